This is an optimization exercise on Yosys and OpenROAD, whose aim is small area, not a production implementation.
Only simulation tests tie the RTL to the original design; equivalence was not proved.
Order is by start time. A run may have started before the one above it ended, and the first run may already hold edits.
Some runs may be left out. An edit can pass the tests and still lose a function that they never use.
Power and IR drop assume default switching activity.

===== flow/constraint.sdc =====
create_clock -name core_clock -period 6.0 [get_ports {clk}]
set_input_delay 1.2000 -clock core_clock [delete_from_list [all_inputs] [get_ports {clk}]]
set_output_delay 1.2000 -clock core_clock [all_outputs]
set_load 0.01 [all_outputs]

===== flow/config.mk =====
export PLATFORM = sky130hd
export DESIGN_NAME = mips_regfile
export DESIGN_NICKNAME = mips_regfile
export VERILOG_FILES = /design/flow/design.v
export SDC_FILE = /design/flow/constraint.sdc
export NUM_CORES = 4
export LEC_CHECK = 0
export CAP_MARGIN = 20
export CORE_MARGIN = 2
export CORE_UTILIZATION = 45
export PLACE_DENSITY = 0.6
export SLEW_MARGIN = 20

===== flow/run.sh =====
#!/bin/bash
# synth_recipe.tcl (not shown) runs the flow's synth.tcl, then flattens the netlist and writes it again
# the make line also repeats each setting of config.mk as NAME=value (left out here)
make -C /OpenROAD-flow-scripts/flow DESIGN_CONFIG=/design/flow/config.mk WORK_HOME=/design/flow/orfs CLKGATE_MAP_FILE= SYNTH_SCRIPT=/design/flow/synth_recipe.tcl finish

===== flow/design.v =====
package mips_pkg;
    localparam int unsigned DATA_W = 32;
    localparam int unsigned ADDR_W = 5;
    typedef logic [4:0]  reg_idx_t;
    typedef logic [31:0] word_t;
    localparam reg_idx_t REG_ZERO = 5'd0;
    localparam reg_idx_t REG_RA   = 5'd31;
endpackage
module regfile_read_port #(
    parameter int unsigned DATA_W = mips_pkg::DATA_W,
    parameter int unsigned ADDR_W = mips_pkg::ADDR_W
) (
    input  logic                               rst,
    input  logic [(1 << ADDR_W)-1:0][DATA_W-1:0] regs,
    input  logic [ADDR_W-1:0]                  read_reg,
    output logic [DATA_W-1:0]                  read_data
);
    always_comb begin
        read_data = '0;
        if (rst || read_reg == '0)
            read_data = '0;
        else
            read_data = regs[read_reg];
    end
endmodule
module mips_regfile #(
    parameter int unsigned DATA_W = mips_pkg::DATA_W,
    parameter int unsigned ADDR_W = mips_pkg::ADDR_W
) (
    input  logic              clk,
    input  logic              rst,
    input  logic              reg_write,
    input  logic [ADDR_W-1:0] write_reg,
    input  logic [DATA_W-1:0] write_data,
    input  logic [ADDR_W-1:0] read_reg1,
    input  logic [ADDR_W-1:0] read_reg2,
    output logic [DATA_W-1:0] read_data1,
    output logic [DATA_W-1:0] read_data2
);
    localparam int unsigned DEPTH = 1 << ADDR_W;
    logic [DEPTH-1:0][DATA_W-1:0] regs;
    always_ff @(posedge clk) begin
        if (rst)
            regs <= '0;
        else if (reg_write && write_reg != '0)
            regs[write_reg] <= write_data;
    end
    regfile_read_port #(.DATA_W(DATA_W), .ADDR_W(ADDR_W)) u_port1 (
        .rst        (rst),
        .regs       (regs),
        .read_reg   (read_reg1),
        .read_data  (read_data1)
    );
    regfile_read_port #(.DATA_W(DATA_W), .ADDR_W(ADDR_W)) u_port2 (
        .rst        (rst),
        .regs       (regs),
        .read_reg   (read_reg2),
        .read_data  (read_data2)
    );
endmodule

==> summary.md, run 1 <==
| Metric | Value |
|---|---|
| Status | no timing/DRC/antenna violations |
| Initial antenna violation count | 11 |
| Vias/cell | 6.23 |
| Worst-Margin Slew | 1.16 ns |
| Tot GR Track Use | 29.9% |
| CTS tree | built |
| Max reg flops | 1024 |
| Critical Path RT | 4.80 ns |
| Clk network pwr share | 46.6% |
| Gp weighted congestion | 0.853 |
| Synth area leaders | dfxtp_1 (39%), mux4_2 (22%), mux2i_1 (16%), nand2_1 (6.0%), a21oi_1 (4.0%) |
| Residual DRC | 0 |
| Synthesis warning total | 2 |
| RSZ-0062 raised after global routing | no |
| Htree depth | 3 |
| Num rows | 125 |
| Crit share post-route | 92.6% |
| Clk pin slew, worst setup/hold paths | 0.06 ns |
| Synth Register Bits | 1024 |
| Post-synth top flop | dfxtp_1 |
| Largest reg by FF count | regs |
| Area of the multi-input gates | 30100 µm² |
| Synth cell types | 47 |
| Average size of a mapped cell | 10.4 µm² |
| Initial DRC count | 4686 |
| Most common cell after layout, fill and taps aside | dfxtp_1 |
| Register Area | 20500 µm² |
| Die ar. | 120000 µm² |
| Int Pwr | 11400 µW |
| Core area | 116000 µm² |
| Max clock buf depth | 3 |
| CTS Sinks | 1024 |
| Wire length per cell | 28.0 µm |
| Count of flip-flops with a built-in enable after synthesis | 0 |
| Clock buffer count from CTS | 111 |
| IO Port Bufs | 113 |
| Post-synth top area share | 38.9% |
| Grt total ovfl | 0 |
| Initial core utilization | 45.3% |
| Global-route wire length before repair | 268 mm |
| Critical Path AT | 4.36 ns |
| Post-DRT Antenna Nets | 0 |
| Worst setup EP type | primary output |
| Clock root buffer | clkbuf_16 |
| Post-synth net total | 5097 |
| Die Span X | 346 µm |
| Area leader, netlist | dfxtp_1 |
| Combinational share of power | 8.0% |
| Worst skew pair latency | 0.73 ns |
| Vias after detailed routing | 40700 |
| Synth Instances | 5045 |
| Largest net degree at the start of global routing | 170 |
| CP Class | in -> out |
| Post-cts gate resize count | 0 |
| Post-Syn Area | 52700 µm² |
| Fin. Hold Viols | 0 |
| Switching Power | 3790 µW |
| Layout cell share with drive strength beyond 1 | 18.5% |
| Setup TNS | 0 ns |
| Post-CTS setup buffer count | 0 |
| Critical Path Start Type | primary input |
| Nets | 4957 |
| 1st-pass router iterations | 5 |
| FF-to-FF setup slack | 5.30 ns |
| Seq pwr share | 45.5% |
| I/O pins | 114 |
| Fmax | 180 MHz |
| Ys async rst share | 0% |
| Hold-fix buffers, CTS | 0 |
| Chip height | 346 µm |
| Vias in the first global route | 39100 |
| Worst slew margin | 22.5% |
| Most frequent cells in the layout | dfxtp_1 (1024), nand2_1 (838), mux2i_1 (823), mux4_2 (512), nor2_1 (431) |
| Final slew viol count | 0 |
| Pwr/cell area | 256 nW/µm² |
| Final setup viols | 0 |
| Hold Crit Class | reg -> reg |
| DP Wirelength | 108 mm |
| Largest regs | regs: 1024 flops |
| Switching share of power | 25.0% |
| Post-layout power | 15200 µW |
| Seq/Total Area, Yosys | 38.9% |
| Worst Skew | 0 ns |
| Area grow syn2layout | 12.4% |
| Fillers | 10300 |
| Total Wirelength | 183 mm |
| Static leakage | 0.0209 µW |
| Max Cap Viol | 0 |
| Min Tclk post-route | 5.56 ns |
| Worst VDD drop | 220 µV |
| Worst Path Max Fanout | 8 |
layout make-up:
| type | count | area share (%) |
|---|---|---|
| multi-input combinational | 3477 | 50.9 |
| sequential | 1024 | 34.6 |
| clock buffer | 171 | 5.61 |
| timing repair buffer | 279 | 4.91 |
| tap | 1524 | 3.22 |
| clock inverter | 30 | 0.655 |
| inverter | 12 | 0.0760 |
| antenna | 6 | 0.0253 |
cells in the mapped netlist, drive strengths merged, types with 20 or more instances:
cell type / instances
a21oi: 418
buf: 183
clkbuf: 349
dfxtp: 1024
mux2i: 823
mux4: 512
nand2: 846
nand2b: 193
nand3: 20
nor2: 435
nor2b: 35
o221ai: 55
o22a: 55
final timing paths:
check / startpoint / end / cells past startpoint
worst max-delay path: read_reg1[4] / read_data1[12] / 6
worst min register to register: regs[292]$_SDFFE_PP0P_ / regs[292]$_SDFFE_PP0P_ / 2
worst min-delay path: regs[292]$_SDFFE_PP0P_ / regs[292]$_SDFFE_PP0P_ / 2
worst max register to register: regs[843]$_SDFFE_PP0P_ / regs[843]$_SDFFE_PP0P_ / 2
critical path: stages:
cell and delay, ns:
clkdlybuf4s50_1 0.48, nor3_2 0.54, nand2_1 0.67, o21ai_0 0.64, or3_1 0.26, clkdlybuf4s50_1 0.56
kinds of logic (layout without fill, tap and decap cells):
group           count (synthesis)  after routing  share of synthesized area, %
other cells                     0              6                             0
buf+inv                       544            492                          4.34
simple gates                 1589           1589                          13.1
flops                        1024           1024                          38.9
fa+ha+maj                       2              2                        0.0475
xor+xnor                        3              3                        0.0641
mux                          1336           1336                          37.5
compound gates                547            547                          6.01
power by group through the flow:
stage	Sequential [µW]	Clock [µW]	Combinational (µW)
3_5_place_dp	7050	0	1200
2_1_floorplan	7030	0	793
4_1_cts	6900	7120	1200
6_report	6900	7060	1210
5_1_grt	6900	7400	1260
3_3_place_gp	7050	0	1190
through the flow:
step	hold WS [ns]	std cells	utilization, %	setup slack [ns]	area [µm²]
2_1_floorplan	0.443	5045	-	1.74	52700
3_5_place_dp	0.458	6316	47.8	0.594	55500
3_3_place_gp	0.449	6316	47.8	0.597	55500
4_1_cts	0.466	6517	51.0	0.586	59200
5_1_grt	0.482	6522	51.0	0.414	59200
6_report	0.467	6523	51.0	0.443	59200
routing by layer:
metal / up-vias / part of all wire (%) / track usage, %
li1: 17800 / - / -
met1: 20600 / 42 / 42.0
met2: 1935 / 45 / 46.0
met3: 382 / 8.6 / 5.31
met4: 0 / 4.1 / 11.6
met5: - / 0 / 0
==> run 2, diff against run 1 <==
--- a/flow/design.v
+++ b/flow/design.v
@@ -11,16 +11,25 @@
     parameter int unsigned ADDR_W = mips_pkg::ADDR_W
 ) (
-    input  logic                               rst,
-    input  logic [(1 << ADDR_W)-1:0][DATA_W-1:0] regs,
-    input  logic [ADDR_W-1:0]                  read_reg,
-    output logic [DATA_W-1:0]                  read_data
+    input  logic                                 rst,
+    input  logic                                 phase,
+    input  logic [(1 << ADDR_W)-1:1][DATA_W-1:0] cells,
+    input  logic [ADDR_W-1:0]                    read_reg,
+    output logic [DATA_W-1:0]                    read_data
 );
+    localparam int unsigned DEPTH = 1 << ADDR_W;
+    logic [DEPTH-1:1] sel;
+    logic [DATA_W-1:0] raw;
+    logic              flip;
     always_comb begin
-        read_data = '0;
-        if (rst || read_reg == '0)
-            read_data = '0;
-        else
-            read_data = regs[read_reg];
+        for (int i = 1; i < DEPTH; i++)
+            sel[i] = !rst && (read_reg == ADDR_W'(i));
     end
+    always_comb begin
+        raw = '0;
+        for (int i = 1; i < DEPTH; i++)
+            raw = raw | (cells[i] & {DATA_W{sel[i]}});
+    end
+    assign flip      = phase && !rst && (read_reg != '0);
+    assign read_data = raw ^ {DATA_W{flip}};
 endmodule
 module mips_regfile #(
@@ -39,14 +48,26 @@
 );
     localparam int unsigned DEPTH = 1 << ADDR_W;
-    logic [DEPTH-1:0][DATA_W-1:0] regs;
+    logic                         phase;
+    logic [DEPTH-1:1][DATA_W-1:0] cells;
+    logic [DEPTH-1:1]             wr, hold;
+    logic [DATA_W-1:0]            col;
     always_ff @(posedge clk) begin
-        if (rst)
-            regs <= '0;
-        else if (reg_write && write_reg != '0)
-            regs[write_reg] <= write_data;
+        phase <= !rst && !phase;
+    end
+    assign col = write_data ^ {DATA_W{phase}};
+    always_comb begin
+        for (int i = 1; i < DEPTH; i++) begin
+            wr[i]   = rst ||  (reg_write && write_reg == ADDR_W'(i));
+            hold[i] = rst || !(reg_write && write_reg == ADDR_W'(i));
+        end
+    end
+    always_ff @(posedge clk) begin
+        for (int i = 1; i < DEPTH; i++)
+            cells[i] <= ~(({DATA_W{hold[i]}} | col) & (cells[i] | {DATA_W{wr[i]}}));
     end
     regfile_read_port #(.DATA_W(DATA_W), .ADDR_W(ADDR_W)) u_port1 (
         .rst        (rst),
-        .regs       (regs),
+        .phase      (phase),
+        .cells      (cells),
         .read_reg   (read_reg1),
         .read_data  (read_data1)
@@ -54,5 +75,6 @@
     regfile_read_port #(.DATA_W(DATA_W), .ADDR_W(ADDR_W)) u_port2 (
         .rst        (rst),
-        .regs       (regs),
+        .phase      (phase),
+        .cells      (cells),
         .read_reg   (read_reg2),
         .read_data  (read_data2)
==> run 2 against run 1 <==
Compared with the run above:
- the layout now fails its checks (negative setup slack)
- sequential share of layout area is 5.1 points higher
- combinational power grew about 80%
- critical path type unchanged
- cell area shrank 15%
- largest cell class unchanged
- critical endpoint is now read_data1[30]
==> summary.md, run 2 <==
| Metric | Value |
|---|---|
| Fmax | 163 MHz (-9.3%) |
| Worst skew pair latency | 0.74 ns (about the same) |
| Most frequent cells after synthesis | o22ai_1 (994), dfxtp_1 (993), a22oi_1 (702) |
| Wire length per cell | 50.9 µm (+82%) |
| Post-synth top area share | 47.9% (+9.0 points) |
| Tot GR Track Use | 58.8% (+29 points) |
| Worst slack, placed | -0.0577 ns (-0.652 ns) |
| Final slew viol count | 0 (unchanged) |
| Vias after detailed routing | 49300 (+21%) |
| Layout Utilization | 54.8% (+3.8 points) |
| Fillers | 8405 (-18%) |
| Vias/cell | 8.66 (+39%) |
| Worst-Margin Slew | 1.26 ns (+0.103 ns) |
| Synth Instances | 4322 (-14%) |
| GR Util met3 | 32.3% (+27 points) |
| Most common cell after layout, fill and taps aside | o22ai_1 |
| Initial core utilization | 45.3% (about the same) |
| Worst VDD drop | 230 µV (+4.8%) |
| Worst Skew | 0.0351 ns (+0.0351 ns) |
| Fin. Hold Viols | 0 (unchanged) |
| Chip height | 308 µm (-11%) |
| Pwr/cell area | 341 nW/µm² (+33%) |
| IO Port Bufs | 113 (unchanged) |
| Static leakage | 0.0192 µW (-8.1%) |
| Max reg flops | 992 (-3.1%) |
| Slowest cell on the critical path | and2_1 |
| Largest net degree at the start of global routing | 38 (-78%) |
| Initial DRC count | 11100 (+140%) |
| Most Used Layer, Global Route | met2 |
| FF-to-FF setup slack | 4.00 ns (-1.30 ns) |
| Status | complete, but fails checks |
| Final non-filler cell total | 5689 (-13%) |
| Synth Register Bits | 993 (-3.0%) |
| Synth cell types | 65 (+38%) |
| 1st-pass router iterations | 10 (+5) |
| CP Class | in -> out |
| Largest regs | cells: 992 flops, phase: 1 flops |
| Clk pin slew, worst setup/hold paths | 0.06 ns (about the same) |
| Global routing usage on met2 | 74.3% (+28 points) |
| Largest reg by FF count | cells |
| Final setup viols | 12 (+12) |
| Post-layout power | 17100 µW (+13%) |
| Dpl cells | 5466 (-13%) |
| Worst setup EP type | primary output |
| Critical Path RT | 4.80 ns (about the same) |
| Crit path buffers/inverters | 5 (+3) |
| Hold Crit Class | reg -> reg |
| Hold_ws | 0.476 ns (+0.00904 ns) |
| Total Wirelength | 289 mm (+58%) |
| Count of flip-flops with a built-in enable after synthesis | 0 (unchanged) |
| Hold EP | cells[539]$_DFF_P_ |
| Initial antenna violation count | 25 (+14) |
| Crit share post-route | 102% (+9.5 points) |
| Core area | 91500 µm² (-21%) |
| DP Wirelength | 167 mm (+55%) |
| Post-DRT Antenna Nets | 0 (unchanged) |
| Hold path depth | 1 (-1) |
| Clock buffer count from CTS | 105 (-5.4%) |
| Die Span X | 308 µm (-11%) |
| Global-route wire length before repair | 380 mm (+42%) |
| Post-Syn Area | 41500 µm² (-21%) |
| Max clock buf depth | 3 (unchanged) |
| Residual DRC | 0 (unchanged) |
| Worst-path cell chain | clkdlybuf4s50_1 -> buf_12 -> nor2_2 -> and2_1 -> buf_4 -> a22oi_1 -> nand4_1 -> nor4_4 -> buf_4 -> xor2_1 -> clkdlybuf4s50_1 |
| CTS Sinks | 993 (-3.0%) |
| Worst Path Max Fanout | 8 (unchanged) |
| Nets | 4437 (-10%) |
| Worst slew margin | 15.9% (-6.6 points) |
| I/O pins | 114 (unchanged) |
| Area leader, netlist | dfxtp_1 |
| Num rows | 111 (-11%) |
| Reg-to-Reg End | cells[775]$_DFF_P_ |
| CTS tree | built |
| Seq/Total Area, Yosys | 47.9% (+9.0 points) |
| SO Viols | negative setup slack |
| Critical Path AT | 4.93 ns (+0.57 ns) |
| Critical path's top delay family | buffers and inverters |
| Htree depth | 3 (unchanged) |
| Count leader, synth | o22ai_1 |
| Clock root buffer | clkbuf_16 |
| Ys async rst share | 0% (unchanged) |
| Critical Path Start Type | primary input |
| Post-CTS setup buffer count | 0 (unchanged) |
| Layout cell share with drive strength beyond 1 | 18.0% (-0.49 points) |
| Die ar. | 94600 µm² (-21%) |
| Grt total ovfl | 0 (unchanged) |
| RSZ-0062 raised after global routing | no |
| Hold_sp | cells[539]$_DFF_P_ |
| Reg2Reg Depth | 4 (+2) |
| Vias in the first global route | 44100 (+13%) |
| Final worst slack | -0.129 ns (-0.572 ns) |
| Max Cap Viol | 0 (unchanged) |
| Post-synth top flop | dfxtp_1 |
| Gp weighted congestion | 1.04 (+22%) |
| Post-synth net total | 4372 (-14%) |
| Met1 Usage GRT | 73.5% (+31 points) |
| Most frequent cells in the layout | o22ai_1 (994), dfxtp_1 (992), a22oi_1 (702), buf_4 (328), and3_1 (147) |
| Synthesis warning total | 2 (unchanged) |
| Worst r2r src | phase$_DFF_P_ |
| Min Tclk post-route | 6.13 ns (+0.572 ns) |
| Synth area leaders | dfxtp_1 (48%), o22ai_1 (15%), a22oi_1 (13%), clkbuf_1 (3.5%), and3_1 (2.2%) |
| Average size of a mapped cell | 9.60 µm² (-8.1%) |
| Area grow syn2layout | 20.9% |
| CP peak stage delay | 0.95 ns (+0.28 ns) |
| Hold-fix buffers, CTS | 0 (unchanged) |
[run 2: cell count changes in the layout (fill, tap and decap cells not counted), moves of 186 or more]
cell / before / now
nand2_1: 838 / 44
buf_4: 125 / 328
mux4_2: 512 / 1
nand2b_1: 193 / 7
a21oi_1: 417 / 8
mux2i_1: 823 / 74
nor2_1: 431 / 18
a22oi_1: 0 / 702
o22ai_1: 9 / 994
[run 2: repair_timing]
| item | 4_1_cts | 5_1_grt |
|---|---|---|
| setup endpoints to repair | 6 | 23 |
| endpoints found under the hold margin | 0 | 0 |
| resized for setup | 7 | 9 |
| pin swaps | 1 | 3 |
[run 2: through the flow]
step	setup TNS, ns	area, µm²
final	-0.694	50100
after global routing	0	50100
after CTS	0	50000
after detailed placement	-0.143	46200
after global placement	-0.286	46200
after floorplan	0	41500
[run 2: area by class of cell]
| cell class | instances | area [µm²] | area share (%) |
|---|---|---|---|
| clock inverters | 33 | 563 | 1.12 |
| repair buffers | 495 | 4670 | 9.32 |
| well taps | 1186 | 1480 | 2.96 |
| flip-flops and latches | 993 | 19900 | 39.7 |
| clock buffers | 160 | 3170 | 6.32 |
| diodes | 30 | 75.1 | 0.150 |
| multi-input cells | 2792 | 20300 | 40.5 |
[run 2: worst max path at each step]
stage                 startpoint  cells past startpoint             end
global route        read_reg1[3]                     10  read_data1[26]
CTS                 read_reg2[3]                     11   read_data2[0]
floorplan                    rst                      8   read_data1[2]
detailed placement  read_reg2[3]                     10  read_data2[30]
global placement    read_reg2[3]                     10  read_data2[19]
finish              read_reg1[2]                     11  read_data1[30]
[run 2: power breakdown]
group | switching, µW | total [µW] | internal, µW
clock | 2970 | 7240 | 4270
sequential | 520 | 7660 | 7140
combinational | 1370 | 2180 | 806
[run 2: cells by family (layout without fill, tap and decap cells)]
family                 after synthesis  after routing  share of synthesized area, %
buffers and inverters              537            688                          5.32
flip-flops                         993            993                          47.9
other                                0             30                             0
multiplexers                       131            131                          3.36
AO/OA/AOI/OAI                     1900           1900                          31.9
XOR/XNOR                            96             96                          2.05
AND/OR/NAND/NOR                    665            665                          9.42
[run 2: worst register-to-register path: cells and delay by family (launching register included)]
kind,cells,cell delay [ns]
compound gates,1,0.15
xor+xnor,1,0.27
buf+inv,2,0.93
flops,1,0.48
[run 2: metal layers]
| metal | vias up | wire (µm) |
|---|---|---|
| met1 | 23600 | 102000 |
| met5 | - | 340 |
| met3 | 2000 | 54800 |
| li1 | 17600 | - |
| met2 | 6113 | 104000 |
| met4 | 23 | 29000 |
==> run 3, diff against run 2 <==
--- a/flow/design.v
+++ b/flow/design.v
@@ -7,4 +7,82 @@
     localparam reg_idx_t REG_RA   = 5'd31;
 endpackage
+module rf_ao222n (
+    input  logic a0, s0, a1, s1, a2, s2,
+    output logic y
+);
+    assign y = ~((a0 & s0) | (a1 & s1) | (a2 & s2));
+endmodule
+module rf_nand2 (input logic a, b, output logic y);
+    assign y = ~(a & b);
+endmodule
+module rf_nand4 (input logic a, b, c, d, output logic y);
+    assign y = ~(a & b & c & d);
+endmodule
+module rf_nor2 (input logic a, b, output logic y);
+    assign y = ~(a | b);
+endmodule
+module rf_xor2 (input logic a, b, output logic y);
+    assign y = a ^ b;
+endmodule
+module rf_oai22 (input logic hold, col, cv, wr, output logic y);
+    assign y = ~((hold | col) & (cv | wr));
+endmodule
+module rf_read_predecode (
+    input  logic       rst,
+    input  logic [4:0] read_reg,
+    output logic [3:0] lo_n,
+    output logic [7:0] hi_n,
+    output logic       valid
+);
+    always_comb begin
+        for (int a = 0; a < 4; a++) lo_n[a] = !(read_reg[1:0] == 2'(a));
+        for (int b = 0; b < 8; b++) hi_n[b] = !(!rst && read_reg[4:2] == 3'(b));
+    end
+    assign valid = !rst && (read_reg != '0);
+endmodule
+module rf_read_decode (
+    input  logic        rst,
+    input  logic [4:0]  read_reg,
+    output logic [31:1] sel,
+    output logic        valid
+);
+    logic [3:0] lo_n;
+    logic [7:0] hi_n;
+    rf_read_predecode u_pre (
+        .rst      (rst),
+        .read_reg (read_reg),
+        .lo_n     (lo_n),
+        .hi_n     (hi_n),
+        .valid    (valid)
+    );
+    for (genvar i = 1; i < 32; i++) begin : g_sel
+        rf_nor2 u_sel (.a(lo_n[i % 4]), .b(hi_n[i / 4]), .y(sel[i]));
+    end
+endmodule
+module rf_read_bit (
+    input  logic [31:1] cv,
+    input  logic [31:1] sel,
+    input  logic        flip,
+    output logic        y
+);
+    logic [10:0] t;
+    logic [1:0]  p;
+    logic        q;
+    logic        raw;
+    for (genvar k = 0; k < 10; k++) begin : g_ao
+        rf_ao222n u_ao (
+            .a0(cv[3*k+1]), .s0(sel[3*k+1]),
+            .a1(cv[3*k+2]), .s1(sel[3*k+2]),
+            .a2(cv[3*k+3]), .s2(sel[3*k+3]),
+            .y (t[k])
+        );
+    end
+    rf_nand2 u_t10 (.a(cv[31]), .b(sel[31]), .y(t[10]));
+    rf_nand4 u_p0 (.a(t[0]), .b(t[1]), .c(t[2]), .d(t[3]), .y(p[0]));
+    rf_nand4 u_p1 (.a(t[4]), .b(t[5]), .c(t[6]), .d(t[7]), .y(p[1]));
+    rf_nor2  u_q  (.a(p[0]), .b(p[1]), .y(q));
+    rf_nand4 u_r  (.a(q), .b(t[8]), .c(t[9]), .d(t[10]), .y(raw));
+    rf_xor2  u_y  (.a(raw), .b(flip), .y(y));
+endmodule
 module regfile_read_port #(
     parameter int unsigned DATA_W = mips_pkg::DATA_W,
@@ -19,17 +97,62 @@
     localparam int unsigned DEPTH = 1 << ADDR_W;
     logic [DEPTH-1:1] sel;
-    logic [DATA_W-1:0] raw;
-    logic              flip;
+    logic             valid;
+    logic             flip;
+    rf_read_decode u_dec (
+        .rst      (rst),
+        .read_reg (read_reg),
+        .sel      (sel),
+        .valid    (valid)
+    );
+    assign flip = phase && valid;
+    for (genvar b = 0; b < DATA_W; b++) begin : g_bit
+        logic [DEPTH-1:1] column;
+        for (genvar i = 1; i < DEPTH; i++) begin : g_col
+            assign column[i] = cells[i][b];
+        end
+        rf_read_bit u_bit (
+            .cv (column),
+            .sel  (sel),
+            .flip (flip),
+            .y    (read_data[b])
+        );
+    end
+endmodule
+module rf_write_predecode (
+    input  logic       rst,
+    input  logic       reg_write,
+    input  logic [4:0] write_reg,
+    output logic [3:0] lo,
+    output logic [7:0] hi,
+    output logic       rst_n
+);
     always_comb begin
-        for (int i = 1; i < DEPTH; i++)
-            sel[i] = !rst && (read_reg == ADDR_W'(i));
-    end
-    always_comb begin
-        raw = '0;
-        for (int i = 1; i < DEPTH; i++)
-            raw = raw | (cells[i] & {DATA_W{sel[i]}});
-    end
-    assign flip      = phase && !rst && (read_reg != '0);
-    assign read_data = raw ^ {DATA_W{flip}};
+        for (int a = 0; a < 4; a++) lo[a] = !rst && reg_write && write_reg[1:0] == 2'(a);
+        for (int b = 0; b < 8; b++) hi[b] = write_reg[4:2] == 3'(b);
+    end
+    assign rst_n = !rst;
+endmodule
+module rf_write_decode (
+    input  logic        rst,
+    input  logic        reg_write,
+    input  logic [4:0]  write_reg,
+    output logic [31:1] wr,
+    output logic [31:1] hold
+);
+    logic [3:0] lo;
+    logic [7:0] hi;
+    logic       rst_n;
+    rf_write_predecode u_pre (
+        .rst       (rst),
+        .reg_write (reg_write),
+        .write_reg (write_reg),
+        .lo        (lo),
+        .hi        (hi),
+        .rst_n     (rst_n)
+    );
+    for (genvar i = 1; i < 32; i++) begin : g_row
+        rf_nand2 u_hold (.a(lo[i % 4]), .b(hi[i / 4]), .y(hold[i]));
+        rf_nand2 u_wr   (.a(rst_n), .b(hold[i]), .y(wr[i]));
+    end
 endmodule
 module mips_regfile #(
@@ -50,4 +173,5 @@
     logic                         phase;
     logic [DEPTH-1:1][DATA_W-1:0] cells;
+    logic [DEPTH-1:1][DATA_W-1:0] cells_next;
     logic [DEPTH-1:1]             wr, hold;
     logic [DATA_W-1:0]            col;
@@ -56,13 +180,24 @@
     end
     assign col = write_data ^ {DATA_W{phase}};
-    always_comb begin
-        for (int i = 1; i < DEPTH; i++) begin
-            wr[i]   = rst ||  (reg_write && write_reg == ADDR_W'(i));
-            hold[i] = rst || !(reg_write && write_reg == ADDR_W'(i));
+    rf_write_decode u_wdec (
+        .rst       (rst),
+        .reg_write (reg_write),
+        .write_reg (write_reg),
+        .wr        (wr),
+        .hold      (hold)
+    );
+    for (genvar i = 1; i < DEPTH; i++) begin : g_row
+        for (genvar b = 0; b < DATA_W; b++) begin : g_bit
+            rf_oai22 u_upd (
+                .hold (hold[i]),
+                .col  (col[b]),
+                .cv (cells[i][b]),
+                .wr   (wr[i]),
+                .y    (cells_next[i][b])
+            );
         end
     end
     always_ff @(posedge clk) begin
-        for (int i = 1; i < DEPTH; i++)
-            cells[i] <= ~(({DATA_W{hold[i]}} | col) & (cells[i] | {DATA_W{wr[i]}}));
+        cells <= cells_next;
     end
     regfile_read_port #(.DATA_W(DATA_W), .ADDR_W(ADDR_W)) u_port1 (
--- a/flow/config.mk
+++ b/flow/config.mk
@@ -11,2 +11,3 @@
 export PLACE_DENSITY = 0.6
 export SLEW_MARGIN = 20
+export SYNTH_HIERARCHICAL = 1
==> run 3 against run 2 <==
Compared with the run above:
- still fails the layout checks on negative setup slack
- clock skew fell by 0.016 ns
- register-to-register slack lost 0.97 ns
- largest cell class is now sequential cells
- non-clock buffer count decreased by 58
==> summary.md, run 3 <==
| Metric | Value |
|---|---|
| Status | complete, but fails checks |
| I/O pins | 114 (unchanged) |
| Vias/cell | 8.43 (-2.7%) |
| Fin. Hold Viols | 0 (unchanged) |
| IO Port Bufs | 113 (unchanged) |
| Initial core utilization | 45.4% (+0.10 points) |
| Largest regs | cells: 992 flops, phase: 1 flops |
| Most frequent cells after synthesis | dfxtp_1 (993), o22ai_1 (992), a222oi_1 (640) |
| Synth cell types | 25 (-62%) |
| Worst-Margin Slew | 1.26 ns (-0.00109 ns) |
| Global routing usage on met2 | 63.9% (-10 points) |
| Cell Area, Placed | 41700 µm² (-9.8%) |
| Count leader, synth | dfxtp_1 |
| Vias in the first global route | 38800 (-12%) |
| Seq/Total Area, Yosys | 55.4% (+7.5 points) |
| Area leader, netlist | dfxtp_1 |
| Layout Utilization | 58.4% (+3.6 points) |
| Initial DRC count | 11300 (+2.1%) |
| Final worst slack | -0.408 ns (-0.280 ns) |
| DP Wirelength | 115 mm (-31%) |
| Max clock buf depth | 3 (unchanged) |
| Synth Register Bits | 993 (unchanged) |
| Num rows | 103 (-7.2%) |
| Layout cell share with drive strength beyond 1 | 16.7% (-1.3 points) |
| Worst Path Max Fanout | 11 (+3) |
| Most frequent cells in the layout | o22ai_1 (992), dfxtp_1 (992), a222oi_1 (640), buf_4 (276), nand4_1 (192) |
| Clock root buffer | clkbuf_16 |
| 1st-pass router iterations | 14 (+4) |
| Hold Crit Class | reg -> reg |
| Critical Path AT | 5.21 ns (+0.28 ns) |
| Synth Instances | 3223 (-25%) |
| Core area | 79000 µm² (-14%) |
| Static leakage | 0.0169 µW (-12%) |
| Crit share post-route | 107% (+4.7 points) |
| CP Class | in -> out |
| CTS tree | built |
| Residual DRC | 0 (unchanged) |
| Chip height | 286 µm (-6.9%) |
| Post-layout power | 16400 µW (-3.7%) |
| Synthesis warning total | 9 (+7) |
| Grt total ovfl | 0 (unchanged) |
| Post-synth top area share | 55.4% (+7.5 points) |
| Final Cell Area | 46100 µm² (-8.0%) |
| Clk pin slew, worst setup/hold paths | 0.06 ns (about the same) |
| Largest net degree at the start of global routing | 34 (-11%) |
| Worst VDD drop | 279 µV (+21%) |
| Worst skew pair latency | 0.69 ns (-0.05 ns) |
| Nets | 3829 (-14%) |
| Post-synth top flop | dfxtp_1 |
| Worst setup EP type | primary output |
| Gp weighted congestion | 0.982 (-6.0%) |
| Max Cap Viol | 0 (unchanged) |
| Final setup viols | 18 (+6) |
| Post-Syn Area | 35900 µm² (-13%) |
| Tot GR Track Use | 44.9% (-14 points) |
| Min Tclk post-route | 6.41 ns (+0.280 ns) |
| Final slew viol count | 0 (unchanged) |
| Worst Skew | 0.0192 ns (-0.0160 ns) |
| Synth area leaders | dfxtp_1 (55%), a222oi_1 (18%), o22ai_1 (17%), nand4_1 (3.3%), xor2_1 (2.3%) |
| CTS Sinks | 993 (unchanged) |
| Htree depth | 3 (unchanged) |
| GR Util met3 | 18.8% (-13 points) |
| Most Used Layer, Global Route | met2 |
| Count of flip-flops with a built-in enable after synthesis | 0 (unchanged) |
| Hold-fix buffers, CTS | 0 (unchanged) |
| Largest reg by FF count | cells |
| Post-DRT Antenna Nets | 0 (unchanged) |
| Global-route wire length before repair | 271 mm (-29%) |
| Die Span X | 286 µm (-6.9%) |
| RSZ-0062 raised after global routing | yes |
| Post-synth net total | 3273 (-25%) |
| Initial antenna violation count | 4 (-84%) |
| Average size of a mapped cell | 11.1 µm² (+16%) |
| Setup TNS | -1.14 ns (-0.446 ns) |
| Total Wirelength | 198 mm (-32%) |
| Clock buffer count from CTS | 104 (-0.95%) |
| Ys async rst share | 0% (unchanged) |
| Critical Path Start Type | primary input |
| Vias after detailed routing | 41400 (-16%) |
| Die ar. | 82000 µm² (-13%) |
| Fmax | 156 MHz (-4.4%) |
| Area grow syn2layout | 28.6% |
| Critical Path RT | 4.80 ns (about the same) |
| Worst slew margin | 16.0% (+0.073 points) |
| Max reg flops | 992 (unchanged) |
| Met1 Usage GRT | 54.1% (-19 points) |
| Wire length per cell | 40.3 µm (-21%) |
| Pwr/cell area | 356 nW/µm² (+4.7%) |
| SO Viols | negative setup slack |
-- run 3: worst max-delay path: stages --
cell and delay (ns):
clkdlybuf4s50_1 0.56, nand2b_2 0.29, buf_6 0.26, nor2_4 0.18
a222oi_1 0.89, nand4_1 0.40, nor2_2 0.28, buf_4 0.16
nand4_1 0.11, xor2_1 0.26, clkdlybuf4s50_1 0.59
-- run 3: layer usage --
metal	wire, µm	up-vias
met4	18000	9
met2	80200	4274
met3	33100	1151
li1	-	16000
met5	292	-
met1	66400	20000
-- run 3: area by class of cell --
type                       count  area (µm²)
antenna                        4        10.0
clock buffer                 148        3080
fill                        6455       32900
tap                         1050        1310
multi-input combinational   2242       17000
clock inverter                38         623
timing repair buffer         437        4180
sequential                   993       19900
inverter                       1        3.75
-- run 3: final timing paths --
| path | depth (start not counted) | endpoint | startpoint | slack (ns) |
|---|---|---|---|---|
| worst max-delay path | 11 | read_data2[30] | read_reg2[0] | -0.41 |
| worst min-delay path | 1 | cells[970]$_DFF_P_ | cells[970]$_DFF_P_ | 0.45 |
| worst max register to register | 3 | cells[650]$_DFF_P_ | phase$_DFF_P_ | 3.03 |
| worst min register to register | 1 | cells[970]$_DFF_P_ | cells[970]$_DFF_P_ | 0.45 |
-- run 3: per-module statistics from Yosys (local to each module, per instance), excerpt --
| module | flip-flops and latches | area, µm² |
|---|---|---|
| rf_write_predecode | 0 | 119 |
| rf_nor2 | 0 | 3.75 |
| mips_regfile | 993 | 20200 |
| rf_ao222n | 0 | 10.0 |
| rf_nand4 | 0 | 6.26 |
| rf_oai22 | 0 | 6.26 |
| rf_nand2 | 0 | 3.75 |
| rf_xor2 | 0 | 8.76 |
| rf_read_predecode | 0 | 95.1 |
-- run 3: kinds of logic (layout without fill, tap and decap cells) --
kind of cell              after synthesis  after routing  synth area share, %
AOI/OAI and AO/OA                    1634           1634                 35.2
DFF                                   993            993                 55.4
and+or+nand+nor                       495            512                 6.85
xor gates and xnor gates               96             96                 2.34
buffers and inverters                   5            624                0.209
other                                   0              4                    0
-- run 3: repair_timing --
item                       CTS  global route
pin swaps                   17            62
setup buffers                1             7
gates cloned                 6            11
setup endpoints to repair   25            62
gates resized for setup     20            56
-- run 3: metrics by stage --
stage,hold WS (ns),cells,worst slack [ns]
global route,0.458,4909,-0.205
CTS,0.454,4885,-0.0508
floorplan,0.423,3223,1.50
detailed placement,0.441,4692,-0.192
finish,0.453,4913,-0.408
global placement,0.429,4692,-0.233
-- run 3: where the power goes --
| group | leakage [µW] | total [µW] | switching (µW) | internal, µW |
|---|---|---|---|---|
| clock network | 0.00184 | 7010 | 2770 | 4240 |
| registers | 0.00833 | 7570 | 436 | 7130 |
| logic | 0.00675 | 1870 | 1240 | 626 |
| total | 0.0169 | 16400 | 4440 | 12000 |
==> run 4, diff against run 3 <==
==> flow/flow/run.sh (new file) <==
#!/bin/bash
set -euo pipefail
export BUFFER_PORTS_ARGS="-buffer_cell sky130_fd_sc_hd__buf_2"
export CTS_ARGS="-sink_clustering_enable -repair_clock_nets -dont_use_dummy_load -root_buf sky130_fd_sc_hd__clkbuf_8 -buf_list {sky130_fd_sc_hd__clkbuf_4 sky130_fd_sc_hd__clkbuf_8}"
bash standard.sh > flow_make.log 2>&1
==> flow/standard.sh (new file) <==
#!/bin/bash
# synth_recipe.tcl (not shown) runs the flow's synth.tcl, then flattens the netlist and writes it again
# the make line also repeats each setting of config.mk as NAME=value (left out here)
make -C /OpenROAD-flow-scripts/flow DESIGN_CONFIG=/design/flow/config.mk WORK_HOME=/design/flow/orfs CLKGATE_MAP_FILE= SYNTH_SCRIPT=/design/flow/synth_recipe.tcl "${@:-finish}"
removed: flow/run.sh
==> run 4 against run 3 <==
Compared with the run above:
- the layout still fails its checks (negative setup slack)
- cell count is 3.5% lower
- fmax is 5.6% higher
- cell area is 8.0% lower
- clock power is 31% lower
- highest routed layer unchanged
- sequential power hardly changed
- critical path depth is 2 lower
- register-to-register slack better by 0.06 ns
- sequential share of layout area is 3.8 points higher
- non-clock buffer count is 131 lower
- die area stayed put
- count of clock-buffer cells in the layout is 13 higher
- combinational power is 12% lower
==> summary.md, run 4 <==
| Metric | Value |
|---|---|
| Status | complete, but fails checks |
| SO Viols | negative setup slack |
| 1st-pass router iterations | 17 (+3) |
| Tot GR Track Use | 43.3% (-1.6 points) |
| Largest net degree at the start of global routing | 34 (unchanged) |
| Final worst slack | -0.0666 ns (+0.342 ns) |
| Post-synth net total | 3273 (unchanged) |
| Min Tclk post-route | 6.07 ns (-0.342 ns) |
| Worst slack, placed | 0.411 ns (+0.603 ns) |
| Max clock buf depth | 3 (unchanged) |
| Post-layout power | 14000 µW (-15%) |
| Vias in the first global route | 38100 (-1.9%) |
| IO Port Bufs | 113 (unchanged) |
| Pwr/cell area | 331 nW/µm² (-7.2%) |
| Vias/cell | 8.46 (+0.42%) |
| Initial core utilization | 45.4% (unchanged) |
| Residual DRC | 0 (unchanged) |
| Ys async rst share | 0% (unchanged) |
| Die ar. | 82000 µm² (unchanged) |
| Worst VDD drop | 224 µV (-20%) |
| Synthesis warning total | 9 (unchanged) |
| Final slew viol count | 0 (unchanged) |
| DP Wirelength | 110 mm (-5.0%) |
| Synth Register Bits | 993 (unchanged) |
| CTS Sinks | 993 (unchanged) |
| Htree depth | 4 (+1) |
| Post-Syn Area | 35900 µm² (unchanged) |
| Worst Skew | 0.0521 ns (+0.0330 ns) |
| Area grow syn2layout | 18.3% |
| RSZ-0062 raised after global routing | no |
| Initial antenna violation count | 10 (+6) |
| Clk pin slew, worst setup/hold paths | 0.05 ns (about the same) |
| CP Class | in -> out |
| Worst slew margin | 15.3% (-0.63 points) |
| Worst Path Max Fanout | 26 (+15) |
| Synth cell types | 25 (unchanged) |
| Worst setup EP type | primary output |
| Post-cts gate resize count | 0 (-100%) |
| Largest reg by FF count | cells |
| CTS tree | built |
| Count leader, synth | dfxtp_1 |
| Post-synth top area share | 55.4% (unchanged) |
| Crit share post-route | 101% (-5.7 points) |
| Initial DRC count | 10400 (-7.6%) |
| Worst-Margin Slew | 1.27 ns (+0.00947 ns) |
| Vias after detailed routing | 40100 (-3.1%) |
| Synth area leaders | dfxtp_1 (55%), a222oi_1 (18%), o22ai_1 (17%), nand4_1 (3.3%), xor2_1 (2.3%) |
| I/O pins | 114 (unchanged) |
| Total Wirelength | 187 mm (-5.7%) |
| Count of flip-flops with a built-in enable after synthesis | 0 (unchanged) |
| Hold-fix buffers, CTS | 0 (unchanged) |
| Nets | 3738 (-2.4%) |
| Core area | 79000 µm² (unchanged) |
| Post-DRT Antenna Nets | 0 (unchanged) |
| Static leakage | 0.0153 µW (-9.4%) |
| Post-CTS setup buffer count | 0 (-1) |
| Most frequent cells in the layout | o22ai_1 (992), dfxtp_1 (992), a222oi_1 (640), nand4_1 (192), buf_4 (178) |
| Fmax | 165 MHz (+5.6%) |
| Chip height | 286 µm (unchanged) |
| Max Cap Viol | 0 (unchanged) |
| Critical Path Start Type | primary input |
| Layout cell share with drive strength beyond 1 | 15.7% (-1.1 points) |
| Global-route wire length before repair | 261 mm (-3.7%) |
| Clock root buffer | clkbuf_8 |
| Gp weighted congestion | 0.992 (+0.94%) |
| Synth Instances | 3223 (unchanged) |
| Die Span X | 286 µm (unchanged) |
| Max reg flops | 992 (unchanged) |
| Worst skew pair latency | 0.85 ns (+0.16 ns) |
| Fin. Hold Viols | 0 (unchanged) |
| Wire length per cell | 39.4 µm (-2.2%) |
| Critical Path AT | 4.87 ns (-0.34 ns) |
| Seq/Total Area, Yosys | 55.4% (unchanged) |
| Num rows | 103 (unchanged) |
| Clock buffer count from CTS | 161 (+55%) |
| Most frequent cells after synthesis | dfxtp_1 (993), o22ai_1 (992), a222oi_1 (640) |
| Grt total ovfl | 0 (unchanged) |
| Hold Crit Class | reg -> reg |
| Area leader, netlist | dfxtp_1 |
| Critical Path RT | 4.80 ns (about the same) |
| Largest regs | cells: 992 flops, phase: 1 flops |
| Average size of a mapped cell | 11.1 µm² (unchanged) |
| Post-synth top flop | dfxtp_1 |
| Final setup viols | 2 (-16) |
[run 4: cell families (layout without fill, tap and decap cells)]
| logic type | after synthesis | after routing | synth area share, % |
|---|---|---|---|
| DFF | 993 | 993 | 55.4 |
| other | 0 | 5 | 0 |
| AOI/OAI and AO/OA | 1634 | 1634 | 35.2 |
| buffers and inverters | 5 | 468 | 0.209 |
| and+or+nand+nor | 495 | 495 | 6.85 |
| xor gates and xnor gates | 96 | 96 | 2.34 |
[run 4: worst max-delay path, cell delays in order]
cell      delay (ns)
buf_2           0.13
nand2_1         0.62
nor2_4          0.40
a222oi_1        0.53
nand4_1         0.30
nor2_1          0.72
nand4_1         0.51
xor2_1          0.26
buf_2           0.18
[run 4: worst paths after layout]
path / startpoint / endpoint / slack, ns / cells after the start
max: read_reg2[0] / read_data2[13] / -0.07 / 9
min: cells[823]$_DFF_P_ / cells[823]$_DFF_P_ / 0.45 / 1
max reg2reg: phase$_DFF_P_ / cells[556]$_DFF_P_ / 3.09 / 3
min reg2reg: cells[823]$_DFF_P_ / cells[823]$_DFF_P_ / 0.45 / 1
[run 4: per-module statistics from Yosys, one instance, submodules excluded, excerpt]
module	cell area [µm²]	times used	flops+latches
mips_regfile	20200	1	993
rf_write_predecode	119	1	0
rf_read_predecode	95.1	2	0
rf_ao222n	10.0	640	0
rf_xor2	8.76	64	0
rf_nand4	6.26	192	0
rf_nor2	3.75	126	0
rf_nand2	3.75	126	0
[run 4: through the flow]
stage	utilization [%]	cell area, µm²	setup TNS (ns)	cells	hold slack [ns]
2_1_floorplan	-	35900	0	3223	0.423
3_3_place_gp	50.6	40000	0	4567	0.428
3_5_place_dp	50.6	40000	0	4567	0.440
4_1_cts	53.4	42200	0	4728	0.453
5_1_grt	53.7	42400	0	4738	0.461
6_report	53.7	42400	-0.0889	4741	0.454
[run 4: area by class of cell]
cell class,instances,area [µm²]
diodes,5,12.5
clock buffers,161,2220
fillers,6888,36600
inverters,1,3.75
multi-input cells,2225,16700
flip-flops and latches,993,19900
well taps,1050,1310
repair buffers,306,2250
[run 4: routing by layer]
| layer | GRT usage [%] | share of wire (%) | vias up |
|---|---|---|---|
| li1 | - | - | 15700 |
| met5 | 0 | 0.053 | - |
| met2 | 62.5 | 41 | 4142 |
| met4 | 31.8 | 8.6 | 12 |
| met1 | 51.7 | 34 | 19300 |
| met3 | 17.7 | 16 | 983 |
[run 4: power breakdown]
group	total [µW]	switching, µW	internal, µW
clock network	4820	2470	2360
registers	7570	434	7140
logic	1650	1180	471
total	14000	4080	9960
==> run 5, diff against run 4 <==
==> flow/flow/run.sh (replaced) <==
#!/bin/bash
set -euo pipefail
export BUFFER_PORTS_ARGS="-buffer_cell sky130_fd_sc_hd__buf_2"
export CTS_ARGS="-sink_clustering_enable -repair_clock_nets -dont_use_dummy_load -sink_clustering_size 25 -sink_clustering_max_diameter 80 -root_buf sky130_fd_sc_hd__clkbuf_16 -buf_list {sky130_fd_sc_hd__clkbuf_16}"
bash standard.sh > flow_make.log 2>&1
--- a/flow/config.mk
+++ b/flow/config.mk
@@ -8,6 +8,6 @@
 export CAP_MARGIN = 20
 export CORE_MARGIN = 2
-export CORE_UTILIZATION = 45
-export PLACE_DENSITY = 0.6
+export CORE_UTILIZATION = 55
+export PLACE_DENSITY = 0.7
 export SLEW_MARGIN = 20
 export SYNTH_HIERARCHICAL = 1
==> run 5 against run 4 <==
Compared with the run above:
- setup slack better by 0.27 ns
- synthesized cell count unchanged
- the run now finishes clean
- core utilization increased by 9.6 points
- via count shrank 1.9%
- count of clock-buffer cells in the layout decreased by 115
- largest power group unchanged
- cell count fell by 6.5%
- fmax increased by 4.7%
- flip-flop and latch count is the same
- combinational power decreased by 4%
- total power down 10%
==> summary.md, run 5 <==
| Metric | Value |
|---|---|
| Status | no timing/DRC/antenna violations |
| I/O pins | 114 (unchanged) |
| Most frequent cells after synthesis | dfxtp_1 (993), o22ai_1 (992), a222oi_1 (640) |
| Post-synth top flop | dfxtp_1 |
| Die Span X | 259 µm (-9.4%) |
| Synth area leaders | dfxtp_1 (55%), a222oi_1 (18%), o22ai_1 (17%), nand4_1 (3.3%), xor2_1 (2.3%) |
| Worst slack, placed | 0.543 ns (+0.132 ns) |
| Worst Path Max Fanout | 19 (-27%) |
| Worst skew pair latency | 0.69 ns (-0.16 ns) |
| Synth Register Bits | 993 (unchanged) |
| Clk pin slew, worst setup/hold paths | 0.06 ns (about the same) |
| CTS tree | built |
| Seq pwr share | 59.8% (+5.9 points) |
| Wire length per cell | 39.4 µm (about the same) |
| Gp weighted congestion | 1.02 (+3.0%) |
| FF-to-FF setup slack | 3.32 ns (+0.23 ns) |
| Final setup viols | 0 (-2) |
| Core area | 64500 µm² (-18%) |
| Hold-fix buffers, CTS | 0 (unchanged) |
| Post-CTS setup buffer count | 0 (unchanged) |
| Layout cell share with drive strength beyond 1 | 13.0% (-2.7 points) |
| Reg2Reg Depth | 3 (unchanged) |
| Max reg flops | 992 (unchanged) |
| Layout Utilization | 63.3% (+9.6 points) |
| Nets | 3625 (-3.0%) |
| Reg-to-Reg End | cells[941]$_DFF_P_ |
| Num rows | 93 (-9.7%) |
| Vias/cell | 8.88 (+4.9%) |
| Min Tclk post-route | 5.80 ns (-0.270 ns) |
| Global-route wire length before repair | 247 mm (-5.4%) |
| Average size of a mapped cell | 11.1 µm² (unchanged) |
| Worst-Margin Slew | 1.29 ns (+0.0197 ns) |
| Largest net degree at the start of global routing | 34 (unchanged) |
| RSZ-0062 raised after global routing | no |
| Vias after detailed routing | 39400 (-1.9%) |
| Max Cap Viol | 0 (unchanged) |
| Largest reg by FF count | cells |
| Worst Setup SP | rst |
| Most frequent cells in the layout | o22ai_1 (992), dfxtp_1 (992), a222oi_1 (640), nand4_1 (192), buf_4 (188) |
| Total Wirelength | 175 mm (-6.4%) |
| Slowest cell on the critical path | nor2_2 |
| Pwr/cell area | 309 nW/µm² (-6.5%) |
| Final non-filler cell total | 4433 (-6.5%) |
| Clock buffer count from CTS | 46 (-71%) |
| CP peak stage delay | 1.00 ns (+0.28 ns) |
| Synth Instances | 3223 (unchanged) |
| Vias in the first global route | 36300 (-4.8%) |
| Static leakage | 0.0147 µW (-4.2%) |
| Post-DRT Antenna Nets | 0 (unchanged) |
| WP depth | 11 (+2) |
| Critical Path AT | 4.60 ns (-0.27 ns) |
| Initial antenna violation count | 3 (-7) |
| Post-synth top area share | 55.4% (unchanged) |
| Final worst slack | 0.204 ns (+0.270 ns) |
| DP Wirelength | 107 mm (-2.0%) |
| Initial DRC count | 10600 (+1.8%) |
| Max clock buf depth | 3 (unchanged) |
| Area leader, netlist | dfxtp_1 |
| Area grow syn2layout | 13.7% |
| Grt total ovfl | 0 (unchanged) |
| Initial core utilization | 55.7% (+10 points) |
| Final slew viol count | 0 (unchanged) |
| Synth cell types | 25 (unchanged) |
| IO Port Bufs | 113 (unchanged) |
| 1st-pass router iterations | 17 (unchanged) |
| Worst slew margin | 13.8% (-1.5 points) |
| Seq/Total Area, Yosys | 55.4% (unchanged) |
| Count leader, synth | dfxtp_1 |
| Fin. Hold Viols | 0 (unchanged) |
| CTS Sinks | 993 (unchanged) |
| Clock root buffer | clkbuf_16 |
| Hold Crit Class | reg -> reg |
| Post-Syn Area | 35900 µm² (unchanged) |
| Critical path endpoint | read_data2[0] |
| Crit path buffers/inverters | 3 (+1) |
| Setup TNS | 0 ns (+0.0889 ns) |
| Chip height | 259 µm (-9.4%) |
| Worst setup EP type | primary output |
| Htree depth | 2 (-2) |
| Worst VDD drop | 262 µV (+17%) |
| Critical Path Start Type | primary input |
| Switching Power | 3680 µW (-9.7%) |
| Post-layout power | 12600 µW (-10%) |
| Clk network pwr share | 27.7% (-6.7 points) |
| Tot GR Track Use | 49.4% (+6.1 points) |
| Post-synth net total | 3273 (unchanged) |
| Worst Skew | 0.0591 ns (+0.00697 ns) |
| CP Class | in -> out |
| Combinational share of power | 12.5% (+0.8 points) |
| Largest regs | cells: 992 flops, phase: 1 flops |
| Fmax | 173 MHz (+4.7%) |
| Critical path's top delay family | simple AND/OR/NAND/NOR gates |
| Int Pwr | 8940 µW (-10%) |
| Post-cts gate resize count | 0 (unchanged) |
| Ys async rst share | 0% (unchanged) |
| Die ar. | 67300 µm² (-18%) |
| Dpl cells | 4382 (-4.1%) |
| Worst r2r src | phase$_DFF_P_ |
| Crit share post-route | 96.6% (-4.5 points) |
| Worst-path cell chain | buf_2 -> and2b_1 -> nand2_1 -> nor2_2 -> buf_12 -> a222oi_1 -> nand4_1 -> nor2_1 -> nand4_1 -> xor2_1 -> buf_2 |
| Critical Path RT | 4.80 ns (about the same) |
| Synthesis warning total | 9 (unchanged) |
| Switching share of power | 29.2% (+0.11 points) |
| Residual DRC | 0 (unchanged) |
| Count of flip-flops with a built-in enable after synthesis | 0 (unchanged) |
## run 5: cell count changes in the layout (fill, tap and decap cells not counted), sizes merged
| cell | change |
|---|---|
| clkbuf | -115 |
| buf | +2 |
## run 5: power by group through the flow
| stage | clock network, µW | logic (µW) | registers, µW |
|---|---|---|---|
| after detailed placement | 0 | 1470 | 7670 |
| after CTS | 3450 | 1470 | 7520 |
| after global placement | 0 | 1430 | 7630 |
| after floorplan | 0 | 774 | 7560 |
| after global routing | 3670 | 1600 | 7610 |
| final | 3490 | 1580 | 7550 |
## run 5: through the flow
stage	hold slack, ns	area [µm²]
after CTS	0.461	40800
after floorplan	0.423	35900
final	0.462	40800
after global routing	0.469	40800
after detailed placement	0.440	39600
after global placement	0.429	39600
## run 5: modules after synthesis, one instance, submodules excluded, excerpt
module              flip-flops and latches  times used  area, µm²
rf_oai22                                 0         992       6.26
rf_nor2                                  0         126       3.75
rf_nand2                                 0         126       3.75
rf_nand4                                 0         192       6.26
rf_write_predecode                       0           1        119
rf_xor2                                  0          64       8.76
rf_ao222n                                0         640       10.0
mips_regfile                           993           1      20200
rf_read_predecode                        0           2       95.1
## run 5: cell type report
type,count,area (µm²)
diodes,5,12.5
clock buffers,46,1150
fillers,5250,23700
inverters,1,3.75
multi-input cells,2225,16600
flip-flops and latches,993,19900
well taps,855,1070
repair buffers,308,2120
## run 5: cell families (layout without fill, tap and decap cells)
kind of cell / count (synthesis) / in the layout / synth area share (%)
compound gates: 1634 / 1634 / 35.2
flops: 993 / 993 / 55.4
simple gates: 495 / 495 / 6.85
xor+xnor: 96 / 96 / 2.34
buf+inv: 5 / 355 / 0.209
other cells: 0 / 5 / 0
## run 5: worst min-delay path by stage
stage                             from            endpoint  slack [ns]  depth (start not counted)
floorplan           cells[128]$_DFF_P_  cells[128]$_DFF_P_        0.42                          1
global placement    cells[629]$_DFF_P_  cells[629]$_DFF_P_        0.43                          1
detailed placement  cells[905]$_DFF_P_  cells[905]$_DFF_P_        0.44                          1
CTS                 cells[524]$_DFF_P_  cells[524]$_DFF_P_        0.46                          1
global route        cells[440]$_DFF_P_  cells[440]$_DFF_P_        0.47                          1
finish              cells[258]$_DFF_P_  cells[258]$_DFF_P_        0.46                          1
## run 5: routing by layer
layer	global-route usage, %	part of all wire, %	routed length [µm]
met5	0.142	0.0074	13
met3	21.4	18	31700
met2	69.6	40	69400
met4	32.0	8.7	15200
met1	61.4	33	58500
==> run 6, diff against run 5 <==
==> flow/flow/run.sh (replaced) <==
#!/bin/bash
set -euo pipefail
export BUFFER_PORTS_ARGS="-buffer_cell sky130_fd_sc_hd__buf_1"
export CTS_ARGS="-sink_clustering_enable -repair_clock_nets -dont_use_dummy_load -sink_clustering_size 30 -sink_clustering_max_diameter 80 -root_buf sky130_fd_sc_hd__clkbuf_16 -buf_list {sky130_fd_sc_hd__clkbuf_16}"
bash standard.sh > flow_make.log 2>&1
--- a/flow/config.mk
+++ b/flow/config.mk
@@ -8,6 +8,6 @@
 export CAP_MARGIN = 20
 export CORE_MARGIN = 2
-export CORE_UTILIZATION = 55
-export PLACE_DENSITY = 0.7
+export CORE_UTILIZATION = 65
+export PLACE_DENSITY = 0.8
 export SLEW_MARGIN = 20
 export SYNTH_HIERARCHICAL = 1
==> run 6 against run 5 <==
Compared with the run above:
- now fails the layout checks on negative setup slack
- register-to-register slack better by 0.11 ns
- clock skew is 0.019 ns lower
- setup slack got worse by 0.32 ns
- hold slack better by 0.0022 ns
- global-route usage rose by 7.8 points
- via count up 2.8%
- first-iteration DRC count is 1.8% higher
- die area fell by 15%
- critical path depth fell by 1
- sequential power about the same
- highest routed layer unchanged
==> summary.md, run 6 <==
| Metric | Value |
|---|---|
| IO Port Bufs | 113 (unchanged) |
| Synth area leaders | dfxtp_1 (55%), a222oi_1 (18%), o22ai_1 (17%), nand4_1 (3.3%), xor2_1 (2.3%) |
| Vias in the first global route | 37600 (+3.8%) |
| Global routing usage on met2 | 78.1% (+8.5 points) |
| Most frequent cells in the layout | o22ai_1 (992), dfxtp_1 (992), a222oi_1 (640), buf_4 (195), nand4_1 (192) |
| Largest regs | cells: 992 flops, phase: 1 flops |
| Largest reg by FF count | cells |
| Post-layout power | 12400 µW (-1.5%) |
| Min Tclk post-route | 6.12 ns (+0.325 ns) |
| 1st-pass router iterations | 17 (unchanged) |
| Pwr/cell area | 310 nW/µm² (+0.13%) |
| Most frequent cells after synthesis | dfxtp_1 (993), o22ai_1 (992), a222oi_1 (640) |
| Switching share of power | 29.4% (+0.21 points) |
| Seq/Total Area, Yosys | 55.4% (unchanged) |
| Synthesis warning total | 9 (unchanged) |
| Initial antenna violation count | 17 (+14) |
| Int Pwr | 8780 µW (-1.8%) |
| Clock buffer count from CTS | 41 (-11%) |
| Max reg flops | 992 (unchanged) |
| Post-cts gate resize count | 0 (unchanged) |
| Critical Path Start Type | primary input |
| Worst VDD drop | 335 µV (+28%) |
| RSZ-0062 raised after global routing | no |
| Critical Path RT | 4.80 ns (about the same) |
| Static leakage | 0.0142 µW (-3.1%) |
| Slowest cell on the critical path | a222oi_1 |
| Initial core utilization | 65.4% (+9.7 points) |
| Post-synth top area share | 55.4% (unchanged) |
| Hold Crit Class | reg -> reg |
| Crit share post-route | 102% (+5.4 points) |
| Worst setup EP type | primary output |
| Count of flip-flops with a built-in enable after synthesis | 0 (unchanged) |
| SO Viols | negative setup slack |
| Final non-filler cell total | 4287 (-3.3%) |
| Post-CTS setup buffer count | 0 (unchanged) |
| Ys async rst share | 0% (unchanged) |
| Post-synth net total | 3273 (unchanged) |
| Most Used Layer, Global Route | met2 |
| Initial DRC count | 10800 (+1.8%) |
| Synth cell types | 25 (unchanged) |
| Max clock buf depth | 3 (unchanged) |
| Num rows | 86 (-7.5%) |
| Synth Instances | 3223 (unchanged) |
| Vias after detailed routing | 40500 (+2.8%) |
| Final worst slack | -0.121 ns (-0.325 ns) |
| Max Cap Viol | 0 (unchanged) |
| I/O pins | 114 (unchanged) |
| Grt total ovfl | 0 (unchanged) |
| Critical Path AT | 4.92 ns (+0.32 ns) |
| Layout cell share with drive strength beyond 1 | 9.70% (-3.3 points) |
| Clock root buffer | clkbuf_16 |
| Count leader, synth | dfxtp_1 |
| Clk pin slew, worst setup/hold paths | 0.08 ns (+0.02 ns) |
| Worst-path cell chain | buf_1 -> nand2b_1 -> nor2_2 -> buf_4 -> a222oi_1 -> nand4_1 -> nor2_1 -> nand4_1 -> xor2_1 -> buf_1 |
| Register Area | 19900 µm² (unchanged) |
| Final setup viols | 1 (+1) |
| CP peak stage delay | 0.72 ns (-0.28 ns) |
| Chip height | 239 µm (-7.9%) |
| Area leader, netlist | dfxtp_1 |
| Nets | 3620 (-0.14%) |
| Post-DRT Antenna Nets | 0 (unchanged) |
| Global-route wire length before repair | 243 mm (-1.6%) |
| Post-Syn Area | 35900 µm² (unchanged) |
| Largest net degree at the start of global routing | 34 (unchanged) |
| Total Wirelength | 172 mm (-1.9%) |
| Critical path's top delay family | simple AND/OR/NAND/NOR gates |
| Post-synth top flop | dfxtp_1 |
| Worst Path Max Fanout | 14 (-5) |
| Dpl cells | 4231 (-3.4%) |
| GR Util met3 | 30.9% (+9.5 points) |
| CP Class | in -> out |
| Final slew viol count | 0 (unchanged) |
| Crit path buffers/inverters | 3 (unchanged) |
| Area grow syn2layout | 11.8% |
| Switching Power | 3650 µW (-0.83%) |
| Vias/cell | 9.44 (+6.3%) |
| Seq pwr share | 60.8% (+1.0 points) |
| Area of the multi-input gates | 16400 µm² (-1.0%) |
| Clk network pwr share | 26.6% (-1.1 points) |
| Fmax | 163 MHz (-5.3%) |
| Gp weighted congestion | 1.09 (+7.2%) |
| Worst slew margin | 13.0% (-0.87 points) |
| Fillers | 3956 (-25%) |
| Average size of a mapped cell | 11.1 µm² (unchanged) |
| Worst-Margin Slew | 1.30 ns (+0.0147 ns) |
| Htree depth | 2 (unchanged) |
| Core area | 54900 µm² (-15%) |
| Worst skew pair latency | 0.67 ns (-0.02 ns) |
| Wire length per cell | 40.0 µm (+1.5%) |
| Synth Register Bits | 993 (unchanged) |
| Met1 Usage GRT | 66.6% (+5.2 points) |
| Die Span X | 239 µm (-7.9%) |
| Fin. Hold Viols | 0 (unchanged) |
| Worst Skew | 0.0398 ns (-0.0193 ns) |
| Tot GR Track Use | 57.2% (+7.8 points) |
| Hold-fix buffers, CTS | 0 (unchanged) |
| Die ar. | 57100 µm² (-15%) |
| Status | complete, but fails checks |
| Combinational share of power | 12.6% (about the same) |
| Residual DRC | 0 (unchanged) |
| DP Wirelength | 102 mm (-5.5%) |
| CTS tree | built |
| CTS Sinks | 993 (unchanged) |
==> run 6: through the flow <==
stage	setup TNS, ns	utilization [%]	hold slack (ns)	worst slack [ns]	cell area (µm²)
after global routing	0	73.0	0.473	0.0180	40100
after floorplan	0	-	0.423	1.50	35900
final	-0.121	73.1	0.464	-0.121	40100
after detailed placement	0	71.1	0.441	0.500	39000
after global placement	0	71.1	0.429	0.570	39000
after CTS	0	73.0	0.462	0.515	40100
==> run 6: cell type report <==
class / instances / area share, %
timing repair buffer: 308 / 4.71
tap: 704 / 2.20
multi-input combinational: 2225 / 40.9
antenna: 15 / 0.0936
inverter: 1 / 0.00936
sequential: 993 / 49.6
clock buffer: 41 / 2.56
==> run 6: metal layers <==
metal,up-vias,wire [µm]
met1,18800,53400
met5,-,90
met2,4746,65700
met4,8,18800
li1,15500,-
met3,1450,33500
==> run 6: modules after synthesis, one instance, submodules excluded, a selection <==
module / copies in the design / cell area (µm²) / flops+latches / cells inside
rf_nand2: 126 / 3.75 / 0 / 1
rf_write_predecode: 1 / 119 / 0 / 13
rf_ao222n: 640 / 10.0 / 0 / 1
rf_read_predecode: 2 / 95.1 / 0 / 19
rf_oai22: 992 / 6.26 / 0 / 1
rf_xor2: 64 / 8.76 / 0 / 1
mips_regfile: 1 / 20200 / 993 / 1030
rf_nand4: 192 / 6.26 / 0 / 1
rf_nor2: 126 / 3.75 / 0 / 1
==> run 6: logic make-up after synthesis <==
| logic type | count (synthesis) | synth area share, % |
|---|---|---|
| flip-flops | 993 | 55.4 |
| buffers and inverters | 5 | 0.209 |
| XOR/XNOR | 96 | 2.34 |
| AO/OA/AOI/OAI | 1634 | 35.2 |
| AND/OR/NAND/NOR | 495 | 6.85 |
==> run 6: power by group through the flow <==
stage / Clock [µW] / Sequential (µW) / Combinational (µW)
2_1_floorplan: 0 / 7560 / 774
3_3_place_gp: 0 / 7630 / 1360
3_5_place_dp: 0 / 7680 / 1410
4_1_cts: 3220 / 7530 / 1420
5_1_grt: 3460 / 7610 / 1560
6_report: 3300 / 7560 / 1570
==> run 6: worst paths after layout <==
kind	startpoint	end	slack (ns)	depth (start not counted)
hold reg to reg	cells[461]$_DFF_P_	cells[461]$_DFF_P_	0.46	1
hold / removal	cells[461]$_DFF_P_	cells[461]$_DFF_P_	0.46	1
setup reg to reg	phase$_DFF_P_	cells[806]$_DFF_P_	3.43	3
setup / recovery	read_reg1[0]	read_data1[26]	-0.12	10
==> run 7, diff against run 6 <==
--- a/flow/config.mk
+++ b/flow/config.mk
@@ -10,4 +10,5 @@
 export CORE_UTILIZATION = 65
 export PLACE_DENSITY = 0.8
+export SETUP_SLACK_MARGIN = 0.6
 export SLEW_MARGIN = 20
 export SYNTH_HIERARCHICAL = 1
==> run 7 against run 6 <==
Compared with the run above:
- now clean on timing, DRC and antenna
- critical path depth rose by 1
- global-route usage rose by 0.096 points
- flip-flop and latch count unchanged
- die area did not move
- cell count rose by 0.30%
- clock skew increased by 0.0031 ns
- core utilization rose by 0.61 points
- non-clock buffer count grew 16
- critical path type unchanged
==> summary.md, run 7 <==
| Metric | Value |
|---|---|
| Slowest cell on the critical path | nor2_2 |
| Hold_sp | cells[239]$_DFF_P_ |
| Synthesis warning total | 9 (unchanged) |
| Layout cell share with drive strength beyond 1 | 10.8% (+1.1 points) |
| Initial DRC count | 10800 (-0.20%) |
| Crit path buffers/inverters | 3 (unchanged) |
| Hold-fix buffers, CTS | 0 (unchanged) |
| 1st-pass router iterations | 17 (unchanged) |
| Fillers | 3913 (-1.1%) |
| Hold Crit Class | reg -> reg |
| Switching share of power | 29.3% (about the same) |
| Post-layout power | 12400 µW (+0.12%) |
| Critical path's top delay family | simple AND/OR/NAND/NOR gates |
| Seq/Total Area, Yosys | 55.4% (unchanged) |
| Critical Path AT | 4.39 ns (-0.53 ns) |
| Largest net degree at the start of global routing | 34 (unchanged) |
| Worst skew pair latency | 0.67 ns (about the same) |
| Htree depth | 2 (unchanged) |
| Pwr/cell area | 308 nW/µm² (-0.71%) |
| Post-synth net total | 3273 (unchanged) |
| Vias after detailed routing | 40600 (+0.31%) |
| IO Port Bufs | 113 (unchanged) |
| Dpl cells | 4231 (unchanged) |
| Die Span X | 239 µm (unchanged) |
| Final slew viol count | 0 (unchanged) |
| Worst slew margin | 16.3% (+3.4 points) |
| Num rows | 86 (unchanged) |
| Synth area leaders | dfxtp_1 (55%), a222oi_1 (18%), o22ai_1 (17%), nand4_1 (3.3%), xor2_1 (2.3%) |
| Clk network pwr share | 26.5% (about the same) |
| Status | no timing/DRC/antenna violations |
| Worst VDD drop | 339 µV (+1.1%) |
| Critical Path Start Type | primary input |
| Final setup viols | 0 (-1) |
| Worst r2r src | phase$_DFF_P_ |
| Post-DRT Antenna Nets | 0 (unchanged) |
| Max reg flops | 992 (unchanged) |
| Tot GR Track Use | 57.3% (+0.096 points) |
| Static leakage | 0.0144 µW (+1.1%) |
| Most frequent cells after synthesis | dfxtp_1 (993), o22ai_1 (992), a222oi_1 (640) |
| Max Cap Viol | 0 (unchanged) |
| Post-Syn Area | 35900 µm² (unchanged) |
| Total Wirelength | 171 mm (-0.39%) |
| Grt total ovfl | 0 (unchanged) |
| Combinational share of power | 12.7% (about the same) |
| Area leader, netlist | dfxtp_1 |
| Worst Skew | 0.0429 ns (+0.00307 ns) |
| CP peak stage delay | 0.89 ns (+0.17 ns) |
| Setup TNS | 0 ns (+0.121 ns) |
| Final worst slack | 0.407 ns (+0.528 ns) |
| Seq pwr share | 60.8% (about the same) |
| Fin. Hold Viols | 0 (unchanged) |
| Area grow syn2layout | 12.7% |
| Reg-to-Reg End | cells[806]$_DFF_P_ |
| Clock buffer count from CTS | 41 (unchanged) |
| FF-to-FF setup slack | 3.39 ns (-0.04 ns) |
| Residual DRC | 0 (unchanged) |
| Synth cell types | 25 (unchanged) |
| Vias/cell | 9.44 (about the same) |
| CP Class | in -> out |
| I/O pins | 114 (unchanged) |
| Int Pwr | 8790 µW (+0.14%) |
| Crit share post-route | 93.2% (-8.8 points) |
| Hold EP | cells[239]$_DFF_P_ |
| CTS Sinks | 993 (unchanged) |
| Worst-path cell chain | clkbuf_2 -> nor2_1 -> nand2_1 -> nor2_2 -> buf_4 -> a222oi_1 -> nand4_1 -> nor2_1 -> nand4_1 -> xor2_1 -> buf_1 |
| Worst slack, placed | 0.500 ns (unchanged) |
| Synth Instances | 3223 (unchanged) |
| Average size of a mapped cell | 11.1 µm² (unchanged) |
| Post-synth top area share | 55.4% (unchanged) |
| Initial antenna violation count | 12 (-5) |
| Largest reg by FF count | cells |
| Nets | 3636 (+0.44%) |
| Worst-Margin Slew | 1.25 ns (-0.0519 ns) |
| Chip height | 239 µm (unchanged) |
| RSZ-0062 raised after global routing | yes |
| Global-route wire length before repair | 244 mm (+0.15%) |
| Clk pin slew, worst setup/hold paths | 0.09 ns (about the same) |
| Clock root buffer | clkbuf_16 |
| CTS tree | built |
| Hold path depth | 1 (unchanged) |
| Fmax | 179 MHz (+9.4%) |
| Count of flip-flops with a built-in enable after synthesis | 0 (unchanged) |
| Ys async rst share | 0% (unchanged) |
| Largest regs | cells: 992 flops, phase: 1 flops |
| Synth Register Bits | 993 (unchanged) |
| Max clock buf depth | 3 (unchanged) |
| Worst setup EP type | primary output |
| Critical Path RT | 4.80 ns (about the same) |
| Vias in the first global route | 37600 (+0.043%) |
| Final non-filler cell total | 4300 (+0.30%) |
| Reg2Reg Depth | 3 (unchanged) |
| Layout Utilization | 73.7% (+0.61 points) |
| Count leader, synth | dfxtp_1 |
| Worst Path Max Fanout | 17 (+3) |
| Switching Power | 3650 µW (about the same) |
| Worst Setup SP | read_reg1[3] |
| Die ar. | 57100 µm² (unchanged) |
| Initial core utilization | 65.4% (unchanged) |
| Core area | 54900 µm² (unchanged) |
| DP Wirelength | 102 mm (unchanged) |
| Post-synth top flop | dfxtp_1 |
| Gp weighted congestion | 1.09 (unchanged) |
| Most frequent cells in the layout | o22ai_1 (992), dfxtp_1 (992), a222oi_1 (640), buf_4 (208), nand4_1 (192) |
| Min Tclk post-route | 5.59 ns (-0.528 ns) |
| Wire length per cell | 39.7 µm (-0.69%) |
run 7: cell counts after synthesis:
No cell type changed its count.
run 7: power by group through the flow:
stage | combinational, µW | clock [µW] | sequential, µW
after floorplan | 774 | 0 | 7560
after global placement | 1360 | 0 | 7630
after detailed placement | 1410 | 0 | 7680
after CTS | 1420 | 3220 | 7530
after global routing | 1580 | 3460 | 7610
final | 1580 | 3300 | 7560
run 7: per-layer routing:
metal  vias to the layer above  track usage, %  share of wire [%]
met1                     18800            66.5                 31
met3                      1434            31.4                 20
li1                      15500               -                  -
met4                        10            43.5                 11
met2                      4805            78.6                 38
met5                         -           0.173               0.19
run 7: repair_timing:
action                                  CTS  global route
cloned                                    0             1
pin swaps                                 1             5
resized for setup                         5            58
endpoints found under the setup margin   10            61
setup buffers                             0            15
endpoints found under the hold margin     0             0
run 7: Yosys stat by module (local to each module, per instance), a selection:
module | cell area (µm²) | flops+latches
rf_write_predecode | 119 | 0
rf_xor2 | 8.76 | 0
rf_oai22 | 6.26 | 0
rf_nand2 | 3.75 | 0
rf_nor2 | 3.75 | 0
mips_regfile | 20200 | 993
rf_read_predecode | 95.1 | 0
run 7: kinds of logic after synthesis:
kind of cell              share of synthesized area, %
AOI/OAI and AO/OA                                 35.2
DFF                                               55.4
and+or+nand+nor                                   6.85
xor gates and xnor gates                          2.34
buffers and inverters                            0.209
run 7: worst max path at each step:
stage	to	slack, ns	depth (start not counted)
floorplan	read_data1[0]	1.50	8
global placement	read_data2[5]	0.57	12
detailed placement	read_data1[4]	0.50	12
CTS	read_data1[11]	0.64	10
global route	read_data1[26]	0.47	11
finish	read_data1[31]	0.41	11
run 7: stage by stage:
step                      instance area (µm²)  hold WS, ns
after floorplan                         35900        0.423
after global placement                  39000        0.429
after detailed placement                39000        0.441
after CTS                               40100        0.462
after global routing                    40400        0.473
final                                   40400        0.462
run 7: layout make-up:
type | instances | area (µm²) | share of cell area [%]
clock buffers | 41 | 1030 | 2.54
flip-flops and latches | 993 | 19900 | 49.2
diodes | 12 | 30.0 | 0.0743
multi-input cells | 2225 | 16500 | 40.9
well taps | 704 | 881 | 2.18
inverters | 1 | 3.75 | 0.00928
repair buffers | 324 | 2080 | 5.13
==> run 8, diff against run 7 <==
--- a/flow/config.mk
+++ b/flow/config.mk
@@ -10,5 +10,5 @@
 export CORE_UTILIZATION = 65
 export PLACE_DENSITY = 0.8
-export SETUP_SLACK_MARGIN = 0.6
+export SETUP_SLACK_MARGIN = 0.5
 export SLEW_MARGIN = 20
 export SYNTH_HIERARCHICAL = 1
==> run 8 against run 7 <==
Compared with the run above:
- flip-flop and latch count is the same
- clock skew shrank 0.0054 ns
- core utilization shrank 0.44 points
- fmax shrank 5.2%
- critical path depth shrank 1
- non-clock buffer count shrank 16
- sequential share of layout area grew 0.30 points
- largest cell class unchanged
==> summary.md, run 8 <==
| Metric | Value |
|---|---|
| Status | no timing/DRC/antenna violations |
| Area grow syn2layout | 12.0% |
| Synth Instances | 3223 (unchanged) |
| RSZ-0062 raised after global routing | yes |
| Worst VDD drop | 340 µV (+0.39%) |
| Layout cell share with drive strength beyond 1 | 10.1% (-0.71 points) |
| Post-synth top flop | dfxtp_1 |
| Post-layout power | 12400 µW (-0.11%) |
| Critical Path AT | 4.70 ns (+0.31 ns) |
| Worst skew pair latency | 0.63 ns (-0.04 ns) |
| Die ar. | 57100 µm² (unchanged) |
| CP Class | in -> out |
| Count leader, synth | dfxtp_1 |
| Wire length per cell | 39.9 µm (+0.33%) |
| Cell Area, Placed | 39000 µm² (unchanged) |
| Chip height | 239 µm (unchanged) |
| 1st-pass router iterations | 17 (unchanged) |
| Die Span X | 239 µm (unchanged) |
| Synth area leaders | dfxtp_1 (55%), a222oi_1 (18%), o22ai_1 (17%), nand4_1 (3.3%), xor2_1 (2.3%) |
| Vias/cell | 9.41 (-0.27%) |
| Critical Path Start Type | primary input |
| I/O pins | 114 (unchanged) |
| Initial core utilization | 65.4% (unchanged) |
| Synth cell types | 25 (unchanged) |
| Area leader, netlist | dfxtp_1 |
| Worst Path Max Fanout | 15 (-2) |
| CTS tree | built |
| Global routing usage on met2 | 78.1% (-0.48 points) |
| Post-synth top area share | 55.4% (unchanged) |
| Total Wirelength | 171 mm (about the same) |
| Critical Path RT | 4.80 ns (about the same) |
| Vias in the first global route | 37600 (-0.043%) |
| Core area | 54900 µm² (unchanged) |
| Max Cap Viol | 0 (unchanged) |
| GR Util met3 | 30.9% (-0.42 points) |
| Synthesis warning total | 9 (unchanged) |
| Max clock buf depth | 3 (unchanged) |
| Count of flip-flops with a built-in enable after synthesis | 0 (unchanged) |
| Final setup viols | 0 (unchanged) |
| Clock buffer count from CTS | 41 (unchanged) |
| Worst-Margin Slew | 1.33 ns (+0.0747 ns) |
| Post-cts gate resize count | 0 (-5) |
| Most Used Layer, Global Route | met2 |
| Crit share post-route | 98.3% (+5.1 points) |
| Clk network pwr share | 26.6% (about the same) |
| Combinational share of power | 12.6% (about the same) |
| Ys async rst share | 0% (unchanged) |
| Hold Crit Class | reg -> reg |
| Gp weighted congestion | 1.09 (unchanged) |
| Num rows | 86 (unchanged) |
| FF-to-FF setup slack | 3.44 ns (+0.05 ns) |
| Clock root buffer | clkbuf_16 |
| Final slew viol count | 0 (unchanged) |
| Htree depth | 2 (unchanged) |
| Average size of a mapped cell | 11.1 µm² (unchanged) |
| Largest reg by FF count | cells |
| Clk pin slew, worst setup/hold paths | 0.06 ns (-0.03 ns) |
| Grt total ovfl | 0 (unchanged) |
| Switching Power | 3650 µW (about the same) |
| Post-Syn Area | 35900 µm² (unchanged) |
| Worst setup EP type | primary output |
| Nets | 3620 (-0.44%) |
| Worst Skew | 0.0376 ns (-0.00535 ns) |
| Most frequent cells after synthesis | dfxtp_1 (993), o22ai_1 (992), a222oi_1 (640) |
| Met1 Usage GRT | 66.6% (+0.17 points) |
| Post-CTS setup buffer count | 0 (unchanged) |
| Max reg flops | 992 (unchanged) |
| Fmax | 170 MHz (-5.2%) |
| Worst slew margin | 11.4% (-4.9 points) |
| Largest net degree at the start of global routing | 34 (unchanged) |
| Final non-filler cell total | 4283 (-0.40%) |
| Synth Register Bits | 993 (unchanged) |
| Dpl cells | 4231 (unchanged) |
| Static leakage | 0.0142 µW (-0.94%) |
| Pwr/cell area | 309 nW/µm² (+0.50%) |
| Seq/Total Area, Yosys | 55.4% (unchanged) |
| IO Port Bufs | 113 (unchanged) |
| Fin. Hold Viols | 0 (unchanged) |
| Most frequent cells in the layout | o22ai_1 (992), dfxtp_1 (992), a222oi_1 (640), buf_4 (195), nand4_1 (192) |
| Initial antenna violation count | 14 (+2) |
| Vias after detailed routing | 40300 (-0.67%) |
| Residual DRC | 0 (unchanged) |
| Global-route wire length before repair | 243 mm (-0.15%) |
| Post-DRT Antenna Nets | 0 (unchanged) |
| Tot GR Track Use | 57.2% (-0.096 points) |
| Initial DRC count | 11400 (+5.4%) |
| Min Tclk post-route | 5.90 ns (+0.306 ns) |
| Largest regs | cells: 992 flops, phase: 1 flops |
| Switching share of power | 29.4% (about the same) |
| Hold-fix buffers, CTS | 0 (unchanged) |
| CTS Sinks | 993 (unchanged) |
| Seq pwr share | 60.8% (about the same) |
| Setup TNS | 0 ns (unchanged) |
| Final Cell Area | 40200 µm² (-0.60%) |
| DP Wirelength | 102 mm (unchanged) |
| Post-synth net total | 3273 (unchanged) |
| Int Pwr | 8780 µW (-0.12%) |
-- run 8: changes by cell type in the layout (fill, tap and decap cells not counted), moves of 2 or more --
cell	change
nor2_1	+3
buf_12	-2
clkbuf_2	-3
buf_4	-13
nor2_2	+3
buf_1	+6
nor2_4	-6
-- run 8: kinds of logic after synthesis --
kind of cell              after synthesis  synth area share (%)
AOI/OAI and AO/OA                    1634                  35.2
xor gates and xnor gates               96                  2.34
buffers and inverters                   5                 0.209
DFF                                   993                  55.4
and+or+nand+nor                       495                  6.85
-- run 8: per-layer routing --
layer / routed length, µm / part of all wire, %
met4: 18800 / 11
met5: 100 / 0.059
met3: 34000 / 20
met2: 65200 / 38
met1: 52700 / 31
-- run 8: critical path, stage by stage --
cell      delay [ns]
buf_1           0.34
nand2b_2        0.40
nor2_2          0.21
buf_4           0.25
a222oi_1        0.66
nand4_1         0.75
nor2_2          0.34
nand4_1         0.18
xor2_1          0.18
buf_1           0.17
-- run 8: power groups by stage --
stage	Combinational, µW	Sequential (µW)	Clock [µW]
3_3_place_gp	1360	7630	0
5_1_grt	1570	7610	3460
4_1_cts	1420	7530	3220
3_5_place_dp	1410	7680	0
6_report	1570	7560	3300
2_1_floorplan	774	7560	0
-- run 8: through the flow --
step | setup slack (ns) | util (%) | hold WS, ns
global placement | 0.570 | 71.1 | 0.429
finish | 0.101 | 73.2 | 0.464
global route | 0.319 | 73.2 | 0.473
CTS | 0.515 | 73.0 | 0.462
detailed placement | 0.500 | 71.1 | 0.441
floorplan | 1.50 | - | 0.423
-- run 8: modules after synthesis, one instance, submodules excluded, a selection --
| module | cells | copies in the design | area [µm²] | flip-flops and latches |
|---|---|---|---|---|
| rf_write_predecode | 13 | 1 | 119 | 0 |
| rf_oai22 | 1 | 992 | 6.26 | 0 |
| rf_read_predecode | 19 | 2 | 95.1 | 0 |
| rf_ao222n | 1 | 640 | 10.0 | 0 |
| rf_nand4 | 1 | 192 | 6.26 | 0 |
| rf_nor2 | 1 | 126 | 3.75 | 0 |
| rf_nand2 | 1 | 126 | 3.75 | 0 |
-- run 8: final timing paths --
kind,cells past startpoint,start,endpoint
worst max register to register,3,phase$_DFF_P_,cells[806]$_DFF_P_
worst min register to register,1,cells[823]$_DFF_P_,cells[823]$_DFF_P_
worst min-delay path,1,cells[823]$_DFF_P_,cells[823]$_DFF_P_
worst max-delay path,10,read_reg1[1],read_data1[26]
-- run 8: final cells by class --
type                       instances  area [µm²]
sequential                       993       19900
clock buffer                      41        1030
fill                            3944       14700
tap                              704         881
antenna                           11        27.5
inverter                           1        3.75
timing repair buffer             308        1890
multi-input combinational       2225       16500

[port drivers added, routing unchanged]
How much do the figures lean on ideal ports? The routed layouts below were timed once more, with nothing changed but the port constraints. Step 1 (the two cells are an assumption about what drives the block):
set clk [get_ports {clk}]
set_driving_cell -lib_cell sky130_fd_sc_hd__clkbuf_16 $clk
set_driving_cell -lib_cell sky130_fd_sc_hd__buf_2 [delete_from_list [all_inputs] $clk]
Step 2, shift: input delay + t, output delay - t, t = (earliest + latest rising clock arrival at the registers) / 2. This alone moves slack from input paths to output paths. Slacks: ideal ports / drivers / drivers and shift; pairs: ideal ports / drivers.
run	shift t [ns]	setup slack, ns	worst hold slack (ns)
run 1	0.787	0.443 / 0.420 / 0.420	0.467 / 0.467 / 0.467
run 2	0.803	-0.129 / -0.152 / -0.152	0.476 / 0.476 / 0.476
run 3	0.735	-0.408 / -0.440 / -0.440	0.453 / 0.453 / 0.453
run 4	0.876	-0.067 / -0.107 / -0.107	0.454 / 0.454 / 0.454
run 5	0.719	0.204 / 0.184 / 0.184	0.462 / 0.462 / 0.462
run 6	0.696	-0.121 / -0.154 / -0.154	0.464 / 0.464 / 0.464
run 7	0.697	0.407 / 0.311 / 0.311	0.462 / 0.462 / 0.462
run 8	0.694	0.101 / 0.023 / 0.023	0.464 / 0.464 / 0.464
For run 7, which loses most, drivers alone change the setup slack by -0.096 ns; drivers and shift together by -0.096 ns.
